What follows belongs to an exercise in optimizing a design on an open flow for small area; a production flow would make more cautious choices.
The RTL was checked by simulation tests, not by an equivalence proof against the original design.
Order is by start time. A run may have started before the one above it ended, and the first run may already hold edits.
Not every run is shown, and edits may drop behaviour that the tests do not exercise.
Power and IR drop assume default switching activity.

[flow/config.mk]
export PLATFORM = sky130hd
export DESIGN_NAME = calc_resp_engine
export DESIGN_NICKNAME = calc_resp_engine
export VERILOG_FILES = /design/flow/design.v
export SDC_FILE = /design/flow/constraint.sdc
export NUM_CORES = 4
export LEC_CHECK = 0
export CAP_MARGIN = 20
export CORE_MARGIN = 2
export CORE_UTILIZATION = 30
export SLEW_MARGIN = 20
[flow/constraint.sdc]
create_clock -name core_clock -period 10.0 [get_ports {c_clk}]
set_input_delay 2.0000 -clock core_clock [delete_from_list [all_inputs] [get_ports {c_clk}]]
set_output_delay 2.0000 -clock core_clock [all_outputs]
set_load 0.01 [all_outputs]
[flow/design.v]
package calc_pkg;
  localparam int DATA_W   = 32;
  localparam int IDX_W    = 4;
  localparam int TAG_W    = 2;
  localparam int CMD_W    = 4;
  localparam int RESP_W   = 2;
  localparam int SHAMT_W  = 5;
  localparam int NUM_REGS = 16;
  localparam logic [CMD_W-1:0] NOP   = 4'd0;
  localparam logic [CMD_W-1:0] ADD   = 4'd1;
  localparam logic [CMD_W-1:0] SUB   = 4'd2;
  localparam logic [CMD_W-1:0] SHL   = 4'd5;
  localparam logic [CMD_W-1:0] SHR   = 4'd6;
  localparam logic [CMD_W-1:0] STORE = 4'd9;
  localparam logic [CMD_W-1:0] FETCH = 4'd10;
  localparam logic [RESP_W-1:0] NONE = 2'd0;
  localparam logic [RESP_W-1:0] OK   = 2'd1;
  localparam logic [RESP_W-1:0] ERR  = 2'd2;
  localparam int OP_W = 3;
  localparam logic [OP_W-1:0] OP_NONE  = 3'd0;
  localparam logic [OP_W-1:0] OP_ADD   = 3'd1;
  localparam logic [OP_W-1:0] OP_SUB   = 3'd2;
  localparam logic [OP_W-1:0] OP_SHL   = 3'd3;
  localparam logic [OP_W-1:0] OP_SHR   = 3'd4;
  localparam logic [OP_W-1:0] OP_STORE = 3'd5;
  localparam logic [OP_W-1:0] OP_FETCH = 3'd6;
  localparam logic [OP_W-1:0] OP_ERR   = 3'd7;
  localparam int ENTRY_W = CMD_W + 3 * IDX_W + TAG_W + DATA_W;
endpackage
module calc_req_fifo (
  input  logic                           clk_i,
  input  logic                           rst_ni,
  input  logic                           en_i,
  input  logic [calc_pkg::CMD_W-1:0]     cmd_i,
  input  logic [calc_pkg::IDX_W-1:0]     d1_i,
  input  logic [calc_pkg::IDX_W-1:0]     d2_i,
  input  logic [calc_pkg::IDX_W-1:0]     r1_i,
  input  logic [calc_pkg::TAG_W-1:0]     tag_i,
  input  logic [calc_pkg::DATA_W-1:0]    data_i,
  output logic [calc_pkg::OP_W-1:0]      op_o,
  output logic [calc_pkg::IDX_W-1:0]     d1_o,
  output logic [calc_pkg::IDX_W-1:0]     d2_o,
  output logic [calc_pkg::IDX_W-1:0]     r1_o,
  output logic [calc_pkg::TAG_W-1:0]     tag_o,
  output logic [calc_pkg::DATA_W-1:0]    data_o
);
  logic [calc_pkg::OP_W-1:0] op_d;
  always_comb begin
    op_d = calc_pkg::OP_NONE;
    if (en_i) begin
      case (cmd_i)
        calc_pkg::NOP:   op_d = calc_pkg::OP_NONE;
        calc_pkg::ADD:   op_d = calc_pkg::OP_ADD;
        calc_pkg::SUB:   op_d = calc_pkg::OP_SUB;
        calc_pkg::SHL:   op_d = calc_pkg::OP_SHL;
        calc_pkg::SHR:   op_d = calc_pkg::OP_SHR;
        calc_pkg::STORE: op_d = calc_pkg::OP_STORE;
        calc_pkg::FETCH: op_d = calc_pkg::OP_FETCH;
        default:         op_d = calc_pkg::OP_ERR;
      endcase
    end
  end
  always_ff @(posedge clk_i or negedge rst_ni) begin
    if (!rst_ni) begin
      op_o <= calc_pkg::OP_NONE;
    end else begin
      op_o <= op_d;
    end
  end
  always_ff @(posedge clk_i) begin
    d1_o   <= d1_i;
    d2_o   <= d2_i;
    r1_o   <= r1_i;
    tag_o  <= tag_i;
    data_o <= data_i;
  end
endmodule
import calc_pkg::*;
module calc_resp_engine (
  input  logic              c_clk,
  input  logic              reset_n,
  input  logic [CMD_W-1:0]  req_cmd,
  input  logic [IDX_W-1:0]  req_d1,
  input  logic [IDX_W-1:0]  req_d2,
  input  logic [IDX_W-1:0]  req_r1,
  input  logic [TAG_W-1:0]  req_tag,
  input  logic [DATA_W-1:0] req_data,
  output logic              req_ready,
  output logic [RESP_W-1:0] out_resp,
  output logic [TAG_W-1:0]  out_tag,
  output logic [DATA_W-1:0] out_data
);
  logic [OP_W-1:0]   op;
  logic [IDX_W-1:0]  head_d1, head_d2, head_r1;
  logic [TAG_W-1:0]  head_tag;
  logic [DATA_W-1:0] head_data;
  logic              req_ready_q;
  logic [RESP_W-1:0] resp_q, resp_d;
  logic [TAG_W-1:0]  tag_q;
  logic [DATA_W-1:0] data_q;
  logic              fetch_q;
  logic [DATA_W-1:0]   regs_q [NUM_REGS];
  logic [NUM_REGS-1:0] valid_q;
  logic [NUM_REGS-1:0] sel_a, sel_b, we;
  logic [DATA_W-1:0]   op_a, op_b, wr_val;
  logic                wr_en;
  calc_req_fifo u_fifo (
    .clk_i  (c_clk),
    .rst_ni (reset_n),
    .en_i   (req_ready_q),
    .cmd_i  (req_cmd),
    .d1_i   (req_d1),
    .d2_i   (req_d2),
    .r1_i   (req_r1),
    .tag_i  (req_tag),
    .data_i (req_data),
    .op_o   (op),
    .d1_o   (head_d1),
    .d2_o   (head_d2),
    .r1_o   (head_r1),
    .tag_o  (head_tag),
    .data_o (head_data)
  );
  always_comb begin
    for (int i = 0; i < NUM_REGS; i++) begin
      sel_a[i] = valid_q[i] && (head_d1 == IDX_W'(i));
      sel_b[i] = valid_q[i] && (head_d2 == IDX_W'(i));
    end
  end
  always_comb begin
    logic [DATA_W-1:0] acc_a, acc_b;
    acc_a = '0;
    acc_b = '0;
    for (int i = 0; i < NUM_REGS; i++) begin
      acc_a = acc_a | (regs_q[i] & {DATA_W{sel_a[i]}});
      acc_b = acc_b | (regs_q[i] & {DATA_W{sel_b[i]}});
    end
    op_a = acc_a;
    op_b = acc_b;
  end
  logic              is_sub;
  logic [DATA_W:0]   sum;
  assign is_sub = (op == OP_SUB);
  assign sum    = {1'b0, op_a} + {1'b0, op_b ^ {DATA_W{is_sub}}} + {{DATA_W{1'b0}}, is_sub};
  logic              is_shl;
  logic [DATA_W-1:0] sh_in, sh_out, sh_rev, a_rev;
  assign is_shl = (op == OP_SHL);
  always_comb begin
    for (int j = 0; j < DATA_W; j++) begin
      a_rev[j] = op_a[DATA_W-1-j];
    end
  end
  assign sh_in  = is_shl ? a_rev : op_a;
  assign sh_out = sh_in >> op_b[SHAMT_W-1:0];
  always_comb begin
    for (int j = 0; j < DATA_W; j++) begin
      sh_rev[j] = sh_out[DATA_W-1-j];
    end
  end
  always_comb begin
    resp_d = NONE;
    wr_en  = 1'b0;
    wr_val = '0;
    case (op)
      OP_ADD: begin
        resp_d = sum[DATA_W] ? ERR : OK;
        wr_en  = !sum[DATA_W];
        wr_val = sum[DATA_W-1:0];
      end
      OP_SUB: begin
        resp_d = sum[DATA_W] ? OK : ERR;
        wr_en  = sum[DATA_W];
        wr_val = sum[DATA_W-1:0];
      end
      OP_SHL: begin
        resp_d = OK;
        wr_en  = 1'b1;
        wr_val = sh_rev;
      end
      OP_SHR: begin
        resp_d = OK;
        wr_en  = 1'b1;
        wr_val = sh_out;
      end
      OP_STORE: begin
        resp_d = OK;
        wr_en  = 1'b1;
        wr_val = head_data;
      end
      OP_FETCH: resp_d = OK;
      OP_ERR:   resp_d = ERR;
      default:  resp_d = NONE;
    endcase
  end
  always_comb begin
    for (int i = 0; i < NUM_REGS; i++) begin
      we[i] = wr_en && (head_r1 == IDX_W'(i));
    end
  end
  always_ff @(posedge c_clk or negedge reset_n) begin
    if (!reset_n) begin
      req_ready_q <= 1'b0;
      resp_q      <= NONE;
      fetch_q     <= 1'b0;
      valid_q     <= '0;
    end else begin
      req_ready_q <= 1'b1;
      resp_q      <= resp_d;
      fetch_q     <= (op == OP_FETCH);
      valid_q     <= valid_q | we;
    end
  end
  always_ff @(posedge c_clk) begin
    tag_q  <= head_tag;
    data_q <= op_a;
    for (int i = 0; i < NUM_REGS; i++) begin
      if (we[i]) begin
        regs_q[i] <= wr_val;
      end
    end
  end
  assign req_ready = req_ready_q;
  assign out_resp  = resp_q;
  assign out_tag   = tag_q & {TAG_W{resp_q != NONE}};
  assign out_data  = data_q & {DATA_W{fetch_q}};
endmodule
[flow/run.sh]
#!/bin/bash
# synth_recipe.tcl (not shown) runs the flow's synth.tcl, then flattens the netlist and writes it again
# the make line also repeats each setting of config.mk as NAME=value (left out here)
make -C /OpenROAD-flow-scripts/flow DESIGN_CONFIG=/design/flow/config.mk WORK_HOME=/design/flow/orfs CLKGATE_MAP_FILE= SYNTH_SCRIPT=/design/flow/synth_recipe.tcl finish
==> results by group, run 1 <==
Synthesis
  • Post-synthesis simple-gate area fraction: 17.1%
  • XOR/XNOR Fraction of Synth Area: 1.55%
  • Cell variety after synth: 88
  • Synth Register Bits: 615
  • Fraction of the mapped netlist area in adder cells: 1.31%
  • Ys flop type: edfxtp_1
  • EDFF count, synth: 512
  • Post-synth net total: 2700
  • Syn Std Cell Area: 31100 um^2
  • Area leader, netlist: edfxtp_1
  • Async set-reset flop share out of synthesis: 3.74%
  • Post-Syn Instances: 2616
  • Area contributors post-synth: edfxtp_1, and3_1, dfxtp_1, a2111oi_0, a221oi_1
  • Yosys top cell area share: 49.4%
  • Largest family of logic cells by synthesized area: simple AND/OR/NAND/NOR gates
  • Compound-cell area share of the yosys netlist: 16.9%
  • Yosys warning total: 3
  • Avg Inst Size Synth: 11.9 um^2
  • Post-synthesis sequential area ratio: 56.4%
  • Post-synthesis mux area share: 3.62%

Floorplan
  • Io pins: 89
  • Die area: 106000 um^2
  • Placeable Area: 103000 um^2
  • Die extent in y: 326 um
  • # rows: 118
  • Starting density of the core: 30.2%
  • Die width: 326 um

Cells and area
  • Commonest cells after routing, fill and taps aside: edfxtp_1, and3_1, a2111oi_0
  • Reg area: 17600 um^2
  • Commonest non-fill, non-tap cell in the layout: edfxtp_1
  • Layout cell share with drive strength beyond 1: 12.1%
  • Syn-to-layout area delta: 17.4%
  • Fin cells: 4124
  • Fillers: 10.0k
  • Nets: 2770
  • Multi-input logic area: 12800 um^2

Worst setup path
  • CP Capture Point: regs_q[0][20]$_DFFE_PP_
  • Crit-path max FO: 56
  • Worst r2r path cells: 19
  • Worst r2r dst: regs_q[0][20]$_DFFE_PP_
  • Reg-to-reg slack, setup: 1.36 ns
  • R2R Path Start: u_fifo.d1_o[1]$_DFF_P_
  • Type of origin of the critical path: register
  • Crit Path Category: reg2reg
  • Worst endpoint data arrival time: 8.88 ns
  • Req. time, crit path: 10.25 ns
  • CP Launch Point: u_fifo.d1_o[1]$_DFF_P_
  • CP endpoint kind: register

GRT
  • Global route overflow: 0
  • Total global routing track utilization: 27.5%
  • Largest net degree at the start of global routing: 57
  • First-pass GRT wire length: 208000 um
  • Initial antenna violation count: 6
  • Number of global-route vias before repair: 26.4k

Detailed routing
  • DR iter-0 viols: 5701
  • Detailed-route DRC error count: 0
  • Post-route ant nets: 0
  • Routed len/inst: 36.8 um
  • Pre-Repair DR Iteration Count: 9
  • Post-DR vias/cell: 6.71
  • Vias after detailed routing: 27.7k
  • Final WL: 152000 um

Clock network
  • Clk sinks: 615
  • Worst skew pair latency: 0.64 ns
  • Root buf cell: clkbuf_16
  • Setup bufs post-CTS: 0
  • Clock slew seen by the registers of the worst setup and hold paths: 0.06 ns
  • H-tree Lvls: 3
  • CTS buffer count: 71
  • Hold buffer count at cts: 0
  • TritonCTS clock tree: built
  • CTS max path bufs: 3
  • Resize count post-CTS: 0

Place
  • GP Congestion: 1.03
  • Port Buffers: 88
  • Setup WS pre-CTS: 1.66 ns
  • HPWL after DPL: 101000 um
  • Cells after DPL: 3991

Power
  • VDD IR-drop max: 0.136 mV
  • Leak: 13.6 nW
  • Comb pwr share: 28.4%
  • Pwr Total: 0.00837 W
  • Flop pwr share: 39.1%
  • Switching power: 0.00298 W
  • Internal power: 0.00539 W
  • Clock share of power: 32.5%
  • Power per cell area: 229 nW/um^2
  • Switching Share: 35.6%

STA
  • Final critical-path share of the clock period: 86.4%
  • Post-route minimum period: 8.64 ns
  • Final Max Slew Viols: 0
  • Max-Slew Margin vs Limit: 17.2%
  • Final Hold Vio Count: 0
  • Final worst slack: 1.36 ns
  • RSZ-0062 raised after global routing: false
  • Worst hold slack: 0.327 ns
  • Setup TNS: 0 ns
  • Max Clk Rate: 116 MHz
  • Worst slew pin tran: 1.24 ns
  • Finish-stage setup viols: 0
  • Setup Skew: 0.0364 ns

Status
  • Status: no timing/DRC/antenna violations

Hold path
  • Min-Delay Path Class: reg2reg
  • Hold path start: u_fifo.tag_o[0]$_DFF_P_

Flow run
  • Max cap viols: 0
## worst min path at each step
stage                     depth (start not counted)  slack [ns]          endpoint
after floorplan                                   0        0.31  tag_q[0]$_DFF_P_
after global placement                            0        0.31  tag_q[0]$_DFF_P_
after detailed placement                          0        0.32  tag_q[0]$_DFF_P_
after CTS                                         0        0.33  tag_q[1]$_DFF_P_
after global routing                              0        0.34  tag_q[1]$_DFF_P_
final                                             0        0.33  tag_q[0]$_DFF_P_
## flip-flops by register name, indices dropped and copies added (netlist names), 2 cells and up
| name | flops |
|---|---|
| u_fifo.d1_o | 4 |
| u_fifo.op_o | 3 |
| u_fifo.r1_o | 4 |
| tag_q | 2 |
| u_fifo.tag_o | 2 |
| valid_q | 16 |
| resp_q | 2 |
| data_q | 32 |
| u_fifo.data_o | 32 |
| u_fifo.d2_o | 4 |
| regs_q | 512 |
## cells in the mapped netlist, types with 67 or more instances
cell type  count
nor3_1        89
edfxtp_1     512
clkbuf_1     162
nand4_1       67
a221oi_1      87
nor2_1        70
a22o_1        71
a2111oi_0    125
a22oi_1       96
nand2_1      121
and3_1       340
dfxtp_1       80
## area by class of cell
type | instances | area share [%]
sequential | 615 | 48.0
multi-input combinational | 1756 | 35.0
clock buffer | 90 | 5.42
timing repair buffer | 205 | 5.17
tap | 1380 | 4.72
clock inverter | 36 | 1.21
inverter | 37 | 0.380
antenna | 5 | 0.0342
## logic make-up after synthesis
group,Yosys count
buffers and inverters,245
muxes,90
xor gates and xnor gates,55
other,1
DFF,615
and+or+nand+nor,915
AOI/OAI and AO/OA,663
adders and majority gates,32
## critical path: stages, from the launching register on
cell	delay [ns]
dfxtp_1	0.44
and2_2	0.26
buf_4	0.37
and3_1	0.61
a2111oi_0	0.58
nand4_1	0.52
a21oi_1	0.44
nor2_1	0.15
fa_1	0.48
a21o_1	0.17
a21o_1	0.21
a211oi_1	0.41
nor4_1	0.17
o21ai_0	0.26
a21oi_1	0.20
a41o_1	0.31
a221oi_1	0.88
mux2i_2	0.32
buf_4	0.39
and3_2	0.96
## layer usage
layer / GRT usage [%] / part of all wire, %
met1: 35.2 / 37
met3: 9.54 / 14
met2: 40.2 / 42
met4: 15.8 / 6.7
met5: 0 / 0.020
## stage by stage
| step | instance area, um^2 | util (%) |
|---|---|---|
| after floorplan | 31100 | - |
| after global placement | 34100 | 33.0 |
| after detailed placement | 34100 | 33.0 |
| after CTS | 36500 | 35.4 |
| after global routing | 36500 | 35.4 |
| final | 36600 | 35.4 |
## power groups by stage
stage / Clock [W] / Combinational (W) / Sequential, W
3_5_place_dp: 0 / 0.00225 / 0.00332
4_1_cts: 0.00275 / 0.00226 / 0.00327
2_1_floorplan: 0 / 0.00122 / 0.00325
5_1_grt: 0.00285 / 0.00244 / 0.00328
6_report: 0.00272 / 0.00238 / 0.00328
3_3_place_gp: 0 / 0.00226 / 0.00332
==> run 2, diff against run 1 <==
--- a/flow/design.v
+++ b/flow/design.v
@@ -141,7 +141,33 @@
   logic              is_sub;
   logic [DATA_W:0]   sum;
   assign is_sub = (op == OP_SUB);
-  assign sum    = {1'b0, op_a} + {1'b0, op_b ^ {DATA_W{is_sub}}} + {{DATA_W{1'b0}}, is_sub};
+  logic [DATA_W-1:0] add_b, add_g, add_p, add_c;
+  logic [DATA_W/4:0] grp_c;
+  assign add_b = op_b ^ {DATA_W{is_sub}};
+  assign add_g = op_a & add_b;
+  assign add_p = op_a ^ add_b;
+  always_comb begin
+    grp_c[0] = is_sub;
+    for (int k = 0; k < DATA_W/4; k++) begin
+      grp_c[k+1] = add_g[4*k+3]
+                 | (add_p[4*k+3] & add_g[4*k+2])
+                 | (add_p[4*k+3] & add_p[4*k+2] & add_g[4*k+1])
+                 | (add_p[4*k+3] & add_p[4*k+2] & add_p[4*k+1] & add_g[4*k])
+                 | (add_p[4*k+3] & add_p[4*k+2] & add_p[4*k+1] & add_p[4*k] & grp_c[k]);
+    end
+  end
+  always_comb begin
+    for (int k = 0; k < DATA_W/4; k++) begin
+      add_c[4*k]   = grp_c[k];
+      add_c[4*k+1] = add_g[4*k]   | (add_p[4*k]   & grp_c[k]);
+      add_c[4*k+2] = add_g[4*k+1] | (add_p[4*k+1] & add_g[4*k])
+                   | (add_p[4*k+1] & add_p[4*k] & grp_c[k]);
+      add_c[4*k+3] = add_g[4*k+2] | (add_p[4*k+2] & add_g[4*k+1])
+                   | (add_p[4*k+2] & add_p[4*k+1] & add_g[4*k])
+                   | (add_p[4*k+2] & add_p[4*k+1] & add_p[4*k] & grp_c[k]);
+    end
+  end
+  assign sum = {grp_c[DATA_W/4], add_p ^ add_c};
   logic              is_shl;
   logic [DATA_W-1:0] sh_in, sh_out, sh_rev, a_rev;
   assign is_shl = (op == OP_SHL);
--- a/flow/config.mk
+++ b/flow/config.mk
@@ -8,4 +8,7 @@
 export CAP_MARGIN = 20
 export CORE_MARGIN = 2
 export CORE_UTILIZATION = 30
+export CTS_BUF_LIST = sky130_fd_sc_hd__clkbuf_8
+export CTS_CLUSTER_DIAMETER = 70
+export CTS_CLUSTER_SIZE = 16
 export SLEW_MARGIN = 20
==> run 2 against run 1 <==
Cell count fell by 5.9%. Still clean on timing, DRC and antenna. Flip-flop and latch count did not move. Critical path depth fell by 3. Synthesized cell count fell by 4.7%. Die area fell by 3.1%. Design area fell by 6.8%. Wire length fell by 4.9%.
==> results by group, run 2 <==
Place
  • Port Buffers: 88 (unchanged)
  • GP Congestion: 1.01 (-2.3%)
  • HPWL after DPL: 93000 um (-8.3%)

Synthesis
  • Synth Register Bits: 615 (unchanged)
  • Area contributors post-synth: edfxtp_1, and3_1, dfxtp_1, a2111oi_0, a22oi_1
  • Area leader, netlist: edfxtp_1
  • Syn Std Cell Area: 30200 um^2 (-3.1%)
  • Post-synthesis simple-gate area fraction: 15.8% (-1.3 points)
  • Most numerous cell in the Yosys netlist: edfxtp_1
  • Avg Inst Size Synth: 12.1 um^2 (+1.7%)
  • EDFF count, synth: 512 (unchanged)
  • Post-Syn Instances: 2494 (-4.7%)
  • Fraction of the mapped netlist area in adder cells: 1.79% (+0.48 points)
  • Async set-reset flop share out of synthesis: 3.74% (unchanged)
  • Cell variety after synth: 91 (+3.4%)
  • Ys flop type: edfxtp_1
  • Largest family of logic cells by synthesized area: compound AO/OA/AOI/OAI gates
  • XOR/XNOR Fraction of Synth Area: 1.57% (+0.020 points)
  • Post-synth net total: 2585 (-4.3%)
  • Commonest cells in the netlist: edfxtp_1, and3_1, clkbuf_1
  • Yosys top cell area share: 51.0% (+1.6 points)
  • Post-synthesis sequential area ratio: 58.2% (+1.8 points)
  • Compound-cell area share of the yosys netlist: 17.5% (+0.56 points)
  • Post-synthesis mux area share: 2.13% (-1.5 points)
  • Yosys warning total: 3 (unchanged)

Cells and area
  • Commonest cells after routing, fill and taps aside: edfxtp_1, and3_1, a2111oi_0
  • Fillers: 9859 (-1.7%)
  • Final core area utilization: 34.1% (-1.3 points)
  • Layout cell share with drive strength beyond 1: 10.1% (-2.0 points)
  • Nets: 2639 (-4.7%)
  • Largest regs: regs_q: 512 flops, data_q: 32 flops, u_fifo.data_o: 32 flops
  • Multi-input logic area: 12100 um^2 (-5.8%)
  • Commonest non-fill, non-tap cell in the layout: edfxtp_1
  • Syn-to-layout area delta: 12.9%
  • Most flop-heavy register: regs_q
  • Reg area: 17600 um^2 (about the same)
  • Largest register FFs: 512 (unchanged)

Clock network
  • Setup bufs post-CTS: 0 (unchanged)
  • Worst skew pair latency: 0.80 ns (+0.16 ns)
  • CTS buffer count: 50 (-30%)
  • CTS max path bufs: 3 (unchanged)
  • TritonCTS clock tree: built
  • Hold buffer count at cts: 0 (unchanged)
  • Root buf cell: clkbuf_8
  • Clk sinks: 615 (unchanged)
  • Clock slew seen by the registers of the worst setup and hold paths: 0.10 ns (+0.04 ns)
  • H-tree Lvls: 2 (-1)
  • Resize count post-CTS: 0 (unchanged)

Flow run
  • Max cap viols: 0 (unchanged)

Detailed routing
  • Pre-Repair DR Iteration Count: 9 (unchanged)
  • Detailed-route DRC error count: 0 (unchanged)
  • Post-route ant nets: 0 (unchanged)
  • Vias after detailed routing: 26.3k (-4.8%)
  • Routed len/inst: 37.2 um (+1.1%)
  • Final WL: 144000 um (-4.9%)
  • DR iter-0 viols: 5686 (-0.26%)
  • Post-DR vias/cell: 6.79 (+1.2%)

STA
  • Finish-stage setup viols: 0 (unchanged)
  • Worst slew pin tran: 1.24 ns (-0.000340 ns)
  • Setup TNS: 0 ns (unchanged)
  • Setup Skew: 0.107 ns (+0.0704 ns)
  • Max Clk Rate: 118 MHz (+2.0%)
  • RSZ-0062 raised after global routing: false
  • Post-route minimum period: 8.46 ns (-0.173 ns)
  • Final Max Slew Viols: 0 (unchanged)
  • Final Hold Vio Count: 0 (unchanged)
  • Worst hold slack: 0.314 ns (-0.0128 ns)
  • Final critical-path share of the clock period: 84.6% (-1.7 points)
  • Max-Slew Margin vs Limit: 17.5% (+0.25 points)

Power
  • VDD IR-drop max: 0.101 mV (-26%)
  • Power per cell area: 203 nW/um^2 (-11%)
  • Leak: 12.7 nW (-6.8%)

Hold path
  • Worst Hold End: tag_q[1]$_DFF_P_
  • Min-Delay Path Class: reg2reg
  • Cell depth of the worst min-delay path: 0 (unchanged)
  • Hold path start: u_fifo.tag_o[1]$_DFF_P_

GRT
  • Initial antenna violation count: 10 (+4)
  • Largest net degree at the start of global routing: 39 (-32%)
  • Number of global-route vias before repair: 24.9k (-5.6%)
  • First-pass GRT wire length: 198000 um (-4.9%)
  • Global route overflow: 0 (unchanged)
  • Total global routing track utilization: 27.0% (-0.48 points)

Worst setup path
  • Type of origin of the critical path: register
  • CP max stage cell: nor2_4
  • Crit-path max FO: 29 (-48%)
  • Worst r2r path cells: 16 (-3)
  • Crit path max-delay family: simple AND/OR/NAND/NOR gates
  • Req. time, crit path: 10.44 ns (+0.19 ns)
  • CP endpoint kind: register
  • Reg-to-reg slack, setup: 1.54 ns (+0.17 ns)
  • Worst endpoint data arrival time: 8.91 ns (+0.03 ns)
  • Worst r2r dst: regs_q[3][20]$_DFFE_PP_
  • Critical path's largest stage delay: 1.14 ns (+0.18 ns)
  • CP Cell Sequence: nor2_4, buf_4, and3_1, a2111oi_0, nand4_1, ha_1, inv_1, o21bai_1, a221o_1, a2111oi_0, o21ai_0, a31o_2, nand3_1, nand4_1, nor2_4, buf_4
  • CP bufs+invs: 3 (+1)
  • R2R Path Start: u_fifo.d1_o[1]$_DFF_P_
  • Crit Path Category: reg2reg

Floorplan
  • # rows: 116 (-1.7%)
  • Starting density of the core: 30.2% (+0.047 points)
  • Die width: 321 um (-1.5%)
  • Die extent in y: 321 um (-1.5%)
  • Io pins: 89 (unchanged)
  • Die area: 103000 um^2 (-3.1%)
  • Placeable Area: 99900 um^2 (-3.2%)

Status
  • Status: no timing/DRC/antenna violations
## run 2: cell types whose count changed after synthesis, moves of 17 or more
cell	change
nor3_1	-68
nor2_1	+54
nand2_1	-49
a221oi_1	-27
and3_1	+27
nor3b_1	-26
xor2_1	-26
xnor2_1	+25
a222oi_1	+21
a21o_1	-18
clkbuf_1	-17
o22ai_1	+17
## run 2: power breakdown
| group | internal (W) | switching [W] | leakage (nW) |
|---|---|---|---|
| clock network | 0.000508 | 0.000944 | 0.526 |
| registers | 0.00313 | 0.000137 | 5.63 |
| logic | 0.000581 | 0.00162 | 6.55 |
| total | 0.00422 | 0.00270 | 12.7 |
## run 2: per-layer routing
layer  share of wire (%)  track usage, %  vias up
met4                 6.5            14.2        6
met5               0.065           0.378        -
li1                    -               -    10200
met3                  15            8.56      668
met1                  37            35.6    12800
met2                  42            39.6     2665
## run 2: worst reg2reg max path: cells and delay by family, from the launching register on
kind	cells	cell delay, ns
AO/OA/AOI/OAI	6	2.13
AND/OR/NAND/NOR	6	3.60
adder cells (fa/ha/maj)	1	0.68
buffers and inverters	3	0.90
flip-flops	1	0.79
## run 2: kinds of logic (layout without fill, tap and decap cells)
group / Yosys count / in the layout
fa+ha+maj: 39 / 39
xor+xnor: 54 / 54
compound gates: 673 / 673
mux: 63 / 63
buf+inv: 220 / 306
other cells: 1 / 3
flops: 615 / 615
simple gates: 829 / 829
## run 2: how the worst max path moves through the flow
stage                           startpoint                       to  slack (ns)  depth (start not counted)
finish              u_fifo.d1_o[1]$_DFF_P_  regs_q[3][20]$_DFFE_PP_        1.54                         16
global route        u_fifo.d1_o[2]$_DFF_P_  regs_q[3][31]$_DFFE_PP_        1.45                         18
CTS                 u_fifo.d1_o[2]$_DFF_P_  regs_q[3][20]$_DFFE_PP_        1.76                         18
detailed placement  u_fifo.d1_o[2]$_DFF_P_  regs_q[3][21]$_DFFE_PP_        1.82                         18
global placement    u_fifo.d1_o[1]$_DFF_P_  regs_q[0][26]$_DFFE_PP_        1.91                         15
floorplan           u_fifo.d2_o[3]$_DFF_P_  regs_q[10][0]$_DFFE_PP_        3.61                         20
## run 2: layout make-up
| cell class | count | area share (%) |
|---|---|---|
| clock inverter | 32 | 0.657 |
| antenna | 2 | 0.0147 |
| multi-input combinational | 1659 | 35.4 |
| clock buffer | 52 | 2.10 |
| inverter | 21 | 0.231 |
| timing repair buffer | 201 | 5.29 |
| sequential | 615 | 51.5 |
| tap | 1298 | 4.77 |
## run 2: stage by stage
step | setup WS, ns | instance area [um^2] | instances | power, W
4_1_cts | 1.76 | 34000 | 3877 | 0.00680
5_1_grt | 1.45 | 34100 | 3879 | 0.00707
3_5_place_dp | 1.82 | 33100 | 3793 | 0.00539
6_report | 1.54 | 34100 | 3880 | 0.00692
2_1_floorplan | 3.61 | 30200 | 2494 | 0.00434
3_3_place_gp | 1.91 | 33000 | 3790 | 0.00540
==> run 3, diff against run 2 <==
--- a/flow/config.mk
+++ b/flow/config.mk
@@ -8,7 +8,7 @@
 export CAP_MARGIN = 20
 export CORE_MARGIN = 2
 export CORE_UTILIZATION = 30
-export CTS_BUF_LIST = sky130_fd_sc_hd__clkbuf_8
-export CTS_CLUSTER_DIAMETER = 70
-export CTS_CLUSTER_SIZE = 16
+export CTS_BUF_LIST = sky130_fd_sc_hd__clkbuf_16
+export CTS_CLUSTER_DIAMETER = 100
+export CTS_CLUSTER_SIZE = 26
 export SLEW_MARGIN = 20
==> run 3 against run 2 <==
Critical path type unchanged. Die area did not move. Largest power group unchanged. Power increased by 0.29%. Non-clock buffer count stayed put. Hold slack better by 0.024 ns.
==> results by group, run 3 <==
Status
  • Status: no timing/DRC/antenna violations

Detailed routing
  • Vias after detailed routing: 26.2k (-0.51%)
  • Routed len/inst: 37.4 um (+0.46%)
  • Detailed-route DRC error count: 0 (unchanged)
  • Pre-Repair DR Iteration Count: 14 (+5)
  • Post-DR vias/cell: 6.80 (+0.21%)
  • DR iter-0 viols: 5747 (+1.1%)
  • Post-route ant nets: 0 (unchanged)
  • Final WL: 144000 um (-0.26%)

Worst setup path
  • Worst r2r dst: regs_q[3][20]$_DFFE_PP_
  • Crit-path max FO: 25 (-14%)
  • Worst r2r path cells: 18 (+2)
  • Reg-to-reg slack, setup: 1.47 ns (-0.07 ns)
  • Critical path's largest stage delay: 1.15 ns (about the same)
  • Type of origin of the critical path: register
  • CP endpoint kind: register
  • Worst endpoint data arrival time: 8.92 ns (about the same)
  • R2R Path Start: u_fifo.d1_o[2]$_DFF_P_
  • Req. time, crit path: 10.39 ns (-0.05 ns)
  • Crit Path Category: reg2reg
  • CP max stage cell: nor2_4
  • CP Cell Sequence: and2_1, buf_4, and4_1, buf_4, a2111oi_0, nand4_1, ha_1, a21o_1, a21o_1, a21o_1, a221o_1, a2111oi_0, o21ai_0, a31o_2, nand3_1, nand4_1, nor2_4, buf_4

GRT
  • First-pass GRT wire length: 197000 um (-0.51%)
  • Total global routing track utilization: 26.8% (-0.18 points)
  • Number of global-route vias before repair: 24.6k (-1.2%)
  • Largest net degree at the start of global routing: 39 (unchanged)
  • Initial antenna violation count: 8 (-2)
  • Global route overflow: 0 (unchanged)

Synthesis
  • Avg Inst Size Synth: 12.1 um^2 (unchanged)
  • Synth Register Bits: 615 (unchanged)
  • Yosys top cell area share: 51.0% (unchanged)
  • Async set-reset flop share out of synthesis: 3.74% (unchanged)
  • Area contributors post-synth: edfxtp_1, and3_1, dfxtp_1, a2111oi_0, a22oi_1
  • Area leader, netlist: edfxtp_1
  • Yosys warning total: 3 (unchanged)
  • Post-synthesis sequential area ratio: 58.2% (unchanged)
  • Post-synth net total: 2585 (unchanged)
  • Cell variety after synth: 91 (unchanged)
  • Ys flop type: edfxtp_1
  • Syn Std Cell Area: 30200 um^2 (unchanged)
  • Post-Syn Instances: 2494 (unchanged)
  • EDFF count, synth: 512 (unchanged)
  • Most numerous cell in the Yosys netlist: edfxtp_1
  • Commonest cells in the netlist: edfxtp_1, and3_1, clkbuf_1

Clock network
  • H-tree Lvls: 1 (-1)
  • Hold buffer count at cts: 0 (unchanged)
  • Setup bufs post-CTS: 0 (unchanged)
  • CTS max path bufs: 3 (unchanged)
  • Clk sinks: 615 (unchanged)
  • Root buf cell: clkbuf_16
  • Worst skew pair latency: 0.69 ns (-0.11 ns)
  • Resize count post-CTS: 0 (unchanged)
  • TritonCTS clock tree: built
  • CTS buffer count: 29 (-42%)
  • Clock slew seen by the registers of the worst setup and hold paths: 0.10 ns (about the same)

Cells and area
  • Syn-to-layout area delta: 12.9% (about the same)
  • Nets: 2618 (-0.80%)
  • Largest register FFs: 512 (unchanged)
  • Final core area utilization: 34.1% (about the same)
  • Commonest non-fill, non-tap cell in the layout: edfxtp_1
  • Layout cell share with drive strength beyond 1: 9.02% (-1.1 points)
  • Commonest cells after routing, fill and taps aside: edfxtp_1, and3_1, a2111oi_0
  • Most flop-heavy register: regs_q
  • Largest regs: regs_q: 512 flops, data_q: 32 flops, u_fifo.data_o: 32 flops

Hold path
  • Worst Hold End: tag_q[1]$_DFF_P_
  • Cell depth of the worst min-delay path: 0 (unchanged)
  • Hold path start: u_fifo.tag_o[1]$_DFF_P_
  • Min-Delay Path Class: reg2reg

STA
  • Setup Skew: 0.0441 ns (-0.0626 ns)
  • Setup TNS: 0 ns (unchanged)
  • Final Hold Vio Count: 0 (unchanged)
  • Final Max Slew Viols: 0 (unchanged)
  • Post-route minimum period: 8.53 ns (+0.0682 ns)
  • Worst slew pin tran: 1.36 ns (+0.120 ns)
  • Finish-stage setup viols: 0 (unchanged)
  • RSZ-0062 raised after global routing: false
  • Final critical-path share of the clock period: 85.3% (+0.68 points)
  • Max Clk Rate: 117 MHz (-0.80%)
  • Max-Slew Margin vs Limit: 9.44% (-8.0 points)

Flow run
  • Max cap viols: 0 (unchanged)

Power
  • Power per cell area: 204 nW/um^2 (+0.29%)
  • VDD IR-drop max: 0.165 mV (+64%)
  • Leak: 12.7 nW (about the same)

Floorplan
  • Io pins: 89 (unchanged)
  • Starting density of the core: 30.2% (unchanged)
  • Die area: 103000 um^2 (unchanged)
  • Die extent in y: 321 um (unchanged)
  • Placeable Area: 99900 um^2 (unchanged)
  • Die width: 321 um (unchanged)
  • # rows: 116 (unchanged)

Place
  • HPWL after DPL: 93000 um (unchanged)
  • Port Buffers: 88 (unchanged)
  • GP Congestion: 1.01 (unchanged)
## run 3: cells by family (layout without fill, tap and decap cells)
| logic type | Yosys count | count (layout) | synth area share, % |
|---|---|---|---|
| other | 1 | 5 | 0.0124 |
| AND/OR/NAND/NOR | 829 | 829 | 15.8 |
| XOR/XNOR | 54 | 54 | 1.57 |
| flip-flops | 615 | 615 | 58.2 |
| AO/OA/AOI/OAI | 673 | 673 | 17.5 |
| buffers and inverters | 220 | 276 | 3.01 |
| multiplexers | 63 | 63 | 2.13 |
| adder cells (fa/ha/maj) | 39 | 39 | 1.79 |
## run 3: worst max path at each step
stage | cells after the start | to | startpoint
after detailed placement | 18 | regs_q[3][21]$_DFFE_PP_ | u_fifo.d1_o[2]$_DFF_P_
after CTS | 18 | regs_q[3][20]$_DFFE_PP_ | u_fifo.d1_o[2]$_DFF_P_
after global placement | 15 | regs_q[0][26]$_DFFE_PP_ | u_fifo.d1_o[1]$_DFF_P_
after floorplan | 20 | regs_q[10][0]$_DFFE_PP_ | u_fifo.d2_o[3]$_DFF_P_
after global routing | 18 | regs_q[9][4]$_DFFE_PP_ | u_fifo.d1_o[2]$_DFF_P_
final | 18 | regs_q[3][20]$_DFFE_PP_ | u_fifo.d1_o[2]$_DFF_P_
## run 3: metal layers
metal	track usage [%]	part of all wire [%]	wire length (um)
met2	39.9	42	60800
met5	0	0.047	68
met3	8.03	15	21600
met4	12.8	5.8	8320
met1	35.7	37	53200
## run 3: layout make-up
type | instances | area, um^2
repair buffers | 201 | 1800
inverters | 21 | 78.8
flip-flops and latches | 615 | 17600
multi-input cells | 1659 | 12100
well taps | 1298 | 1620
clock inverters | 25 | 211
fillers | 9847 | 65800
diodes | 4 | 10.0
clock buffers | 29 | 726
## run 3: critical path, delay by kind of cell, from the launching register on
| kind | cells | cell delay, ns |
|---|---|---|
| buffers and inverters | 3 | 1.07 |
| DFF | 1 | 0.48 |
| and+or+nand+nor | 6 | 3.60 |
| adders and majority gates | 1 | 0.52 |
| AOI/OAI and AO/OA | 8 | 2.50 |
## run 3: power by group
part / switching, W / total (W) / internal [W]
logic: 0.00162 / 0.00220 / 0.000581
registers: 0.000138 / 0.00327 / 0.00313
clock network: 0.000869 / 0.00147 / 0.000599
## run 3: metrics by stage
| step | hold slack [ns] | instance area (um^2) | instances | power [W] | worst slack (ns) |
|---|---|---|---|---|---|
| floorplan | 0.310 | 30200 | 2494 | 0.00434 | 3.61 |
| global placement | 0.319 | 33000 | 3790 | 0.00540 | 1.91 |
| detailed placement | 0.318 | 33100 | 3793 | 0.00539 | 1.82 |
| CTS | 0.344 | 34000 | 3847 | 0.00682 | 1.80 |
| global route | 0.348 | 34100 | 3849 | 0.00708 | 1.48 |
| finish | 0.337 | 34100 | 3852 | 0.00694 | 1.47 |
==> run 4, diff against run 3 <==
==> flow/flow/run.sh (new file) <==
#!/bin/bash
# Own layout flow: the standard flow (standard.sh), with the port buffers
# made from the smallest buffer cell and a clock tree of fewer, larger sink
# clusters without dummy loads. Everything else, synthesis included, is the
# standard flow. The full make output goes to flow_make.log here.
set -euo pipefail
export BUFFER_PORTS_ARGS="-buffer_cell sky130_fd_sc_hd__buf_1"
export CTS_ARGS="-sink_clustering_enable -repair_clock_nets -dont_use_dummy_load -buf_list sky130_fd_sc_hd__clkbuf_16 -sink_clustering_size 26 -sink_clustering_max_diameter 100"
bash standard.sh > flow_make.log 2>&1
==> flow/standard.sh (new file) <==
#!/bin/bash
# synth_recipe.tcl (not shown) runs the flow's synth.tcl, then flattens the netlist and writes it again
# the make line also repeats each setting of config.mk as NAME=value (left out here)
make -C /OpenROAD-flow-scripts/flow DESIGN_CONFIG=/design/flow/config.mk WORK_HOME=/design/flow/orfs CLKGATE_MAP_FILE= SYNTH_SCRIPT=/design/flow/synth_recipe.tcl "${@:-finish}"
--- a/flow/config.mk
+++ b/flow/config.mk
@@ -8,7 +8,4 @@
 export CAP_MARGIN = 20
 export CORE_MARGIN = 2
 export CORE_UTILIZATION = 30
-export CTS_BUF_LIST = sky130_fd_sc_hd__clkbuf_16
-export CTS_CLUSTER_DIAMETER = 100
-export CTS_CLUSTER_SIZE = 26
 export SLEW_MARGIN = 20
removed: flow/run.sh
==> run 4 against run 3 <==
Fmax is 0.47% lower. Flip-flop and latch count stayed put. Via count shrank 0.64%. Power is 0.96% lower. Clock power is essentially flat. Global-route usage shrank 0.36 points. Design area down 2.1%. Critical endpoint is now regs_q[4][23]$_DFFE_PP_.
==> results by group, run 4 <==
Status
  • Status: no timing/DRC/antenna violations

Clock network
  • Resize count post-CTS: 0 (unchanged)
  • Root buf cell: clkbuf_16
  • TritonCTS clock tree: built
  • Clk sinks: 615 (unchanged)
  • Clock slew seen by the registers of the worst setup and hold paths: 0.12 ns (+0.02 ns)
  • H-tree Lvls: 2 (+1)
  • CTS buffer count: 34 (+17%)
  • Setup bufs post-CTS: 0 (unchanged)
  • Worst skew pair latency: 0.65 ns (-0.04 ns)
  • CTS max path bufs: 3 (unchanged)
  • Hold buffer count at cts: 0 (unchanged)

Worst setup path
  • Worst endpoint data arrival time: 8.84 ns (-0.08 ns)
  • CP Cell Sequence: and3b_1, and3_1, a2111oi_0, nand4_1, ha_1, and4_1, and3_1, o21a_1, o21ai_0, o21ai_0, a31o_2, or3_1, nand4_1, nor2_4, buf_4
  • Critical path's largest stage delay: 1.15 ns (about the same)
  • CP endpoint kind: register
  • CP Launch Point: u_fifo.d1_o[0]$_DFF_P_
  • CP bufs+invs: 1 (-2)
  • Crit Path Category: reg2reg
  • CP Depth: 15 (-3)
  • Worst r2r dst: regs_q[4][23]$_DFFE_PP_
  • Crit path max-delay family: simple AND/OR/NAND/NOR gates
  • R2R Path Start: u_fifo.d1_o[0]$_DFF_P_
  • Req. time, crit path: 10.27 ns (-0.12 ns)
  • CP Capture Point: regs_q[4][23]$_DFFE_PP_
  • Crit-path max FO: 23 (-8.0%)
  • Worst r2r path cells: 15 (-3)
  • Type of origin of the critical path: register
  • CP max stage cell: nor2_4
  • Reg-to-reg slack, setup: 1.43 ns (-0.04 ns)

Power
  • Power per cell area: 206 nW/um^2 (+1.1%)
  • Pwr Total: 0.00687 W (-0.96%)
  • Leak: 12.4 nW (-2.6%)
  • VDD IR-drop max: 0.142 mV (-14%)

STA
  • Final worst slack: 1.43 ns (-0.0401 ns)
  • Final critical-path share of the clock period: 85.7% (+0.40 points)
  • Max-Slew Margin vs Limit: 10.7% (+1.3 points)
  • Final Max Slew Viols: 0 (unchanged)
  • Max Clk Rate: 117 MHz (-0.47%)
  • Finish-stage setup viols: 0 (unchanged)
  • RSZ-0062 raised after global routing: false
  • Setup Skew: 0.117 ns (+0.0733 ns)
  • Post-route minimum period: 8.57 ns (+0.0402 ns)
  • Final Hold Vio Count: 0 (unchanged)
  • Worst slew pin tran: 1.31 ns (-0.0532 ns)
  • Setup TNS: 0 ns (unchanged)

Detailed routing
  • Post-DR vias/cell: 6.80 (about the same)
  • Vias after detailed routing: 26.0k (-0.64%)
  • Final WL: 141000 um (-1.9%)
  • Post-route ant nets: 0 (unchanged)
  • DR iter-0 viols: 5668 (-1.4%)
  • Detailed-route DRC error count: 0 (unchanged)
  • Pre-Repair DR Iteration Count: 10 (-4)
  • Routed len/inst: 36.9 um (-1.3%)

Cells and area
  • Largest register FFs: 512 (unchanged)
  • Commonest non-fill, non-tap cell in the layout: edfxtp_1
  • Nets: 2621 (+0.11%)
  • Layout cell share with drive strength beyond 1: 8.82% (-0.20 points)
  • Reg area: 17600 um^2 (unchanged)
  • Final instance area: 33400 um^2 (-2.1%)
  • Fin cells: 3829 (-0.60%)
  • Fillers: 9862 (+0.15%)
  • Most flop-heavy register: regs_q
  • Largest regs: regs_q: 512 flops, data_q: 32 flops, u_fifo.data_o: 32 flops
  • Syn-to-layout area delta: 10.6%
  • Multi-input logic area: 12000 um^2 (-0.14%)
  • Commonest cells after routing, fill and taps aside: edfxtp_1, and3_1, a2111oi_0

Synthesis
  • XOR/XNOR Fraction of Synth Area: 1.57% (unchanged)
  • Yosys warning total: 3 (unchanged)
  • Async set-reset flop share out of synthesis: 3.74% (unchanged)
  • EDFF count, synth: 512 (unchanged)
  • Commonest cells in the netlist: edfxtp_1, and3_1, clkbuf_1
  • Post-synthesis mux area share: 2.13% (unchanged)
  • Synth Register Bits: 615 (unchanged)
  • Avg Inst Size Synth: 12.1 um^2 (unchanged)
  • Ys flop type: edfxtp_1
  • Post-synth net total: 2585 (unchanged)
  • Most numerous cell in the Yosys netlist: edfxtp_1
  • Post-Syn Instances: 2494 (unchanged)
  • Compound-cell area share of the yosys netlist: 17.5% (unchanged)
  • Fraction of the mapped netlist area in adder cells: 1.79% (unchanged)
  • Post-synthesis sequential area ratio: 58.2% (unchanged)
  • Cell variety after synth: 91 (unchanged)
  • Area contributors post-synth: edfxtp_1, and3_1, dfxtp_1, a2111oi_0, a22oi_1
  • Syn Std Cell Area: 30200 um^2 (unchanged)
  • Largest family of logic cells by synthesized area: compound AO/OA/AOI/OAI gates
  • Post-synthesis simple-gate area fraction: 15.8% (unchanged)
  • Yosys top cell area share: 51.0% (unchanged)
  • Area leader, netlist: edfxtp_1

Floorplan
  • Placeable Area: 99900 um^2 (unchanged)
  • Starting density of the core: 30.2% (unchanged)
  • # rows: 116 (unchanged)
  • Die extent in y: 321 um (unchanged)
  • Io pins: 89 (unchanged)
  • Die width: 321 um (unchanged)
  • Die area: 103000 um^2 (unchanged)

GRT
  • Number of global-route vias before repair: 24.6k (-0.17%)
  • Total global routing track utilization: 26.5% (-0.36 points)
  • Largest net degree at the start of global routing: 48 (+23%)
  • Initial antenna violation count: 8 (unchanged)
  • First-pass GRT wire length: 194000 um (-1.5%)
  • Global route overflow: 0 (unchanged)

Place
  • HPWL after DPL: 91900 um (-1.1%)
  • Setup WS pre-CTS: 2.03 ns (+0.212 ns)
  • Cells after DPL: 3791 (-0.053%)
  • DP Area: 32500 um^2 (-1.8%)
  • GP Congestion: 1.02 (+1.4%)
  • Port Buffers: 88 (unchanged)

Hold path
  • Min-Delay Path Class: reg2reg

Flow run
  • Max cap viols: 0 (unchanged)
==> run 4: cell count changes in the layout (fill, tap and decap cells not counted), moves of 4 or more <==
| cell | delta |
|---|---|
| inv_1 | -16 |
| buf_1 | +88 |
| clkbuf_16 | +5 |
| buf_12 | -4 |
| clkdlybuf4s50_1 | -88 |
==> run 4: stage by stage <==
step                hold WS (ns)  util, %
finish                     0.351     33.4
global placement           0.374     32.5
CTS                        0.379     33.4
floorplan                  0.310        -
detailed placement         0.376     32.5
global route               0.370     33.4
==> run 4: where the power goes <==
part / switching, W / leakage (nW) / internal, W
registers: 0.000114 / 5.63 / 0.00314
logic: 0.00163 / 6.31 / 0.000551
clock network: 0.000836 / 0.419 / 0.000609
==> run 4: worst min path at each step <==
| stage | start | endpoint | depth (start not counted) |
|---|---|---|---|
| after CTS | u_fifo.tag_o[0]$_DFF_P_ | tag_q[0]$_DFF_P_ | 0 |
| final | u_fifo.tag_o[0]$_DFF_P_ | tag_q[0]$_DFF_P_ | 0 |
| after floorplan | u_fifo.tag_o[0]$_DFF_P_ | tag_q[0]$_DFF_P_ | 0 |
| after detailed placement | u_fifo.tag_o[0]$_DFF_P_ | tag_q[0]$_DFF_P_ | 0 |
| after global placement | u_fifo.tag_o[1]$_DFF_P_ | tag_q[1]$_DFF_P_ | 0 |
| after global routing | u_fifo.tag_o[1]$_DFF_P_ | tag_q[1]$_DFF_P_ | 0 |
==> run 4: final cells by class <==
type,instances,area share (%)
Tap cell,1298,4.87
Sequential cell,615,52.6
Inverter,21,0.236
Clock buffer,34,2.55
Antenna cell,3,0.0225
Multi-Input combinational cell,1659,36.1
Timing Repair Buffer,199,3.61
==> run 4: kinds of logic after synthesis <==
group / count (synthesis)
adders and majority gates: 39
xor gates and xnor gates: 54
other: 1
and+or+nand+nor: 829
buffers and inverters: 220
DFF: 615
AOI/OAI and AO/OA: 673
muxes: 63
==> run 4: metal layers <==
layer / part of all wire [%] / global-route usage, % / vias to the layer above
met5: 0.050 / 0.189 / -
met4: 6.3 / 13.4 / 6
met3: 15 / 8.33 / 622
met2: 42 / 39.1 / 2602
met1: 37 / 34.9 / 12600
li1: - / - / 10200
==> run 5, diff against run 4 <==
--- a/flow/design.v
+++ b/flow/design.v
@@ -100,8 +100,8 @@
   logic [DATA_W-1:0] data_q;
   logic              fetch_q;
   logic [DATA_W-1:0]   regs_q [NUM_REGS];
-  logic [NUM_REGS-1:0] valid_q;
-  logic [NUM_REGS-1:0] sel_a, sel_b, we;
+  logic                clr;
+  logic [NUM_REGS-1:0] sel_a, sel_b, we, ld;
   logic [DATA_W-1:0]   op_a, op_b, wr_val;
   logic                wr_en;
   calc_req_fifo u_fifo (
@@ -123,8 +123,8 @@
   );
   always_comb begin
     for (int i = 0; i < NUM_REGS; i++) begin
-      sel_a[i] = valid_q[i] && (head_d1 == IDX_W'(i));
-      sel_b[i] = valid_q[i] && (head_d2 == IDX_W'(i));
+      sel_a[i] = (head_d1 == IDX_W'(i));
+      sel_b[i] = (head_d2 == IDX_W'(i));
     end
   end
   always_comb begin
@@ -221,26 +221,26 @@
   always_comb begin
     for (int i = 0; i < NUM_REGS; i++) begin
       we[i] = wr_en && (head_r1 == IDX_W'(i));
-    end
-  end
+      ld[i] = we[i] || clr;
+    end
+  end
+  assign clr = !req_ready_q;
   always_ff @(posedge c_clk or negedge reset_n) begin
     if (!reset_n) begin
       req_ready_q <= 1'b0;
       resp_q      <= NONE;
       fetch_q     <= 1'b0;
-      valid_q     <= '0;
     end else begin
       req_ready_q <= 1'b1;
       resp_q      <= resp_d;
       fetch_q     <= (op == OP_FETCH);
-      valid_q     <= valid_q | we;
     end
   end
   always_ff @(posedge c_clk) begin
     tag_q  <= head_tag;
     data_q <= op_a;
     for (int i = 0; i < NUM_REGS; i++) begin
-      if (we[i]) begin
+      if (ld[i]) begin
         regs_q[i] <= wr_val;
       end
     end
==> flow/flow/run.sh (replaced) <==
#!/bin/bash
# Own layout flow: the standard flow (standard.sh, synthesis included)
# with two changes: the port buffers use the smallest buffer cell, and the
# clock tree uses clkbuf_8 sink clusters of at most 16 sinks, without dummy
# loads. The full make output goes to flow_make.log here; ORFS writes each
# step's own log under orfs/logs.
set -euo pipefail
export BUFFER_PORTS_ARGS="-buffer_cell sky130_fd_sc_hd__buf_1"
export CTS_ARGS="-sink_clustering_enable -repair_clock_nets -dont_use_dummy_load -buf_list sky130_fd_sc_hd__clkbuf_8 -sink_clustering_size 16 -sink_clustering_max_diameter 70"
bash standard.sh > flow_make.log 2>&1
--- a/flow/config.mk
+++ b/flow/config.mk
@@ -5,6 +5,7 @@
 export SDC_FILE = /design/flow/constraint.sdc
 export NUM_CORES = 4
 export LEC_CHECK = 0
+export ABC_AREA = 1
 export CAP_MARGIN = 20
 export CORE_MARGIN = 2
 export CORE_UTILIZATION = 30
==> run 5 against run 4 <==
Core utilization shrank 0.47 points. Global-route usage shrank 3.3 points. Setup slack gained 1.1 ns. Sequential share of layout area grew 0.38 points. Critical path depth grew 16. Hold slack lost 0.021 ns. Fmax grew 15%. Via count shrank 0.93%. Wire length shrank 14%. Synthesized cell count grew 32%. First-iteration DRC count shrank 23%.
==> results by group, run 5 <==
GRT
  • Largest net degree at the start of global routing: 58 (+21%)
  • First-pass GRT wire length: 171000 um (-12%)
  • Total global routing track utilization: 23.2% (-3.3 points)
  • Global route overflow: 0 (unchanged)
  • Number of global-route vias before repair: 24.4k (-0.70%)
  • Initial antenna violation count: 4 (-4)

Clock network
  • Clock slew seen by the registers of the worst setup and hold paths: 0.11 ns (about the same)
  • Hold buffer count at cts: 0 (unchanged)
  • Setup bufs post-CTS: 0 (unchanged)
  • TritonCTS clock tree: built
  • Worst skew pair latency: 0.74 ns (+0.09 ns)
  • H-tree Lvls: 2 (unchanged)
  • CTS max path bufs: 3 (unchanged)
  • Root buf cell: clkbuf_8
  • CTS buffer count: 48 (+41%)
  • Resize count post-CTS: 0 (unchanged)
  • Clk sinks: 599 (-2.6%)

Worst setup path
  • Req. time, crit path: 10.29 ns (+0.02 ns)
  • Critical path's largest stage delay: 0.90 ns (-0.25 ns)
  • Crit-path max FO: 32 (+39%)
  • CP max stage cell: nand2_2
  • Type of origin of the critical path: register
  • CP endpoint kind: register
  • Worst endpoint data arrival time: 7.72 ns (-1.12 ns)
  • Worst path most repeated cell: nand2_1
  • Crit Path Category: reg2reg

STA
  • Setup TNS: 0 ns (unchanged)
  • Final Hold Vio Count: 0 (unchanged)
  • Worst hold slack: 0.330 ns (-0.0206 ns)
  • RSZ-0062 raised after global routing: false
  • Worst slew pin tran: 1.23 ns (-0.0763 ns)
  • Final Max Slew Viols: 0 (unchanged)
  • Finish-stage setup viols: 0 (unchanged)
  • Final critical-path share of the clock period: 74.4% (-11 points)
  • Max-Slew Margin vs Limit: 17.8% (+7.0 points)
  • Max Clk Rate: 134 MHz (+15%)
  • Post-route minimum period: 7.44 ns (-1.14 ns)
  • Setup Skew: 0.132 ns (+0.0148 ns)

Cells and area
  • Nets: 3464 (+32%)
  • Largest register FFs: 512 (unchanged)
  • Commonest non-fill, non-tap cell in the layout: nand2_1
  • Largest regs: regs_q: 512 flops, data_q: 32 flops, u_fifo.data_o: 32 flops
  • Layout cell share with drive strength beyond 1: 5.78% (-3.0 points)
  • Most flop-heavy register: regs_q
  • Fillers: 10.1k (+2.8%)
  • Syn-to-layout area delta: 9.10%
  • Commonest cells after routing, fill and taps aside: nand2_1, edfxtp_1, nand3_1

Detailed routing
  • Vias after detailed routing: 25.8k (-0.93%)
  • Routed len/inst: 26.1 um (-29%)
  • Final WL: 121000 um (-14%)
  • Detailed-route DRC error count: 0 (unchanged)
  • Post-DR vias/cell: 5.54 (-19%)
  • Post-route ant nets: 0 (unchanged)
  • DR iter-0 viols: 4365 (-23%)
  • Pre-Repair DR Iteration Count: 7 (-3)

Synthesis
  • Async set-reset flop share out of synthesis: 1.17% (-2.6 points)
  • Post-synthesis sequential area ratio: 57.8% (-0.36 points)
  • Area leader, netlist: edfxtp_1
  • Ys flop type: edfxtp_1
  • Post-Syn Instances: 3302 (+32%)
  • Cell variety after synth: 49 (-46%)
  • Commonest cells in the netlist: nand2_1, edfxtp_1, nand3_1
  • Area contributors post-synth: edfxtp_1, nand2_1, nand3_1, dfxtp_1, nor2_1
  • Avg Inst Size Synth: 8.99 um^2 (-26%)
  • Most numerous cell in the Yosys netlist: nand2_1
  • Yosys top cell area share: 51.8% (+0.87 points)
  • EDFF count, synth: 512 (unchanged)
  • Synth Register Bits: 599 (-2.6%)
  • Syn Std Cell Area: 29700 um^2 (-1.7%)
  • Yosys warning total: 3 (unchanged)
  • Post-synth net total: 3393 (+31%)

Floorplan
  • Die area: 101000 um^2 (-1.6%)
  • Die extent in y: 318 um (-0.83%)
  • # rows: 115 (-0.86%)
  • Starting density of the core: 30.2% (about the same)
  • Die width: 318 um (-0.83%)
  • Placeable Area: 98300 um^2 (-1.6%)
  • Io pins: 89 (unchanged)

Place
  • Port Buffers: 88 (unchanged)
  • GP Congestion: 0.986 (-3.3%)
  • HPWL after DPL: 81700 um (-11%)

Power
  • Leak: 13.3 nW (+7.5%)
  • Power per cell area: 233 nW/um^2 (+13%)
  • VDD IR-drop max: 0.111 mV (-22%)

Status
  • Status: no timing/DRC/antenna violations

Flow run
  • Max cap viols: 0 (unchanged)

Hold path
  • Min-Delay Path Class: reg2reg
run 5: cell count changes after synthesis, moves of 95 or more:
cell	delta
nand2_1	+1067
and3_1	-366
nand3_1	+280
inv_1	+242
nor2_1	+144
a2111oi_0	-112
o21ai_0	+95
run 5: final timing paths:
check | from | endpoint | slack (ns) | cells past startpoint
setup / recovery | u_fifo.d2_o[3]$_DFF_P_ | regs_q[3][2]$_DFFE_PP_ | 2.56 | 31
hold / removal | u_fifo.tag_o[0]$_DFF_P_ | tag_q[0]$_DFF_P_ | 0.33 | 0
setup reg to reg | u_fifo.d2_o[3]$_DFF_P_ | regs_q[3][2]$_DFFE_PP_ | 2.56 | 31
hold reg to reg | u_fifo.tag_o[0]$_DFF_P_ | tag_q[0]$_DFF_P_ | 0.33 | 0
max in group asynchronous | reset_n | req_ready_q$_DFF_PN0_ | 8.48 | 1
min in group asynchronous | reset_n | u_fifo.op_o[2]$_DFF_PN0_ | 1.23 | 1
run 5: cell families after synthesis:
group | after synthesis | synth area share, %
other | 1 | 0.0126
flip-flops | 599 | 57.8
AO/OA/AOI/OAI | 386 | 8.36
buffers and inverters | 411 | 5.49
adder cells (fa/ha/maj) | 39 | 1.82
XOR/XNOR | 39 | 1.15
AND/OR/NAND/NOR | 1827 | 25.4
run 5: final cells by class:
type,instances,area (um^2),area share (%)
well taps,1287,1610,4.97
clock buffers,48,661,2.04
multi-input cells,2292,11100,34.2
repair buffers,153,818,2.53
inverters,279,1050,3.24
diodes,1,2.50,0.00773
flip-flops and latches,599,17200,53.0
run 5: power breakdown:
group | switching (W) | internal (W)
logic | 0.00176 | 0.000537
clock network | 0.000796 | 0.000428
registers | 0.000343 | 0.00369
run 5: metrics by stage:
stage               utilization [%]  setup slack [ns]  power (W)  instance area (um^2)  instances
detailed placement             32.2              2.85    0.00627                 31700       4610
global route                   32.9              2.35    0.00787                 32400       4659
floorplan                         -              4.98    0.00527                 29700       3302
CTS                            32.9              2.80    0.00747                 32300       4658
global placement               32.2              2.96    0.00627                 31700       4610
finish                         32.9              2.56    0.00755                 32400       4659
run 5: metal layers:
layer	vias to the layer above	global-route usage [%]	part of all wire, %
met4	2	11.6	5.7
met2	1870	35.4	43
met5	-	0	0.011
met3	339	5.18	13
met1	12300	31.0	39
li1	11300	-	-
run 5: worst max-delay path, delay by kind of cell (launching register included):
kind            cells  cell delay, ns
simple gates       22            4.01
xor+xnor            1            0.15
fa+ha+maj           1            0.40
buf+inv             4            0.74
flops               1            0.40
compound gates      3            1.25
==> run 6, diff against run 5 <==
--- a/flow/config.mk
+++ b/flow/config.mk
@@ -6,7 +6,7 @@
 export NUM_CORES = 4
 export LEC_CHECK = 0
 export ABC_AREA = 1
-export CAP_MARGIN = 20
+export CAP_MARGIN = 10
 export CORE_MARGIN = 2
 export CORE_UTILIZATION = 30
-export SLEW_MARGIN = 20
+export SLEW_MARGIN = 10
==> run 6 against run 5 <==
Largest power group unchanged. Non-clock buffer count unchanged. Clock-buffer cell count unchanged. Combinational power is essentially flat. Critical endpoint is now regs_q[10][21]$_DFFE_PP_. Largest cell class unchanged. Clock power about the same. Register-to-register slack worse by 0.06 ns. Critical path type unchanged. Flip-flop and latch count is the same.
==> results by group, run 6 <==
Status
  • Status: no timing/DRC/antenna violations

Power
  • Leak: 13.3 nW (about the same)
  • Clock share of power: 16.2% (about the same)
  • Power per cell area: 233 nW/um^2 (about the same)
  • VDD IR-drop max: 0.101 mV (-9.2%)
  • Comb pwr share: 30.4% (about the same)
  • Switching Share: 38.4% (about the same)
  • Switching power: 0.00290 W (-0.14%)
  • Internal power: 0.00465 W (about the same)
  • Flop pwr share: 53.4% (about the same)

Synthesis
  • Avg Inst Size Synth: 8.99 um^2 (unchanged)
  • Area leader, netlist: edfxtp_1
  • Post-Syn Instances: 3302 (unchanged)
  • Post-synthesis sequential area ratio: 57.8% (unchanged)
  • Post-synth net total: 3393 (unchanged)
  • EDFF count, synth: 512 (unchanged)
  • Cell variety after synth: 49 (unchanged)
  • Synth Register Bits: 599 (unchanged)
  • Commonest cells in the netlist: nand2_1, edfxtp_1, nand3_1
  • Yosys warning total: 3 (unchanged)
  • Yosys top cell area share: 51.8% (unchanged)
  • Ys flop type: edfxtp_1
  • Area contributors post-synth: edfxtp_1, nand2_1, nand3_1, dfxtp_1, nor2_1
  • Async set-reset flop share out of synthesis: 1.17% (unchanged)
  • Most numerous cell in the Yosys netlist: nand2_1
  • Syn Std Cell Area: 29700 um^2 (unchanged)

STA
  • Post-route minimum period: 7.50 ns (+0.0611 ns)
  • Final critical-path share of the clock period: 75.0% (+0.61 points)
  • Setup Skew: 0.128 ns (-0.00465 ns)
  • Final Hold Vio Count: 0 (unchanged)
  • Max Clk Rate: 133 MHz (-0.81%)
  • Worst slew pin tran: 1.24 ns (+0.0116 ns)
  • RSZ-0062 raised after global routing: false
  • Final Max Slew Viols: 0 (unchanged)
  • Max-Slew Margin vs Limit: 17.0% (-0.78 points)
  • Setup TNS: 0 ns (unchanged)
  • Finish-stage setup viols: 0 (unchanged)

Detailed routing
  • Routed len/inst: 26.0 um (about the same)
  • Vias after detailed routing: 26.0k (+0.60%)
  • Pre-Repair DR Iteration Count: 7 (unchanged)
  • DR iter-0 viols: 4219 (-3.3%)
  • Final WL: 121000 um (about the same)
  • Post-DR vias/cell: 5.57 (+0.58%)
  • Post-route ant nets: 0 (unchanged)
  • Detailed-route DRC error count: 0 (unchanged)

GRT
  • Number of global-route vias before repair: 24.5k (+0.23%)
  • Initial antenna violation count: 5 (+1)
  • Global route overflow: 0 (unchanged)
  • Total global routing track utilization: 23.3% (+0.11 points)
  • Largest net degree at the start of global routing: 58 (unchanged)
  • First-pass GRT wire length: 172000 um (+0.39%)

Floorplan
  • # rows: 115 (unchanged)
  • Die extent in y: 318 um (unchanged)
  • Io pins: 89 (unchanged)
  • Die area: 101000 um^2 (unchanged)
  • Placeable Area: 98300 um^2 (unchanged)
  • Starting density of the core: 30.2% (unchanged)
  • Die width: 318 um (unchanged)

Worst setup path
  • CP max stage cell: nand2_2
  • Req. time, crit path: 10.24 ns (-0.05 ns)
  • Critical path's largest stage delay: 0.91 ns (about the same)
  • Type of origin of the critical path: register
  • Crit-path max FO: 32 (unchanged)
  • Worst path most repeated cell: nand2_1
  • Worst endpoint data arrival time: 7.74 ns (+0.02 ns)
  • Crit Path Category: reg2reg
  • CP endpoint kind: register

Cells and area
  • Layout cell share with drive strength beyond 1: 5.75% (-0.030 points)
  • Commonest non-fill, non-tap cell in the layout: nand2_1
  • Commonest cells after routing, fill and taps aside: nand2_1, edfxtp_1, nand3_1
  • Most flop-heavy register: regs_q
  • Largest regs: regs_q: 512 flops, data_q: 32 flops, u_fifo.data_o: 32 flops
  • Syn-to-layout area delta: 9.01% (about the same)
  • Final core area utilization: 32.9% (about the same)
  • Fin cells: 4660 (+0.021%)
  • Nets: 3464 (unchanged)
  • Largest register FFs: 512 (unchanged)

Place
  • Port Buffers: 88 (unchanged)
  • GP Congestion: 0.986 (unchanged)
  • HPWL after DPL: 81700 um (about the same)
  • Cells after DPL: 4610 (unchanged)

Clock network
  • Clock slew seen by the registers of the worst setup and hold paths: 0.11 ns (about the same)
  • Resize count post-CTS: 0 (unchanged)
  • Hold buffer count at cts: 0 (unchanged)
  • CTS max path bufs: 3 (unchanged)
  • Setup bufs post-CTS: 0 (unchanged)
  • Worst skew pair latency: 0.73 ns (about the same)
  • Clk sinks: 599 (unchanged)
  • Root buf cell: clkbuf_8
  • H-tree Lvls: 2 (unchanged)
  • CTS buffer count: 48 (unchanged)
  • TritonCTS clock tree: built

Hold path
  • Min-Delay Path Class: reg2reg

Flow run
  • Max cap viols: 0 (unchanged)
[run 6: cell count changes in the layout (fill, tap and decap cells not counted), sizes merged]
cell | previous run | this run
diode | 1 | 2
[run 6: critical path, delay by kind of cell, from the launching register on]
family,cells,cell delay (ns)
xor gates and xnor gates,1,0.15
adders and majority gates,1,0.40
AOI/OAI and AO/OA,4,1.26
DFF,1,0.46
buffers and inverters,1,0.47
and+or+nand+nor,23,4.27
[run 6: metal layers]
layer / global-route usage [%] / up-vias / wire, um
met5: 0 / - / 45
met4: 12.4 / 6 / 7270
met3: 5.63 / 368 / 16000
met2: 35.1 / 1974 / 51600
met1: 31.0 / 12300 / 46400
li1: - / 11300 / -
[run 6: cell type report]
class | instances | area [um^2]
Sequential cell | 599 | 17200
Antenna cell | 2 | 5.00
Tap cell | 1287 | 1610
Inverter | 279 | 1050
Timing Repair Buffer | 153 | 818
Multi-Input combinational cell | 2292 | 11100
Fill cell | 10200 | 65900
Clock buffer | 48 | 661
[run 6: stage by stage]
stage,setup WS [ns],area [um^2],total power (W),hold WS [ns]
finish,2.50,32300,0.00755,0.331
global route,2.20,32300,0.00788,0.352
CTS,2.71,32300,0.00747,0.336
detailed placement,2.78,31700,0.00627,0.322
global placement,2.96,31700,0.00627,0.313
floorplan,4.98,29700,0.00527,0.310
[run 6: path summary, 6_finish.rpt]
kind	from	to	slack (ns)	cells past startpoint
hold / removal	u_fifo.tag_o[0]$_DFF_P_	tag_q[0]$_DFF_P_	0.33	0
setup / recovery	u_fifo.d2_o[2]$_DFF_P_	regs_q[10][21]$_DFFE_PP_	2.50	30
max in group asynchronous	reset_n	u_fifo.op_o[1]$_DFF_PN0_	8.49	1
hold reg to reg	u_fifo.tag_o[0]$_DFF_P_	tag_q[0]$_DFF_P_	0.33	0
setup reg to reg	u_fifo.d2_o[2]$_DFF_P_	regs_q[10][21]$_DFFE_PP_	2.50	30
min in group asynchronous	reset_n	req_ready_q$_DFF_PN0_	1.24	1
[run 6: power groups by stage]
stage | Combinational (W) | Sequential [W] | Clock (W)
after floorplan | 0.00135 | 0.00392 | 0
after global placement | 0.00220 | 0.00406 | 0
after detailed placement | 0.00221 | 0.00406 | 0
after CTS | 0.00221 | 0.00401 | 0.00125
after global routing | 0.00247 | 0.00409 | 0.00132
final | 0.00230 | 0.00403 | 0.00122
[run 6: cells by family (layout without fill, tap and decap cells)]
| group | after synthesis | count (layout) | synth area share, % |
|---|---|---|---|
| XOR/XNOR | 39 | 39 | 1.15 |
| AO/OA/AOI/OAI | 386 | 386 | 8.36 |
| other | 1 | 3 | 0.0126 |
| flip-flops | 599 | 599 | 57.8 |
| adder cells (fa/ha/maj) | 39 | 39 | 1.82 |
| buffers and inverters | 411 | 480 | 5.49 |
| AND/OR/NAND/NOR | 1827 | 1827 | 25.4 |
==> run 7, diff against run 6 <==
--- a/flow/design.v
+++ b/flow/design.v
@@ -38,8 +38,8 @@
   input  logic [calc_pkg::TAG_W-1:0]     tag_i,
   input  logic [calc_pkg::DATA_W-1:0]    data_i,
   output logic [calc_pkg::OP_W-1:0]      op_o,
-  output logic [calc_pkg::IDX_W-1:0]     d1_o,
-  output logic [calc_pkg::IDX_W-1:0]     d2_o,
+  output logic [calc_pkg::NUM_REGS-1:0]  sel1_o,
+  output logic [calc_pkg::NUM_REGS-1:0]  sel2_o,
   output logic [calc_pkg::IDX_W-1:0]     r1_o,
   output logic [calc_pkg::TAG_W-1:0]     tag_o,
   output logic [calc_pkg::DATA_W-1:0]    data_o
@@ -68,8 +68,10 @@
     end
   end
   always_ff @(posedge clk_i) begin
-    d1_o   <= d1_i;
-    d2_o   <= d2_i;
+    for (int i = 0; i < calc_pkg::NUM_REGS; i++) begin
+      sel1_o[i] <= (d1_i == calc_pkg::IDX_W'(i));
+      sel2_o[i] <= (d2_i == calc_pkg::IDX_W'(i));
+    end
     r1_o   <= r1_i;
     tag_o  <= tag_i;
     data_o <= data_i;
@@ -91,7 +93,7 @@
   output logic [DATA_W-1:0] out_data
 );
   logic [OP_W-1:0]   op;
-  logic [IDX_W-1:0]  head_d1, head_d2, head_r1;
+  logic [IDX_W-1:0]  head_r1;
   logic [TAG_W-1:0]  head_tag;
   logic [DATA_W-1:0] head_data;
   logic              req_ready_q;
@@ -115,18 +117,12 @@
     .tag_i  (req_tag),
     .data_i (req_data),
     .op_o   (op),
-    .d1_o   (head_d1),
-    .d2_o   (head_d2),
+    .sel1_o (sel_a),
+    .sel2_o (sel_b),
     .r1_o   (head_r1),
     .tag_o  (head_tag),
     .data_o (head_data)
   );
-  always_comb begin
-    for (int i = 0; i < NUM_REGS; i++) begin
-      sel_a[i] = (head_d1 == IDX_W'(i));
-      sel_b[i] = (head_d2 == IDX_W'(i));
-    end
-  end
   always_comb begin
     logic [DATA_W-1:0] acc_a, acc_b;
     acc_a = '0;
--- a/flow/config.mk
+++ b/flow/config.mk
@@ -5,8 +5,7 @@
 export SDC_FILE = /design/flow/constraint.sdc
 export NUM_CORES = 4
 export LEC_CHECK = 0
-export ABC_AREA = 1
-export CAP_MARGIN = 10
+export CAP_MARGIN = 20
 export CORE_MARGIN = 2
 export CORE_UTILIZATION = 30
-export SLEW_MARGIN = 10
+export SLEW_MARGIN = 20
==> run 7 against run 6 <==
Clock power is essentially flat. Core utilization increased by 0.43 points. Largest cell class unchanged. Global-route usage decreased by 1.2 points. Sequential share of layout area rose by 3.6 points. Cell count decreased by 28%. Highest routed layer unchanged. Via count decreased by 15%. Critical path depth down 12. Still clean on timing, DRC and antenna. Synthesized cell count down 38%. Critical path type unchanged. Hold slack worse by 0.0073 ns. Combinational power increased by 9.1%.
==> results by group, run 7 <==
Synthesis
  • Synth Register Bits: 623 (+4.0%)
  • Commonest cells in the netlist: edfxtp_1, a22o_1, a221oi_1
  • Post-Syn Instances: 2038 (-38%)
  • Async set-reset flop share out of synthesis: 1.12% (-0.045 points)
  • EDFF count, synth: 512 (unchanged)
  • Area leader, netlist: edfxtp_1
  • Yosys top cell area share: 54.0% (+2.2 points)
  • Ys flop type: edfxtp_1
  • Yosys warning total: 3 (unchanged)
  • Most numerous cell in the Yosys netlist: edfxtp_1
  • Avg Inst Size Synth: 14.0 um^2 (+55%)
  • Syn Std Cell Area: 28500 um^2 (-4.1%)
  • Post-synthesis sequential area ratio: 62.0% (+4.2 points)
  • Cell variety after synth: 77 (+57%)
  • Area contributors post-synth: edfxtp_1, a22o_1, a221oi_1, dfxtp_1, mux2i_1
  • Post-synth net total: 2129 (-37%)

STA
  • Final Max Slew Viols: 0 (unchanged)
  • Max-Slew Margin vs Limit: 26.3% (+9.4 points)
  • Final Hold Vio Count: 0 (unchanged)
  • Finish-stage setup viols: 0 (unchanged)
  • Setup Skew: 0.137 ns (+0.00965 ns)
  • Final critical-path share of the clock period: 62.6% (-12 points)
  • Worst slew pin tran: 1.10 ns (-0.139 ns)
  • Max Clk Rate: 160 MHz (+20%)
  • Final worst slack: 3.74 ns (+1.24 ns)
  • Setup TNS: 0 ns (unchanged)
  • Post-route minimum period: 6.26 ns (-1.24 ns)
  • RSZ-0062 raised after global routing: false

Cells and area
  • Fillers: 9157 (-10%)
  • Commonest cells after routing, fill and taps aside: edfxtp_1, a22o_1, a221oi_1
  • Layout cell share with drive strength beyond 1: 9.76% (+4.0 points)
  • Commonest non-fill, non-tap cell in the layout: edfxtp_1
  • Fin cells: 3364 (-28%)
  • Largest regs: regs_q: 512 flops, data_q: 32 flops, u_fifo.data_o: 32 flops
  • Syn-to-layout area delta: 9.68%
  • Most flop-heavy register: regs_q
  • ANT cells: 0 (-2)
  • Nets: 2203 (-36%)
  • Largest register FFs: 512 (unchanged)

Power
  • VDD IR-drop max: 0.110 mV (+9.1%)
  • Flop pwr share: 53.8% (+0.4 points)
  • Leak: 10.9 nW (-18%)
  • Comb pwr share: 31.1% (+0.7 points)
  • Switching power: 0.00300 W (+3.7%)
  • Power per cell area: 258 nW/um^2 (+11%)
  • Switching Share: 37.2% (-1.1 points)
  • Internal power: 0.00506 W (+8.8%)
  • Clock share of power: 15.1% (-1.1 points)

Worst setup path
  • CP Cell Sequence: buf_4, a22o_1, a221oi_1, and4_2, buf_4, xnor2_1, ha_1, a21oi_1, o22ai_2, a221o_2, a21oi_2, o21ai_2, a21o_1, nor3_1, a311oi_4, buf_4, o41ai_2, buf_4
  • Type of origin of the critical path: register
  • Worst endpoint data arrival time: 6.55 ns (-1.19 ns)
  • Crit Path Category: reg2reg
  • Critical path's largest stage delay: 0.63 ns (-0.28 ns)
  • CP max stage cell: buf_4
  • Worst path most repeated cell: buf_4
  • CP bufs+invs: 4 (+3)
  • Req. time, crit path: 10.29 ns (+0.05 ns)
  • Crit path max-delay family: compound AO/OA/AOI/OAI gates
  • CP endpoint kind: register
  • Crit-path max FO: 41 (+28%)

Clock network
  • Hold buffer count at cts: 0 (unchanged)
  • H-tree Lvls: 2 (unchanged)
  • Root buf cell: clkbuf_8
  • Worst skew pair latency: 0.73 ns (about the same)
  • CTS max path bufs: 3 (unchanged)
  • CTS buffer count: 48 (unchanged)
  • Clock slew seen by the registers of the worst setup and hold paths: 0.10 ns (about the same)
  • Setup bufs post-CTS: 0 (unchanged)
  • Resize count post-CTS: 0 (unchanged)
  • TritonCTS clock tree: built
  • Clk sinks: 623 (+4.0%)

Detailed routing
  • Pre-Repair DR Iteration Count: 10 (+3)
  • Vias after detailed routing: 22.1k (-15%)
  • Detailed-route DRC error count: 0 (unchanged)
  • Routed len/inst: 33.4 um (+28%)
  • Final WL: 112000 um (-7.5%)
  • DR iter-0 viols: 4051 (-4.0%)
  • Post-route ant nets: 0 (unchanged)
  • Post-DR vias/cell: 6.58 (+18%)

Floorplan
  • Die area: 97300 um^2 (-4.1%)
  • Starting density of the core: 30.4% (+0.20 points)
  • Io pins: 89 (unchanged)
  • Die extent in y: 312 um (-2.0%)
  • Die width: 312 um (-2.0%)
  • # rows: 112 (-2.6%)
  • Placeable Area: 93600 um^2 (-4.7%)

Flow run
  • Max cap viols: 0 (unchanged)

GRT
  • Largest net degree at the start of global routing: 42 (-28%)
  • Global route overflow: 0 (unchanged)
  • First-pass GRT wire length: 157000 um (-8.8%)
  • Initial antenna violation count: 1 (-4)
  • Number of global-route vias before repair: 21.7k (-11%)
  • Total global routing track utilization: 22.1% (-1.2 points)

Place
  • Port Buffers: 88 (unchanged)
  • GP Congestion: 0.969 (-1.7%)
  • HPWL after DPL: 65500 um (-20%)
  • Cells after DPL: 3315 (-28%)
  • Setup WS pre-CTS: 3.97 ns (+1.20 ns)

Hold path
  • Min-Delay Path Class: reg2reg

Status
  • Status: no timing/DRC/antenna violations
[run 7: changes by cell type after synthesis, moves of 28 or more]
| cell | delta |
|---|---|
| a221oi_1 | +187 |
| a22o_1 | +232 |
| a22oi_1 | +31 |
| and2_1 | +37 |
| and4_1 | +36 |
| inv_1 | -220 |
| mux2i_1 | +112 |
| nand2_1 | -1101 |
| nand3_1 | -312 |
| nor2_1 | -202 |
| o21ai_0 | -133 |
| xnor2_1 | +43 |
| xor2_1 | -28 |
[run 7: metrics by stage]
stage	power (W)	instance area [um^2]	util (%)	hold slack (ns)
after global routing	0.00832	31200	33.3	0.328
after global placement	0.00672	30500	32.6	0.317
after floorplan	0.00563	28500	-	0.310
after CTS	0.00795	31200	33.3	0.327
after detailed placement	0.00674	30500	32.6	0.314
final	0.00807	31200	33.3	0.324
[run 7: layout make-up]
type / count / area (um^2) / area share, %
Clock buffer: 48 / 661 / 2.12
Inverter: 46 / 173 / 0.553
Multi-Input combinational cell: 1229 / 10200 / 32.8
Sequential cell: 623 / 17700 / 56.6
Tap cell: 1254 / 1570 / 5.03
Timing Repair Buffer: 164 / 901 / 2.89
[run 7: per-layer routing]
metal	share of wire (%)	global-route usage [%]	up-vias
li1	-	-	8656
met1	38	28.8	10900
met2	43	33.5	2082
met3	14	6.97	483
met4	5.2	10.3	2
met5	0.012	0	-
[run 7: logic make-up (layout without fill, tap and decap cells)]
kind of cell	after synthesis	after routing	synth area share, %
adder cells (fa/ha/maj)	39	39	1.90
buffers and inverters	186	258	2.83
AND/OR/NAND/NOR	290	290	5.67
multiplexers	133	133	4.78
flip-flops	623	623	62.0
XOR/XNOR	54	54	1.66
other	1	1	0.0132
AO/OA/AOI/OAI	712	712	21.2
[run 7: final timing paths]
path / endpoint / from / slack [ns] / cells past startpoint
worst min-delay path: tag_q[0]$_DFF_P_ / u_fifo.tag_o[0]$_DFF_P_ / 0.32 / 0
worst max-delay path: regs_q[4][28]$_DFFE_PP_ / u_fifo.sel2_o[10]$_DFF_P_ / 3.74 / 18
min in group asynchronous: u_fifo.op_o[2]$_DFF_PN0_ / reset_n / 1.25 / 1
worst min register to register: tag_q[0]$_DFF_P_ / u_fifo.tag_o[0]$_DFF_P_ / 0.32 / 0
max in group asynchronous: fetch_q$_DFF_PN0_ / reset_n / 8.48 / 1
worst max register to register: regs_q[4][28]$_DFFE_PP_ / u_fifo.sel2_o[10]$_DFF_P_ / 3.74 / 18
[run 7: power groups by stage]
stage,Combinational (W),Clock (W),Sequential (W)
5_1_grt,0.00262,0.00133,0.00438
2_1_floorplan,0.00146,0,0.00417
3_3_place_gp,0.00238,0,0.00434
6_report,0.00251,0.00122,0.00434
3_5_place_dp,0.00240,0,0.00434
4_1_cts,0.00241,0.00124,0.00430
==> run 8, diff against run 7 <==
--- a/flow/design.v
+++ b/flow/design.v
@@ -67,15 +67,25 @@
       op_o <= op_d;
     end
   end
+  logic [calc_pkg::DATA_W-1:0] payload_d, payload_q;
+  always_comb begin
+    if (cmd_i == calc_pkg::STORE) begin
+      payload_d = data_i;
+    end else begin
+      for (int i = 0; i < calc_pkg::NUM_REGS; i++) begin
+        payload_d[calc_pkg::NUM_REGS+i] = (d1_i == calc_pkg::IDX_W'(i));
+        payload_d[i]                    = (d2_i == calc_pkg::IDX_W'(i));
+      end
+    end
+  end
   always_ff @(posedge clk_i) begin
-    for (int i = 0; i < calc_pkg::NUM_REGS; i++) begin
-      sel1_o[i] <= (d1_i == calc_pkg::IDX_W'(i));
-      sel2_o[i] <= (d2_i == calc_pkg::IDX_W'(i));
-    end
-    r1_o   <= r1_i;
-    tag_o  <= tag_i;
-    data_o <= data_i;
-  end
+    r1_o      <= r1_i;
+    tag_o     <= tag_i;
+    payload_q <= payload_d;
+  end
+  assign data_o = payload_q;
+  assign sel1_o = payload_q[2*calc_pkg::NUM_REGS-1:calc_pkg::NUM_REGS];
+  assign sel2_o = payload_q[calc_pkg::NUM_REGS-1:0];
 endmodule
 import calc_pkg::*;
 module calc_resp_engine (
==> run 8 against run 7 <==
Clock power fell by 4%. Synthesized area fell by 0.93%. Fmax fell by 4.0%. Sequential share of layout area fell by 1.7 points. Power rose by 35%. Critical path depth fell by 3. Critical path type unchanged. Largest cell class unchanged. Largest power group unchanged. Highest routed layer is now met4.
==> results by group, run 8 <==
Status
  • Status: no timing/DRC/antenna violations

Floorplan
  • Die extent in y: 311 um (-0.46%)
  • # rows: 112 (unchanged)
  • Io pins: 89 (unchanged)
  • Die width: 311 um (-0.46%)
  • Starting density of the core: 30.2% (-0.15 points)
  • Placeable Area: 93200 um^2 (-0.45%)
  • Die area: 96400 um^2 (-0.92%)

Hold path
  • Min-Delay Path Class: reg2reg
  • Hold path start: u_fifo.tag_o[0]$_DFF_P_

Worst setup path
  • CP Launch Point: u_fifo.payload_q[12]$_DFF_P_
  • R2R Path Start: u_fifo.payload_q[12]$_DFF_P_
  • Worst endpoint data arrival time: 6.71 ns (+0.16 ns)
  • Crit Path Category: reg2reg
  • Type of origin of the critical path: register
  • CP endpoint kind: register
  • Req. time, crit path: 10.19 ns (-0.10 ns)
  • Crit-path max FO: 22 (-46%)

Cells and area
  • Nets: 2305 (+4.6%)
  • Multi-input logic area: 10600 um^2 (+3.6%)
  • Final instance area: 31000 um^2 (-0.65%)
  • Reg area: 17000 um^2 (-3.6%)
  • Largest register FFs: 512 (unchanged)
  • Layout cell share with drive strength beyond 1: 10.3% (+0.54 points)
  • Fillers: 9042 (-1.3%)
  • Commonest cells after routing, fill and taps aside: edfxtp_1, a221oi_1, a22o_1
  • Largest regs: regs_q: 512 flops, data_q: 32 flops, u_fifo.payload_q: 32 flops
  • Commonest non-fill, non-tap cell in the layout: edfxtp_1
  • Most flop-heavy register: regs_q
  • Syn-to-layout area delta: 9.99%

Synthesis
  • Avg Inst Size Synth: 13.1 um^2 (-6.5%)
  • Post-synthesis sequential area ratio: 60.3% (-1.7 points)
  • Yosys warning total: 3 (unchanged)
  • Yosys top cell area share: 54.5% (+0.51 points)
  • Area leader, netlist: edfxtp_1
  • Syn Std Cell Area: 28200 um^2 (-0.93%)
  • Ys flop type: edfxtp_1
  • Post-Syn Instances: 2159 (+5.9%)
  • Post-synth net total: 2250 (+5.7%)
  • Commonest cells in the netlist: edfxtp_1, a221oi_1, a22o_1
  • Async set-reset flop share out of synthesis: 1.18% (+0.061 points)
  • Area contributors post-synth: edfxtp_1, a221oi_1, a22o_1, dfxtp_1, a22oi_1
  • EDFF count, synth: 512 (unchanged)
  • Cell variety after synth: 70 (-9.1%)
  • Synth Register Bits: 591 (-5.1%)
  • Most numerous cell in the Yosys netlist: edfxtp_1

Power
  • Switching Share: 42.6% (+5.4 points)
  • Clock share of power: 10.8% (-4.3 points)
  • Leak: 10.5 nW (-3.6%)
  • VDD IR-drop max: 0.138 mV (+25%)
  • Internal power: 0.00625 W (+24%)
  • Power per cell area: 352 nW/um^2 (+36%)
  • Switching power: 0.00465 W (+55%)
  • Flop pwr share: 47.5% (-6.3 points)
  • Comb pwr share: 41.7% (+11 points)

Detailed routing
  • Detailed-route DRC error count: 0 (unchanged)
  • Post-route ant nets: 0 (unchanged)
  • Vias after detailed routing: 22.9k (+3.4%)
  • Pre-Repair DR Iteration Count: 10 (unchanged)
  • Routed len/inst: 33.2 um (-0.40%)
  • Final WL: 115000 um (+2.7%)
  • Post-DR vias/cell: 6.60 (+0.30%)
  • DR iter-0 viols: 4365 (+7.8%)

Clock network
  • Resize count post-CTS: 0 (unchanged)
  • Root buf cell: clkbuf_8
  • H-tree Lvls: 2 (unchanged)
  • CTS buffer count: 47 (-2.1%)
  • CTS max path bufs: 3 (unchanged)
  • Hold buffer count at cts: 0 (unchanged)
  • Clock slew seen by the registers of the worst setup and hold paths: 0.10 ns (about the same)
  • Setup bufs post-CTS: 0 (unchanged)
  • TritonCTS clock tree: built
  • Worst skew pair latency: 0.69 ns (-0.04 ns)
  • Clk sinks: 591 (-5.1%)

STA
  • Worst slew pin tran: 1.17 ns (+0.0669 ns)
  • Finish-stage setup viols: 0 (unchanged)
  • Post-route minimum period: 6.52 ns (+0.260 ns)
  • Max Clk Rate: 153 MHz (-4.0%)
  • Final worst slack: 3.48 ns (-0.260 ns)
  • RSZ-0062 raised after global routing: false
  • Final critical-path share of the clock period: 65.2% (+2.6 points)
  • Setup TNS: 0 ns (unchanged)
  • Final Hold Vio Count: 0 (unchanged)
  • Setup Skew: 0.0551 ns (-0.0822 ns)
  • Final Max Slew Viols: 0 (unchanged)
  • Max-Slew Margin vs Limit: 22.0% (-4.3 points)

Place
  • Setup WS pre-CTS: 3.68 ns (-0.297 ns)
  • HPWL after DPL: 68800 um (+5.1%)
  • DP Area: 30300 um^2 (-0.79%)
  • Port Buffers: 88 (unchanged)
  • GP Congestion: 0.978 (+0.90%)

GRT
  • Largest net degree at the start of global routing: 65 (+55%)
  • Global route overflow: 0 (unchanged)
  • Total global routing track utilization: 22.7% (+0.64 points)
  • Initial antenna violation count: 3 (+2)
  • First-pass GRT wire length: 161000 um (+2.5%)
  • Number of global-route vias before repair: 22.1k (+1.8%)

Flow run
  • Max cap viols: 0 (unchanged)
==> run 8: changes by cell type in the layout (fill, tap and decap cells not counted), moves of 15 or more <==
cell / previous run / this run
o211ai_1: 8 / 23
nand2_1: 38 / 117
dfxtp_1: 80 / 40
a22o_1: 253 / 234
a22oi_1: 39 / 76
o31ai_1: 2 / 20
o21ai_4: 1 / 16
o22ai_1: 4 / 27
o21ai_0: 12 / 49
mux2i_1: 112 / 52
==> run 8: layout make-up <==
class | count | share of cell area [%]
flip-flops and latches | 591 | 54.9
multi-input cells | 1358 | 34.2
well taps | 1254 | 5.06
repair buffers | 175 | 3.17
clock buffers | 47 | 2.09
inverters | 41 | 0.496
diodes | 3 | 0.0242
==> run 8: worst paths after layout <==
| path | endpoint | slack [ns] | depth (start not counted) |
|---|---|---|---|
| setup reg to reg | regs_q[13][28]$_DFFE_PP_ | 3.48 | 15 |
| hold / removal | tag_q[0]$_DFF_P_ | 0.27 | 0 |
| max in group asynchronous | resp_q[1]$_DFF_PN0_ | 8.50 | 1 |
| hold reg to reg | tag_q[0]$_DFF_P_ | 0.27 | 0 |
| min in group asynchronous | u_fifo.op_o[0]$_DFF_PN0_ | 1.18 | 1 |
| setup / recovery | regs_q[13][28]$_DFFE_PP_ | 3.48 | 15 |
==> run 8: power groups by stage <==
stage | sequential [W] | clock [W] | combinational [W]
finish | 0.00518 | 0.00117 | 0.00455
global route | 0.00525 | 0.00128 | 0.00476
CTS | 0.00513 | 0.00119 | 0.00431
detailed placement | 0.00518 | 0 | 0.00429
global placement | 0.00518 | 0 | 0.00424
floorplan | 0.00490 | 0 | 0.00260
==> run 8: critical path, cell delays in order (launching register included) <==
cell and delay, ns:
dfxtp_2 0.45, buf_4 0.35, a221oi_1 0.37, nand3_1 0.11, nor2_1 0.86, xnor2_1 0.25
ha_1 0.38, and4_1 0.25, a21o_1 0.19, a311oi_4 0.51, o32ai_4 0.22, a41o_1 0.30
or2_2 0.32, fa_1 0.49, a222oi_1 0.33, o2111ai_1 0.62
==> run 8: routing by layer <==
layer | track usage (%) | part of all wire, % | wire length, um | up-vias
met5 | 0 | 0 | 0 | -
met1 | 29.7 | 37 | 42100 | 11100
met2 | 34.5 | 43 | 50100 | 2187
li1 | - | - | - | 9078
met3 | 7.11 | 15 | 17300 | 491
met4 | 10.1 | 5.1 | 5860 | 0
==> run 8: logic make-up after synthesis <==
| group | share of synthesized area (%) |
|---|---|
| muxes | 2.85 |
| DFF | 60.3 |
| and+or+nand+nor | 6.88 |
| buffers and inverters | 2.91 |
| AOI/OAI and AO/OA | 23.5 |
| other | 0.0133 |
| xor gates and xnor gates | 1.68 |
| adders and majority gates | 1.92 |
==> run 8: through the flow <==
step | utilization, % | hold WS, ns | instances | total power [W]
floorplan | - | 0.310 | 2159 | 0.00749
global placement | 32.5 | 0.311 | 3411 | 0.00942
detailed placement | 32.5 | 0.315 | 3412 | 0.00947
CTS | 33.2 | 0.269 | 3459 | 0.0106
global route | 33.3 | 0.268 | 3466 | 0.0113
finish | 33.3 | 0.269 | 3469 | 0.0109
==> run 9, diff against run 8 <==
==> flow/flow/run.sh (replaced) <==
#!/bin/bash
# Own layout flow: the standard flow (standard.sh, synthesis included)
# with two changes: the port buffers use the smallest buffer cell, and the
# clock tree uses clkbuf_4 sink clusters of at most 10 sinks, without dummy
# loads. The full make output goes to flow_make.log here; ORFS writes each
# step's own log under orfs/logs.
set -euo pipefail
export BUFFER_PORTS_ARGS="-buffer_cell sky130_fd_sc_hd__buf_1"
export CTS_ARGS="-sink_clustering_enable -repair_clock_nets -dont_use_dummy_load -buf_list sky130_fd_sc_hd__clkbuf_4 -sink_clustering_size 10 -sink_clustering_max_diameter 50"
bash standard.sh > flow_make.log 2>&1
--- a/flow/config.mk
+++ b/flow/config.mk
@@ -7,5 +7,6 @@
 export LEC_CHECK = 0
 export CAP_MARGIN = 20
 export CORE_MARGIN = 2
-export CORE_UTILIZATION = 30
+export CORE_UTILIZATION = 50
+export PLACE_DENSITY = 0.75
 export SLEW_MARGIN = 20
==> run 9 against run 8 <==
First-iteration DRC count increased by 17%. Synthesized cell count unchanged. Sequential share of layout area increased by 1.4 points. Wire length decreased by 4.6%. Via count increased by 2.4%. Flip-flop and latch count unchanged. Critical path type unchanged.
==> results by group, run 9 <==
STA
  • Worst hold slack: 0.337 ns (+0.0680 ns)
  • RSZ-0062 raised after global routing: false
  • Final Hold Vio Count: 0 (unchanged)
  • Worst slew pin tran: 1.30 ns (+0.131 ns)
  • Max-Slew Margin vs Limit: 13.4% (-8.6 points)
  • Setup TNS: 0 ns (unchanged)
  • Finish-stage setup viols: 0 (unchanged)
  • Setup Skew: 0.0937 ns (+0.0387 ns)
  • Final worst slack: 3.76 ns (+0.283 ns)
  • Max Clk Rate: 160 MHz (+4.5%)
  • Final Max Slew Viols: 0 (unchanged)
  • Final critical-path share of the clock period: 62.4% (-2.8 points)
  • Post-route minimum period: 6.24 ns (-0.283 ns)

Clock network
  • Clk sinks: 591 (unchanged)
  • Clock slew seen by the registers of the worst setup and hold paths: 0.11 ns (about the same)
  • Resize count post-CTS: 0 (unchanged)
  • Worst skew pair latency: 0.91 ns (+0.22 ns)
  • Hold buffer count at cts: 0 (unchanged)
  • TritonCTS clock tree: built
  • Setup bufs post-CTS: 0 (unchanged)
  • CTS buffer count: 74 (+57%)
  • H-tree Lvls: 3 (+1)
  • Root buf cell: clkbuf_4
  • CTS max path bufs: 3 (unchanged)

GRT
  • Total global routing track utilization: 37.2% (+14 points)
  • First-pass GRT wire length: 154000 um (-4.2%)
  • Largest net degree at the start of global routing: 65 (unchanged)
  • Global route overflow: 0 (unchanged)
  • Number of global-route vias before repair: 22.4k (+1.3%)
  • Initial antenna violation count: 2 (-1)

Synthesis
  • Yosys warning total: 3 (unchanged)
  • Post-synthesis simple-gate area fraction: 6.88% (unchanged)
  • Commonest cells in the netlist: edfxtp_1, a221oi_1, a22o_1
  • Area leader, netlist: edfxtp_1
  • Post-synth net total: 2250 (unchanged)
  • Most numerous cell in the Yosys netlist: edfxtp_1
  • Syn Std Cell Area: 28200 um^2 (unchanged)
  • Yosys top cell area share: 54.5% (unchanged)
  • Cell variety after synth: 70 (unchanged)
  • Async set-reset flop share out of synthesis: 1.18% (unchanged)
  • Post-Syn Instances: 2159 (unchanged)
  • Post-synthesis mux area share: 2.85% (unchanged)
  • Post-synthesis sequential area ratio: 60.3% (unchanged)
  • EDFF count, synth: 512 (unchanged)
  • Largest family of logic cells by synthesized area: compound AO/OA/AOI/OAI gates
  • XOR/XNOR Fraction of Synth Area: 1.68% (unchanged)
  • Area contributors post-synth: edfxtp_1, a221oi_1, a22o_1, dfxtp_1, a22oi_1
  • Avg Inst Size Synth: 13.1 um^2 (unchanged)
  • Compound-cell area share of the yosys netlist: 23.5% (unchanged)
  • Ys flop type: edfxtp_1
  • Synth Register Bits: 591 (unchanged)
  • Fraction of the mapped netlist area in adder cells: 1.92% (unchanged)

Power
  • Switching Share: 43.2% (+0.53 points)
  • VDD IR-drop max: 0.121 mV (-12%)
  • Pwr Total: 0.0108 W (-0.82%)
  • Leak: 10.5 nW (-0.34%)
  • Clock share of power: 10.3% (-0.5 points)
  • Internal power: 0.00614 W (-1.7%)
  • Power per cell area: 358 nW/um^2 (+1.7%)
  • Flop pwr share: 48.1% (+0.6 points)
  • Switching power: 0.00467 W (+0.43%)
  • Comb pwr share: 41.7% (about the same)

Status
  • Status: no timing/DRC/antenna violations

Worst setup path
  • Req. time, crit path: 10.39 ns (+0.20 ns)
  • Crit Path Category: reg2reg
  • CP endpoint kind: register
  • Crit-path max FO: 18 (-18%)
  • Type of origin of the critical path: register
  • Worst endpoint data arrival time: 6.63 ns (-0.08 ns)

Place
  • Setup WS pre-CTS: 4.06 ns (+0.383 ns)
  • HPWL after DPL: 63800 um (-7.3%)
  • DP Area: 29600 um^2 (-2.3%)
  • Port Buffers: 88 (unchanged)
  • GP Congestion: 1.06 (+8.2%)

Detailed routing
  • Detailed-route DRC error count: 0 (unchanged)
  • Vias after detailed routing: 23.4k (+2.4%)
  • Pre-Repair DR Iteration Count: 10 (unchanged)
  • DR iter-0 viols: 5102 (+17%)
  • Post-route ant nets: 0 (unchanged)
  • Routed len/inst: 36.8 um (+11%)
  • Final WL: 110000 um (-4.6%)
  • Post-DR vias/cell: 7.85 (+19%)

Cells and area
  • Syn-to-layout area delta: 7.25%
  • Largest register FFs: 512 (unchanged)
  • Most flop-heavy register: regs_q
  • Commonest non-fill, non-tap cell in the layout: edfxtp_1
  • Fillers: 4584 (-49%)
  • Final instance area: 30200 um^2 (-2.5%)
  • Reg area: 17000 um^2 (unchanged)
  • Largest regs: regs_q: 512 flops, data_q: 32 flops, u_fifo.payload_q: 32 flops
  • Multi-input logic area: 10600 um^2 (about the same)
  • Layout cell share with drive strength beyond 1: 11.0% (+0.72 points)
  • Nets: 2323 (+0.78%)
  • Commonest cells after routing, fill and taps aside: edfxtp_1, a221oi_1, a22o_1

Flow run
  • Max cap viols: 0 (unchanged)

Floorplan
  • Die width: 241 um (-22%)
  • Die area: 58300 um^2 (-40%)
  • Starting density of the core: 50.3% (+20 points)
  • Die extent in y: 241 um (-22%)
  • Placeable Area: 56100 um^2 (-40%)
  • # rows: 87 (-22%)
  • Io pins: 89 (unchanged)

Hold path
  • Min-Delay Path Class: reg2reg
run 9: worst paths after layout:
check / start / endpoint / slack, ns / depth (start not counted)
max in group asynchronous: reset_n / fetch_q$_DFF_PN0_ / 8.74 / 1
min in group asynchronous: reset_n / u_fifo.op_o[2]$_DFF_PN0_ / 1.00 / 1
hold / removal: u_fifo.tag_o[1]$_DFF_P_ / tag_q[1]$_DFF_P_ / 0.34 / 0
setup / recovery: u_fifo.payload_q[21]$_DFF_P_ / regs_q[14][24]$_DFFE_PP_ / 3.76 / 17
hold reg to reg: u_fifo.tag_o[1]$_DFF_P_ / tag_q[1]$_DFF_P_ / 0.34 / 0
setup reg to reg: u_fifo.payload_q[21]$_DFF_P_ / regs_q[14][24]$_DFFE_PP_ / 3.76 / 17
run 9: metrics by stage:
stage               cells  utilization (%)
global route         2987             53.9
CTS                  2979             53.8
detailed placement   2905             52.8
global placement     2904             52.8
finish               2988             53.9
floorplan            2159                -
run 9: metal layers:
layer	share of wire (%)	track usage [%]	wire length (um)	vias to the layer above
li1	-	-	-	9123
met1	35	47.8	38100	11200
met2	41	52.7	45200	2461
met3	18	15.7	19300	647
met4	6.7	21.2	7340	4
met5	0.029	0.253	32	-
run 9: power groups by stage:
stage	Sequential [W]	Combinational, W	Clock, W
after floorplan	0.00490	0.00260	0
after global placement	0.00514	0.00415	0
after detailed placement	0.00518	0.00420	0
after CTS	0.00513	0.00422	0.00112
after global routing	0.00525	0.00468	0.00122
final	0.00520	0.00451	0.00111
run 9: final cells by class:
cell class / count / area share, %
flip-flops and latches: 591 / 56.3
inverters: 41 / 0.509
diodes: 2 / 0.0166
multi-input cells: 1358 / 35.1
repair buffers: 166 / 3.05
clock buffers: 74 / 1.84
well taps: 756 / 3.13
run 9: logic make-up after synthesis:
| logic type | Yosys count |
|---|---|
| AOI/OAI and AO/OA | 818 |
| DFF | 591 |
| and+or+nand+nor | 369 |
| buffers and inverters | 210 |
| muxes | 77 |
| xor gates and xnor gates | 54 |
| adders and majority gates | 39 |
| other | 1 |
run 9: critical path, cell delays in order, from the launching register on:
cell and delay [ns]:
dfxtp_2 0.53, buf_4 0.37, a22oi_1 0.21, nand2_1 0.08, nor4_1 0.78, inv_1 0.29, ha_1 0.27, a21oi_1 0.28
o22ai_4 0.14, a311oi_4 0.53, o32ai_4 0.19, a31oi_1 0.46, inv_1 0.14, fa_1 0.51, a22oi_1 0.16, o21ai_0 0.11
a21oi_1 0.14, nand3_1 0.54
==> run 10, diff against run 9 <==
==> flow/flow/run.sh (replaced) <==
#!/bin/bash
# Own layout flow: the standard flow (standard.sh, synthesis included)
# with two changes: the port buffers use the smallest buffer cell, and the
# clock tree uses clkbuf_8 sink clusters of at most 16 sinks, without dummy
# loads. The full make output goes to flow_make.log here; ORFS writes each
# step's own log under orfs/logs.
set -euo pipefail
export BUFFER_PORTS_ARGS="-buffer_cell sky130_fd_sc_hd__buf_1"
export CTS_ARGS="-sink_clustering_enable -repair_clock_nets -dont_use_dummy_load -buf_list sky130_fd_sc_hd__clkbuf_8 -sink_clustering_size 16 -sink_clustering_max_diameter 70"
bash standard.sh > flow_make.log 2>&1
==> run 10 against run 9 <==
Still clean. Flip-flop and latch count is the same. Synthesized cell count is the same. Register-to-register slack gained 0.02 ns. Clock skew shrank 0.0057 ns. Cell count shrank 1.0%. Sequential power is essentially flat. First-iteration DRC count grew 7.9%. Critical path depth shrank 1. Largest power group unchanged.
==> results by group, run 10 <==
STA
  • Finish-stage setup viols: 0 (unchanged)
  • RSZ-0062 raised after global routing: false
  • Final Max Slew Viols: 0 (unchanged)
  • Worst slew pin tran: 1.33 ns (+0.0309 ns)
  • Max-Slew Margin vs Limit: 11.3% (-2.1 points)
  • Max Clk Rate: 161 MHz (+0.39%)
  • Final Hold Vio Count: 0 (unchanged)
  • Setup TNS: 0 ns (unchanged)
  • Post-route minimum period: 6.21 ns (-0.0242 ns)
  • Final critical-path share of the clock period: 62.1% (-0.24 points)
  • Setup Skew: 0.0880 ns (-0.00574 ns)
  • Worst hold slack: 0.335 ns (-0.00175 ns)

Worst setup path
  • CP max stage cell: nor4_1
  • Critical path's largest stage delay: 0.74 ns (-0.04 ns)
  • CP Cell Sequence: a22oi_1, nand2_1, nor4_1, inv_1, ha_1, a21oi_1, o22ai_4, a311oi_4, o32ai_4, a31oi_1, inv_1, fa_1, a22oi_1, o21ai_0, a21oi_1, nand3_1
  • Reg-to-reg slack, setup: 3.79 ns (+0.02 ns)
  • Worst r2r dst: regs_q[12][24]$_DFFE_PP_
  • CP endpoint kind: register
  • R2R Path Start: u_fifo.payload_q[23]$_DFF_P_
  • Worst endpoint data arrival time: 6.40 ns (-0.23 ns)
  • Worst r2r path cells: 16 (-1)
  • Req. time, crit path: 10.19 ns (-0.20 ns)
  • Crit path max-delay family: compound AO/OA/AOI/OAI gates
  • Crit-path max FO: 33 (+15)
  • CP bufs+invs: 2 (-1)
  • Type of origin of the critical path: register
  • Crit Path Category: reg2reg

Floorplan
  • Placeable Area: 56100 um^2 (unchanged)
  • Io pins: 89 (unchanged)
  • Die area: 58300 um^2 (unchanged)
  • # rows: 87 (unchanged)
  • Die extent in y: 241 um (unchanged)
  • Die width: 241 um (unchanged)
  • Starting density of the core: 50.3% (unchanged)

Place
  • HPWL after DPL: 63800 um (unchanged)
  • Cells after DPL: 2905 (unchanged)
  • Port Buffers: 88 (unchanged)
  • GP Congestion: 1.06 (unchanged)

Clock network
  • Hold buffer count at cts: 0 (unchanged)
  • Setup bufs post-CTS: 0 (unchanged)
  • TritonCTS clock tree: built
  • Clock slew seen by the registers of the worst setup and hold paths: 0.10 ns (about the same)
  • Clk sinks: 591 (unchanged)
  • Root buf cell: clkbuf_8
  • CTS buffer count: 45 (-39%)
  • Worst skew pair latency: 0.68 ns (-0.23 ns)
  • Resize count post-CTS: 0 (unchanged)
  • CTS max path bufs: 3 (unchanged)
  • H-tree Lvls: 2 (-1)

Synthesis
  • Area contributors post-synth: edfxtp_1, a221oi_1, a22o_1, dfxtp_1, a22oi_1
  • Cell variety after synth: 70 (unchanged)
  • Avg Inst Size Synth: 13.1 um^2 (unchanged)
  • Post-Syn Instances: 2159 (unchanged)
  • Area leader, netlist: edfxtp_1
  • Commonest cells in the netlist: edfxtp_1, a221oi_1, a22o_1
  • Post-synth net total: 2250 (unchanged)
  • Synth Register Bits: 591 (unchanged)
  • Async set-reset flop share out of synthesis: 1.18% (unchanged)
  • Post-synthesis sequential area ratio: 60.3% (unchanged)
  • Most numerous cell in the Yosys netlist: edfxtp_1
  • Syn Std Cell Area: 28200 um^2 (unchanged)
  • EDFF count, synth: 512 (unchanged)
  • Ys flop type: edfxtp_1
  • Yosys warning total: 3 (unchanged)
  • Yosys top cell area share: 54.5% (unchanged)

Hold path
  • Min-Delay Path Class: reg2reg
  • Cell depth of the worst min-delay path: 0 (unchanged)
  • Hold path start: u_fifo.tag_o[1]$_DFF_P_
  • Worst Hold End: tag_q[1]$_DFF_P_

Detailed routing
  • Final WL: 110000 um (-0.43%)
  • Vias after detailed routing: 23.2k (-1.1%)
  • DR iter-0 viols: 5504 (+7.9%)
  • Post-DR vias/cell: 7.84 (about the same)
  • Routed len/inst: 37.0 um (+0.62%)
  • Pre-Repair DR Iteration Count: 9 (-1)
  • Post-route ant nets: 0 (unchanged)
  • Detailed-route DRC error count: 0 (unchanged)

Cells and area
  • Largest regs: regs_q: 512 flops, data_q: 32 flops, u_fifo.payload_q: 32 flops
  • Commonest cells after routing, fill and taps aside: edfxtp_1, a221oi_1, a22o_1
  • Syn-to-layout area delta: 7.39%
  • Largest register FFs: 512 (unchanged)
  • Nets: 2293 (-1.3%)
  • Most flop-heavy register: regs_q
  • Fin cells: 2957 (-1.0%)
  • Final core area utilization: 54.0% (+0.069 points)
  • Commonest non-fill, non-tap cell in the layout: edfxtp_1
  • Layout cell share with drive strength beyond 1: 9.82% (-1.2 points)

GRT
  • Total global routing track utilization: 36.9% (-0.31 points)
  • Global route overflow: 0 (unchanged)
  • Initial antenna violation count: 1 (-1)
  • First-pass GRT wire length: 153000 um (-0.46%)
  • Number of global-route vias before repair: 22.1k (-1.2%)
  • Largest net degree at the start of global routing: 65 (unchanged)

Power
  • Leak: 10.5 nW (-0.24%)
  • Power per cell area: 358 nW/um^2 (+0.22%)
  • VDD IR-drop max: 0.133 mV (+9.8%)

Flow run
  • Max cap viols: 0 (unchanged)

Status
  • Status: no timing/DRC/antenna violations
-- run 10: cells by family (layout without fill, tap and decap cells) --
family | Yosys count | count (layout) | share of synthesized area, %
fa+ha+maj | 39 | 39 | 1.92
buf+inv | 210 | 251 | 2.91
other cells | 1 | 2 | 0.0133
simple gates | 369 | 369 | 6.88
compound gates | 818 | 818 | 23.5
mux | 77 | 77 | 2.85
flops | 591 | 591 | 60.3
xor+xnor | 54 | 54 | 1.68
-- run 10: how the worst max path moves through the flow --
stage | slack [ns] | startpoint | end | cells past startpoint
final | 3.79 | u_fifo.payload_q[23]$_DFF_P_ | regs_q[12][24]$_DFFE_PP_ | 16
after global routing | 3.62 | u_fifo.payload_q[21]$_DFF_P_ | regs_q[11][24]$_DFFE_PP_ | 17
after CTS | 4.00 | u_fifo.payload_q[23]$_DFF_P_ | regs_q[5][28]$_DFFE_PP_ | 14
after detailed placement | 4.06 | u_fifo.payload_q[21]$_DFF_P_ | regs_q[15][29]$_DFFE_PP_ | 17
after global placement | 4.12 | u_fifo.payload_q[21]$_DFF_P_ | regs_q[10][20]$_DFFE_PP_ | 18
after floorplan | 3.44 | regs_q[6][2]$_DFFE_PP_ | regs_q[12][0]$_DFFE_PP_ | 16
-- run 10: area by class of cell --
type,count,area [um^2]
sequential,591,17000
clock buffer,45,619
timing repair buffer,165,901
fill,4549,25800
antenna,1,2.50
multi-input combinational,1358,10600
inverter,41,154
tap,756,946
-- run 10: power by group --
part / total (W) / internal (W) / switching (W)
sequential: 0.00520 / 0.00447 / 0.000737
clock: 0.00114 / 0.000403 / 0.000734
combinational: 0.00451 / 0.00134 / 0.00317
total: 0.0108 / 0.00621 / 0.00464
-- run 10: stage by stage --
stage	setup slack, ns	instance area [um^2]	power [W]
after CTS	4.00	30200	0.0105
after detailed placement	4.06	29600	0.00938
after floorplan	3.44	28200	0.00749
after global placement	4.12	29600	0.00929
final	3.79	30300	0.0108
after global routing	3.62	30300	0.0112
-- run 10: routing by layer --
metal | up-vias | share of wire (%) | global-route usage, %
li1 | 9044 | - | -
met4 | 0 | 6.6 | 19.7
met3 | 627 | 17 | 14.1
met5 | - | 0 | 0
met2 | 2436 | 41 | 53.3
met1 | 11100 | 35 | 48.1
==> run 11, diff against run 10 <==
--- a/flow/config.mk
+++ b/flow/config.mk
@@ -7,6 +7,6 @@
 export LEC_CHECK = 0
 export CAP_MARGIN = 20
 export CORE_MARGIN = 2
-export CORE_UTILIZATION = 50
-export PLACE_DENSITY = 0.75
+export CORE_UTILIZATION = 70
+export PLACE_DENSITY = 0.85
 export SLEW_MARGIN = 20
==> run 11 against run 10 <==
Still clean. Critical path depth unchanged. Combinational power up 1%. Register-to-register slack about the same. Non-clock buffer count up 1. Clock power about the same. Global-route usage up 14 points. Clock-buffer cell count down 2. Fmax about the same. Power up 0.64%. Design area down 0.93%. Core utilization up 21 points. Flip-flop and latch count unchanged. Critical endpoint is now regs_q[15][25]$_DFFE_PP_. Largest cell class unchanged.
==> results by group, run 11 <==
Detailed routing
  • Routed len/inst: 39.5 um (+6.7%)
  • Post-route ant nets: 0 (unchanged)
  • Pre-Repair DR Iteration Count: 9 (unchanged)
  • Post-DR vias/cell: 8.79 (+12%)
  • DR iter-0 viols: 5530 (+0.47%)
  • Vias after detailed routing: 24.0k (+3.3%)
  • Detailed-route DRC error count: 0 (unchanged)
  • Final WL: 108000 um (-1.6%)

Synthesis
  • Commonest cells in the netlist: edfxtp_1, a221oi_1, a22o_1
  • Synth Register Bits: 591 (unchanged)
  • Post-Syn Instances: 2159 (unchanged)
  • Yosys warning total: 3 (unchanged)
  • Post-synthesis sequential area ratio: 60.3% (unchanged)
  • Post-synth net total: 2250 (unchanged)
  • Ys flop type: edfxtp_1
  • Syn Std Cell Area: 28200 um^2 (unchanged)
  • Area contributors post-synth: edfxtp_1, a221oi_1, a22o_1, dfxtp_1, a22oi_1
  • Cell variety after synth: 70 (unchanged)
  • Avg Inst Size Synth: 13.1 um^2 (unchanged)
  • EDFF count, synth: 512 (unchanged)
  • Most numerous cell in the Yosys netlist: edfxtp_1
  • Async set-reset flop share out of synthesis: 1.18% (unchanged)
  • Area leader, netlist: edfxtp_1
  • Yosys top cell area share: 54.5% (unchanged)

Cells and area
  • Multi-input logic area: 10600 um^2 (+0.18%)
  • Commonest cells after routing, fill and taps aside: edfxtp_1, a221oi_1, a22o_1
  • Final instance area: 30000 um^2 (-0.93%)
  • Fillers: 2472 (-46%)
  • Final core area utilization: 75.5% (+21 points)
  • Largest regs: regs_q: 512 flops, data_q: 32 flops, u_fifo.payload_q: 32 flops
  • Largest register FFs: 512 (unchanged)
  • Reg area: 17000 um^2 (unchanged)
  • Commonest non-fill, non-tap cell in the layout: edfxtp_1
  • Layout cell share with drive strength beyond 1: 9.87% (+0.050 points)
  • Syn-to-layout area delta: 6.38%
  • Nets: 2292 (-0.044%)
  • Most flop-heavy register: regs_q

STA
  • Setup TNS: 0 ns (unchanged)
  • RSZ-0062 raised after global routing: false
  • Post-route minimum period: 6.21 ns (-0.000550 ns)
  • Max-Slew Margin vs Limit: 16.4% (+5.1 points)
  • Setup Skew: 0.0739 ns (-0.0141 ns)
  • Final Hold Vio Count: 0 (unchanged)
  • Final Max Slew Viols: 0 (unchanged)
  • Max Clk Rate: 161 MHz (about the same)
  • Finish-stage setup viols: 0 (unchanged)
  • Worst slew pin tran: 1.25 ns (-0.0762 ns)
  • Final critical-path share of the clock period: 62.1% (about the same)

Floorplan
  • Placeable Area: 39700 um^2 (-29%)
  • # rows: 73 (-16%)
  • Die width: 205 um (-15%)
  • Die extent in y: 205 um (-15%)
  • Die area: 41900 um^2 (-28%)
  • Starting density of the core: 70.9% (+21 points)
  • Io pins: 89 (unchanged)

Worst setup path
  • CP Launch Point: u_fifo.payload_q[29]$_DFF_P_
  • Req. time, crit path: 10.21 ns (+0.02 ns)
  • Type of origin of the critical path: register
  • CP Cell Sequence: buf_4, a22oi_1, nand2_1, nor4_1, inv_1, ha_1, a21oi_1, o22ai_4, a311oi_4, o32ai_4, a31oi_1, inv_1, fa_1, xor2_1, a222oi_1, nand3_1
  • Worst endpoint data arrival time: 6.42 ns (+0.02 ns)
  • CP max stage cell: nor4_1
  • Crit Path Category: reg2reg
  • Critical path's largest stage delay: 0.78 ns (+0.04 ns)
  • R2R Path Start: u_fifo.payload_q[29]$_DFF_P_
  • Worst path most repeated cell: inv_1
  • Crit-path max FO: 20 (-39%)
  • CP endpoint kind: register

Place
  • DP Area: 29300 um^2 (-1.0%)
  • Port Buffers: 88 (unchanged)
  • HPWL after DPL: 63400 um (-0.52%)
  • GP Congestion: 1.08 (+2.5%)

Power
  • Power per cell area: 364 nW/um^2 (+1.6%)
  • Leak: 10.5 nW (about the same)
  • VDD IR-drop max: 0.231 mV (+74%)

Clock network
  • H-tree Lvls: 2 (unchanged)
  • Resize count post-CTS: 0 (unchanged)
  • Clk sinks: 591 (unchanged)
  • Worst skew pair latency: 0.69 ns (about the same)
  • CTS buffer count: 43 (-4.4%)
  • CTS max path bufs: 3 (unchanged)
  • TritonCTS clock tree: built
  • Root buf cell: clkbuf_8
  • Clock slew seen by the registers of the worst setup and hold paths: 0.10 ns (about the same)
  • Hold buffer count at cts: 0 (unchanged)
  • Setup bufs post-CTS: 0 (unchanged)

Flow run
  • Max cap viols: 0 (unchanged)

GRT
  • First-pass GRT wire length: 152000 um (-0.57%)
  • Total global routing track utilization: 51.1% (+14 points)
  • Largest net degree at the start of global routing: 65 (unchanged)
  • Global route overflow: 0 (unchanged)
  • Number of global-route vias before repair: 23.0k (+3.9%)
  • Initial antenna violation count: 1 (unchanged)

Status
  • Status: no timing/DRC/antenna violations

Hold path
  • Min-Delay Path Class: reg2reg
  • Hold path start: u_fifo.tag_o[1]$_DFF_P_
run 11: critical path, delay by kind of cell (launching register included):
family / cells / cell delay (ns)
AND/OR/NAND/NOR: 3 / 1.48
XOR/XNOR: 1 / 0.15
flip-flops: 1 / 0.49
buffers and inverters: 3 / 0.77
adder cells (fa/ha/maj): 2 / 0.73
AO/OA/AOI/OAI: 7 / 2.13
run 11: kinds of logic (layout without fill, tap and decap cells):
| kind of cell | after synthesis | in the layout | share of synthesized area [%] |
|---|---|---|---|
| other | 1 | 2 | 0.0133 |
| DFF | 591 | 591 | 60.3 |
| and+or+nand+nor | 369 | 369 | 6.88 |
| adders and majority gates | 39 | 39 | 1.92 |
| AOI/OAI and AO/OA | 818 | 818 | 23.5 |
| buffers and inverters | 210 | 250 | 2.91 |
| muxes | 77 | 77 | 2.85 |
| xor gates and xnor gates | 54 | 54 | 1.68 |
run 11: final timing paths:
check | end | slack (ns) | cells after the start
worst max-delay path | regs_q[15][25]$_DFFE_PP_ | 3.79 | 16
worst min register to register | tag_q[1]$_DFF_P_ | 0.34 | 0
worst min-delay path | tag_q[1]$_DFF_P_ | 0.34 | 0
min in group asynchronous | req_ready_q$_DFF_PN0_ | 1.24 | 1
worst max register to register | regs_q[15][25]$_DFFE_PP_ | 3.79 | 16
max in group asynchronous | resp_q[0]$_DFF_PN0_ | 8.50 | 1
run 11: where the power goes:
| part | internal (W) | total, W | switching, W |
|---|---|---|---|
| logic | 0.00135 | 0.00457 | 0.00322 |
| clock network | 0.000386 | 0.00112 | 0.000730 |
| registers | 0.00447 | 0.00523 | 0.000762 |
run 11: layer usage:
| layer | GRT usage, % | part of all wire, % | wire length (um) | up-vias |
|---|---|---|---|---|
| met5 | 2.14 | 0.14 | 148 | - |
| met4 | 30.2 | 7.8 | 8380 | 4 |
| met3 | 24.7 | 20 | 21500 | 863 |
| met2 | 71.6 | 41 | 44000 | 2974 |
| met1 | 64.2 | 31 | 33600 | 11100 |
| li1 | - | - | - | 9039 |
run 11: metrics by stage:
stage                     total power, W  instances  hold slack (ns)  setup slack (ns)
after floorplan                  0.00749       2159            0.310              3.44
after global placement           0.00921       2671            0.319              4.32
after detailed placement         0.00935       2672            0.315              4.08
after CTS                         0.0104       2715            0.348              4.07
after global routing              0.0111       2724            0.352              3.71
final                             0.0109       2725            0.340              3.79
run 11: cell type report:
type,instances,share of cell area (%)
sequential,591,56.8
multi-input combinational,1358,35.5
timing repair buffer,166,3.05
tap,525,2.19
clock buffer,43,1.97
inverter,41,0.513
antenna,1,0.00834

==> static timing again, ports no longer ideal <==
The results above use ideal ports. As a check the final layouts listed here were re-extracted and re-timed, cells and wires unchanged.
Step 1 sets driving cells, clkbuf_16 on the clock port and buf_2 on the other inputs (assumed; they add their load-dependent delay and slew).
Step 2 also shifts input and output timing later by t, the mid clock arrival at the registers, as if the neighbouring blocks saw the same clock.
Three values: ideal ports, drivers, drivers and shift; two values: the first two.
| run | t (ns) | setup WS [ns] | hold WS [ns] | worst setup path at the end |
|---|---|---|---|---|
| run 1 | 0.696 | 1.362 / 1.362 / 1.362 | 0.327 / 0.327 / 0.327 | register to register |
| run 2 | 0.812 | 1.535 / 1.535 / 1.535 | 0.314 / 0.314 / 0.314 | register to register |
| run 3 | 0.738 | 1.467 / 1.467 / 1.467 | 0.337 / 0.337 / 0.337 | register to register |
| run 4 | 0.666 | 1.427 / 1.427 / 1.427 | 0.351 / 0.351 / 0.351 | register to register |
| run 5 | 0.728 | 2.564 / 2.564 / 2.564 | 0.330 / 0.330 / 0.330 | register to register |
| run 6 | 0.727 | 2.503 / 2.503 / 2.503 | 0.331 / 0.331 / 0.331 | register to register |
| run 7 | 0.728 | 3.739 / 3.739 / 3.739 | 0.324 / 0.324 / 0.324 | register to register |
| run 8 | 0.712 | 3.479 / 3.479 / 3.479 | 0.269 / 0.269 / 0.269 | register to register |
| run 9 | 0.926 | 3.762 / 3.762 / 3.762 | 0.337 / 0.337 / 0.337 | register to register |
| run 10 | 0.689 | 3.786 / 3.786 / 3.786 | 0.335 / 0.335 / 0.335 | register to register |
| run 11 | 0.708 | 3.787 / 3.787 / 3.787 | 0.340 / 0.340 / 0.340 | register to register |
After both steps setup and hold are still met in every run listed.
